This design comes from an exercise in tuning for small area on the open sky130 flow, not from production work. Where RTL was checked, it was by simulation tests only, not by an equivalence proof against the original. The runs stand in the order in which they began. Some may have run side by side, so a run need not build on the results above it, and the first need not be the original design. Not every run is shown, and edits may drop behaviour that the tests do not exercise. The RTL of runs 1 and 2 was laid out without a check of its function. Power and IR drop assume default switching activity.

`design/flow/config.mk`:
```
export PLATFORM = sky130hd
export DESIGN_NAME = writeback_pc_update
export DESIGN_NICKNAME = writeback_pc_update
export VERILOG_FILES = /design/flow/design.v
export SDC_FILE = /design/flow/constraint.sdc
export NUM_CORES = 4
export LEC_CHECK = 0
export CAP_MARGIN = 40
export CORE_MARGIN = 2
export CORE_UTILIZATION = 30
export PLACE_DENSITY = 0.45
export SLEW_MARGIN = 30
```
`design/flow/constraint.sdc`:
```
create_clock -name core_clock -period 8.0 [get_ports {clk}]
set_input_delay 1.6000 -clock core_clock [delete_from_list [all_inputs] [get_ports {clk}]]
set_output_delay 1.6000 -clock core_clock [all_outputs]
set_load 0.01 [all_outputs]
```
`design/flow/design.v`:
```
package y86_pkg;
    localparam logic [3:0] IHALT   = 4'h0;
    localparam logic [3:0] INOP    = 4'h1;
    localparam logic [3:0] IRRMOVQ = 4'h2;
    localparam logic [3:0] IIRMOVQ = 4'h3;
    localparam logic [3:0] IRMMOVQ = 4'h4;
    localparam logic [3:0] IMRMOVQ = 4'h5;
    localparam logic [3:0] IOPQ    = 4'h6;
    localparam logic [3:0] IJXX    = 4'h7;
    localparam logic [3:0] ICALL   = 4'h8;
    localparam logic [3:0] IRET    = 4'h9;
    localparam logic [3:0] IPUSHQ  = 4'hA;
    localparam logic [3:0] IPOPQ   = 4'hB;
    localparam logic [3:0] RNONE = 4'hF;
    localparam logic [3:0] RRSP  = 4'h4;
    typedef enum logic [2:0] {
        SAOK = 3'd1,
        SHLT = 3'd2,
        SADR = 3'd3,
        SINS = 3'd4
    } stat_t;
    typedef enum logic {
        S_RUN  = 1'b0,
        S_STOP = 1'b1
    } state_t;
endpackage
import y86_pkg::*;
module y86_regfile
(
    input  logic        clk,
    input  logic        rst,
    input  logic        i_we,
    input  logic [3:0]  i_dst_e,
    input  logic [3:0]  i_dst_m,
    input  logic [63:0] i_val_e,
    input  logic [63:0] i_val_m,
    input  logic [3:0]  i_src_a,
    input  logic [3:0]  i_src_b,
    output logic [63:0] o_val_a,
    output logic [63:0] o_val_b
);
    logic [63:0] r_regs [15];
    logic [63:0] w_rd   [16];
    generate
        for (genvar gi = 0; gi < 15; gi++) begin : g_reg
            always_ff @(posedge clk) begin
                if (rst) begin
                    r_regs[gi] <= '0;
                end else if (i_we) begin
                    if (i_dst_m == 4'(gi))
                        r_regs[gi] <= i_val_m;
                    else if (i_dst_e == 4'(gi))
                        r_regs[gi] <= i_val_e;
                end
            end
            assign w_rd[gi] = r_regs[gi];
        end
    endgenerate
    assign w_rd[RNONE] = '0;
    assign o_val_a     = w_rd[i_src_a];
    assign o_val_b     = w_rd[i_src_b];
endmodule
import y86_pkg::*;
module writeback_pc_update
#(
    parameter logic [63:0] RESET_PC = 64'd0,
    parameter int          CNT_W    = 16
) (
    input  logic                 clk,
    input  logic                 rst,
    input  logic                 en,
    input  logic [3:0]           icode,
    input  logic                 cnd,
    input  logic                 instr_valid,
    input  logic                 imem_error,
    input  logic                 dmem_error,
    input  logic [3:0]           dstE,
    input  logic [3:0]           dstM,
    input  logic [63:0]          valE,
    input  logic [63:0]          valM,
    input  logic [63:0]          valC,
    input  logic [63:0]          valP,
    input  logic [3:0]           srcA,
    input  logic [3:0]           srcB,
    output logic [63:0]          valA,
    output logic [63:0]          valB,
    output logic [63:0]          pc,
    output logic [2:0]           stat,
    output logic                 halted,
    output logic [CNT_W-1:0]     cycle_count,
    output logic [CNT_W-1:0]     retire_count
);
    function automatic logic [2:0] classify(input logic imem_err, input logic dmem_err,
                                       input logic instr_valid, input logic [3:0] icode);
        if (imem_err || dmem_err)  classify = SADR;
        else if (!instr_valid)     classify = SINS;
        else if (icode == IHALT)   classify = SHLT;
        else                       classify = SAOK;
    endfunction
    logic             r_state;
    logic             w_state_next;
    logic [2:0]       r_stat;
    logic [2:0]       w_stat_next;
    logic [63:0]      r_pc,    w_pc_next;
    logic [CNT_W-1:0] r_cycle, w_cycle_next;
    logic [CNT_W-1:0] r_retire, w_retire_next;
    logic [2:0]       w_new_stat;
    logic             w_we;
    localparam logic [CNT_W-1:0] CNT_ONE = CNT_W'(1);
    assign w_new_stat = classify(imem_error, dmem_error, instr_valid, icode);
    always_comb begin
        w_state_next  = r_state;
        w_stat_next   = r_stat;
        w_pc_next     = r_pc;
        w_cycle_next  = r_cycle;
        w_retire_next = r_retire;
        w_we          = 1'b0;
        if (en && r_state == S_RUN) begin
            w_cycle_next = (r_cycle == '1) ? r_cycle : r_cycle + CNT_ONE;
            if (w_new_stat == SAOK) begin
                w_we          = 1'b1;
                w_retire_next = (r_retire == '1) ? r_retire : r_retire + CNT_ONE;
                if (icode == ICALL || (icode == IJXX && cnd))
                    w_pc_next = valC;
                else if (icode == IRET)
                    w_pc_next = valM;
                else
                    w_pc_next = valP;
            end else begin
                w_stat_next  = w_new_stat;
                w_state_next = S_STOP;
            end
        end
    end
    always_ff @(posedge clk) begin
        if (rst) begin
            r_state  <= S_RUN;
            r_stat   <= SAOK;
            r_pc     <= RESET_PC;
            r_cycle  <= '0;
            r_retire <= '0;
        end else begin
            r_state  <= w_state_next;
            r_stat   <= w_stat_next;
            r_pc     <= w_pc_next;
            r_cycle  <= w_cycle_next;
            r_retire <= w_retire_next;
        end
    end
    y86_regfile u_regfile (
        .clk     (clk),
        .rst     (rst),
        .i_we    (w_we),
        .i_dst_e (dstE),
        .i_dst_m (dstM),
        .i_val_e (valE),
        .i_val_m (valM),
        .i_src_a (srcA),
        .i_src_b (srcB),
        .o_val_a (valA),
        .o_val_b (valB)
    );
    assign pc           = r_pc;
    assign stat         = r_stat;
    assign halted       = (r_state == S_STOP);
    assign cycle_count  = r_cycle;
    assign retire_count = r_retire;
endmodule
```
`design/flow/run.sh`:
```
#!/bin/bash
# synth_recipe.tcl (not shown) runs the flow's synth.tcl, then flattens the netlist and writes it again
# the make line also repeats each setting of config.mk as NAME=value (left out here)
make -C /OpenROAD-flow-scripts/flow DESIGN_CONFIG=/design/flow/config.mk WORK_HOME=/design/flow/orfs CLKGATE_MAP_FILE= SYNTH_SCRIPT=/design/flow/synth_recipe.tcl finish
```
==> qor.yml, run 1 <==
num_vias: 69800
p_sw_mw: 4.35
worst-path-max-fanout: 34
viasPerCell: 6.62
ant_nets: 0
detail_route.wl_per_cell_um: 40.0
finalWorstSetupSlack_ns: 0.769
synthCells: 7522
syn_to_final_growth_pct: 21.1
synth_area_leaders: "dfxtp_1 33%, mux2i_1 18%, a211oi_1 12%"
met3_usage_pct: 15.0
ir_drop_uv: 255
ctsResizeCount: 0
synth_common_cells: "1,218 x nor2_1, 1,171 x mux2i_1, 1,060 x dfxtp_1, 1,050 x a211oi_1, 429 x clkbuf_1"
rsz0062_at_grt: "false"
synth_most_common_cell: "nor2_1"
power_frac_seq_pct: 38.0
insertion_delay_ns: 0.87
synth_area_leader_cell: "dfxtp_1"
cts_setup_buffers: 0
fp.coreArea_sq_um: 210000
synthArstFlopShare_pct: 0
finalHoldViolations: 0
fp.dieW_um: 464
critPathKind: "in2out"
layout_min_cycle_time_ns: 7.23
hp-class: "reg2reg"
power_mw: 14.1
die_y_um: 464
preCtsSetupSlack_ns: 1.22
synthFlopType: "dfxtp_1"
cts-htree-levels: 4
overflow: 0
comb_power_share_pct: 15.3
cp-end-kind: "output port"
fill_cells: 21600
p_int_mw: 9.76
p_per_area_nw_per_um2: 184
fmax_ghz: 0.138
synth_seq_cells: 1060
antenna_found_initial: 57
cts.clk_slew.worst_paths_ns: 0.06
cts_root_buffer: "clkbuf_16"
skew_ns: 0.0394
routed_wl_um: 422000
cts_tree: "built"
slew_headroom_pct: 4.54
r2r_slack_ns: 5.09
switching_share_pct: 30.8
grt_pass1_vias: 63300
initial_core_util_pct: 30.2
nets: 7885
drtIter0Drc: 11600
setup_viol: 0
clock_path_buffers: 3
use_met1_pct: 46.5
synth_cell_types: 83
cts.sinks: 1060
place_congestion: 1.05
synth.net_count: 7807
grt_use_total_pct: 37.3
synth.cell_area_sq_um: 63500
cap_viol_max_count: 0
drc: 0
finalMaxSlewViolations: 0
drive_gt1_share_pct: 10.1
fin_crit_sh_pct: 90.4
power.share.clock_pct: 46.7
port_buffers: 510
worst_pin_slew_ns: 1.43
num_rows: 168
grt_max_degree: 191
dr.pass1.iters: 8
dieArea_sq_um: 215000
postCtsHoldBufs: 0
top_usage_layer: "met2"
synth_top_area_share_pct: 33.4
cts_buffers: 138
cp.arrival_ns: 5.63
ioPinCount: 511
detailed_place_hpwl_um: 277000
synth.avg_cell_area_sq_um: 8.44
worst-endpoint-required_ns: 6.40
synth-seq-area-share_pct: 33.4
startpoint_type: "input port"
dpl-instance-area_sq_um: 71700
design_area_sq_um: 76900
grt_pass1_wl_um: 562000
yosys_warnings: 4
met2_usage_pct: 52.5
synth_edf_count: 0
p_leak_nw: 24.9
status: "no timing/DRC/antenna violations"
finalSetupTns_ns: 0
-- critical path, stage by stage --
cell,delay (ns)
buf_4,0.29
buf_12,0.28
nor2_2,0.66
nand2_1,0.80
o22ai_1,0.38
a31oi_1,0.07
a41oi_1,0.70
buf_4,0.22
clkdlybuf4s50_1,0.53
-- registers in the layout, indices dropped and copies added, names as in the netlist --
signal	cells
u_regfile.r_regs	960
r_pc	64
r_cycle	16
r_retire	16
r_stat	3
r_state	1
-- cell type report --
class	instances	area (sq um)	area share, %
repair buffers	883	8850	11.5
clock inverters	47	669	0.871
flip-flops and latches	1060	21200	27.6
clock buffers	200	4030	5.24
inverters	22	82.6	0.107
diodes	42	105	0.137
well taps	2805	3510	4.57
multi-input cells	5495	38400	49.9
-- placed cells by master, fill, tap and decap left out, types with 15 or more instances in the layout --
cell and instances:
clkbuf_8 34, buf_4 285, a21oi_1 197, nand3_1 79
buf_8 16, buf_6 27, nand2_1 222, mux2i_1 1171
mux2_2 54, o22ai_1 122, inv_1 15, clkinv_2 20
nor2_1 1194, a22oi_1 291, a31oi_1 50, nor2b_1 75
buf_12 41, a221oi_1 86, nand2b_1 39, clkbuf_1 28
a211oi_1 1050, nor3_1 28, clkdlybuf4s50_1 501, o21ai_1 16
o221ai_1 31, o21ai_0 264, dfxtp_1 1060, a22o_1 67
o22a_1 42, and3_1 16, o32a_1 28, clkbuf_16 138
diode_2 42, a32oi_1 27, nor2_4 19
-- per-layer routing --
metal	up-vias	part of all wire (%)
met5	-	0.065
met1	34100	39
met2	5623	40
met3	1592	13
li1	28400	-
met4	34	7.9
-- stage by stage --
stage	cells	util [%]	hold slack, ns
after floorplan	7522	-	0.471
after global placement	10200	33.9	0.434
after detailed placement	10200	34.2	0.439
after CTS	10500	36.4	0.447
after global routing	10500	36.6	0.464
final	10600	36.6	0.443
-- worst paths after layout --
path              startpoint                       end  cells after the start
setup / recovery     srcA[1]                  valA[40]                      9
hold / removal      r_pc[39]                  r_pc[39]                      2
setup reg to reg     r_state  u_regfile.r_regs[12][41]                      8
hold reg to reg     r_pc[39]                  r_pc[39]                      2
-- logic make-up after synthesis --
family,count (synthesis),synth area share [%]
compound gates,2416,27.3
xor+xnor,17,0.235
fa+ha+maj,2,0.0394
buf+inv,967,6.85
flops,1060,33.4
mux,1232,19.7
simple gates,1828,12.5
-- power groups by stage --
stage	clock network [mW]	logic, mW	registers, mW
2_1_floorplan	0	0.936	5.46
6_report	6.58	2.16	5.36
4_1_cts	6.63	2.01	5.36
3_3_place_gp	0	1.97	5.47
5_1_grt	6.84	2.14	5.36
3_5_place_dp	0	2.01	5.47
==> run 2: changes to the inputs <==
--- a/design/flow/design.v
+++ b/design/flow/design.v
@@ -26,4 +26,24 @@
 endpackage
 import y86_pkg::*;
+module y86_rf_wbit
+(
+    input  logic i_sel_m,
+    input  logic i_sel_e,
+    input  logic i_hold,
+    input  logic i_m,
+    input  logic i_e,
+    input  logic i_q,
+    output logic o_d
+);
+    assign o_d = (i_sel_m & i_m) | (i_sel_e & i_e) | (i_hold & i_q);
+endmodule
+module y86_rf_rbit
+(
+    input  logic [14:0] i_sel,
+    input  logic [14:0] i_d,
+    output logic        o_q
+);
+    assign o_q = |(i_sel & i_d);
+endmodule
 module y86_regfile
 (
@@ -41,23 +61,35 @@
 );
     logic [63:0] r_regs [15];
-    logic [63:0] w_rd   [16];
+    logic [63:0] w_next [15];
+    logic [14:0] w_sel_m, w_sel_e, w_hold, w_rd_a, w_rd_b;
     generate
         for (genvar gi = 0; gi < 15; gi++) begin : g_reg
-            always_ff @(posedge clk) begin
-                if (rst) begin
-                    r_regs[gi] <= '0;
-                end else if (i_we) begin
-                    if (i_dst_m == 4'(gi))
-                        r_regs[gi] <= i_val_m;
-                    else if (i_dst_e == 4'(gi))
-                        r_regs[gi] <= i_val_e;
-                end
+            assign w_sel_m[gi] = !rst && i_we && (i_dst_m == 4'(gi));
+            assign w_sel_e[gi] = !rst && i_we && (i_dst_e == 4'(gi)) && (i_dst_m != 4'(gi));
+            assign w_hold[gi]  = !rst && !(i_we && (i_dst_m == 4'(gi) || i_dst_e == 4'(gi)));
+            assign w_rd_a[gi]  = (i_src_a == 4'(gi));
+            assign w_rd_b[gi]  = (i_src_b == 4'(gi));
+            for (genvar gb = 0; gb < 64; gb++) begin : g_bit
+                y86_rf_wbit u_wbit (
+                    .i_sel_m (w_sel_m[gi]),
+                    .i_sel_e (w_sel_e[gi]),
+                    .i_hold  (w_hold[gi]),
+                    .i_m     (i_val_m[gb]),
+                    .i_e     (i_val_e[gb]),
+                    .i_q     (r_regs[gi][gb]),
+                    .o_d     (w_next[gi][gb])
+                );
             end
-            assign w_rd[gi] = r_regs[gi];
+            always_ff @(posedge clk) r_regs[gi] <= w_next[gi];
+        end
+        for (genvar gb = 0; gb < 64; gb++) begin : g_rd
+            logic [14:0] w_col;
+            for (genvar gi = 0; gi < 15; gi++) begin : g_col
+                assign w_col[gi] = r_regs[gi][gb];
+            end
+            y86_rf_rbit u_rd_a (.i_sel(w_rd_a), .i_d(w_col), .o_q(o_val_a[gb]));
+            y86_rf_rbit u_rd_b (.i_sel(w_rd_b), .i_d(w_col), .o_q(o_val_b[gb]));
         end
     endgenerate
-    assign w_rd[RNONE] = '0;
-    assign o_val_a     = w_rd[i_src_a];
-    assign o_val_b     = w_rd[i_src_b];
 endmodule
 import y86_pkg::*;
@@ -99,51 +131,36 @@
     endfunction
     logic             r_state;
-    logic             w_state_next;
     logic [2:0]       r_stat;
-    logic [2:0]       w_stat_next;
-    logic [63:0]      r_pc,    w_pc_next;
-    logic [CNT_W-1:0] r_cycle, w_cycle_next;
-    logic [CNT_W-1:0] r_retire, w_retire_next;
+    logic [63:0]      r_pc;
+    logic [CNT_W-1:0] r_cycle, r_retire;
     logic [2:0]       w_new_stat;
-    logic             w_we;
-    localparam logic [CNT_W-1:0] CNT_ONE = CNT_W'(1);
+    logic             w_step, w_aok, w_we;
+    logic             w_sel_c, w_sel_m, w_sel_p, w_sel_hold;
     assign w_new_stat = classify(imem_error, dmem_error, instr_valid, icode);
-    always_comb begin
-        w_state_next  = r_state;
-        w_stat_next   = r_stat;
-        w_pc_next     = r_pc;
-        w_cycle_next  = r_cycle;
-        w_retire_next = r_retire;
-        w_we          = 1'b0;
-        if (en && r_state == S_RUN) begin
-            w_cycle_next = (r_cycle == '1) ? r_cycle : r_cycle + CNT_ONE;
-            if (w_new_stat == SAOK) begin
-                w_we          = 1'b1;
-                w_retire_next = (r_retire == '1) ? r_retire : r_retire + CNT_ONE;
-                if (icode == ICALL || (icode == IJXX && cnd))
-                    w_pc_next = valC;
-                else if (icode == IRET)
-                    w_pc_next = valM;
-                else
-                    w_pc_next = valP;
-            end else begin
-                w_stat_next  = w_new_stat;
-                w_state_next = S_STOP;
-            end
-        end
-    end
+    assign w_step     = en && (r_state == S_RUN);
+    assign w_aok      = (w_new_stat == SAOK);
+    assign w_we       = w_step && w_aok;
+    assign w_sel_c    = !rst && w_we && (icode == ICALL || (icode == IJXX && cnd));
+    assign w_sel_m    = !rst && w_we && (icode == IRET);
+    assign w_sel_p    = !rst && w_we && !(icode == ICALL || (icode == IJXX && cnd)) && (icode != IRET);
+    assign w_sel_hold = !rst && !w_we;
     always_ff @(posedge clk) begin
+        r_pc <= ({64{w_sel_c}} & valC) | ({64{w_sel_m}} & valM)
+              | ({64{w_sel_p}} & valP) | ({64{w_sel_hold}} & r_pc);
         if (rst) begin
             r_state  <= S_RUN;
             r_stat   <= SAOK;
-            r_pc     <= RESET_PC;
             r_cycle  <= '0;
             r_retire <= '0;
-        end else begin
-            r_state  <= w_state_next;
-            r_stat   <= w_stat_next;
-            r_pc     <= w_pc_next;
-            r_cycle  <= w_cycle_next;
-            r_retire <= w_retire_next;
+        end else if (w_step) begin
+            if (r_cycle != '1)
+                r_cycle <= r_cycle + 1'b1;
+            if (w_aok) begin
+                if (r_retire != '1)
+                    r_retire <= r_retire + 1'b1;
+            end else begin
+                r_stat  <= w_new_stat;
+                r_state <= S_STOP;
+            end
         end
     end
--- a/design/flow/config.mk
+++ b/design/flow/config.mk
@@ -11,2 +11,3 @@
 export PLACE_DENSITY = 0.45
 export SLEW_MARGIN = 30
+export SYNTH_HIERARCHICAL = 1
==> run 2 against run 1 <==
Compared with the run above:
- still clean on timing, DRC and antenna
- clock power down 7.8%
- sequential power down 0.7%
- register-to-register slack worse by 1.1 ns
- first-iteration DRC count up 23%
- sequential share of layout area up 6.8 points
- clock skew down 0.017 ns
- cell count down 27%
==> qor.yml, run 2 <==
cts_tree: "built"
finalWorstSetupSlack_ns: 1.42
p_per_area_nw_per_um2: 199
detailed_place_hpwl_um: 152000
finalMaxSlewViolations: 0
synthArstFlopShare_pct: 0
grt_max_degree: 74
ioPinCount: 511
dp_cells: 7427
insertion_delay_ns: 0.80
design_area_sq_um: 61700
critPathTopFamily: "buffers and inverters"
top_usage_layer: "met2"
ir_drop_uv: 217
routed_wl_um: 281000
synthFlopType: "dfxtp_1"
drtIter0Drc: 14300
synth.net_count: 5039
ant_nets: 0
num_rows: 145
yosys_warnings: 11
rsz0062_at_grt: "false"
dieArea_sq_um: 160000
synth.avg_cell_area_sq_um: 9.92
cp.arrival_ns: 4.98
mostFrequentLayoutCells: "1,088 x a222oi_1, 1,060 x dfxtp_1, 966 x inv_1, 577 x a22oi_1, 507 x clkdlybuf4s50_1"
cts.sinks: 1060
final_core_util_pct: 39.5
place_congestion: 0.821
startpoint_type: "input port"
fp.dieW_um: 401
cpMostUsedCell: "clkdlybuf4s50_1"
slowest_delay_ns: 0.75
hold_ws_ns: 0.465
viasPerCell: 7.03
setup_viol: 0
port_buffers: 510
syn_to_final_growth_pct: 30.8
synthCells: 4754
crit_chain: "clkdlybuf4s50_1, nand2b_1, nor2_4, buf_4, a22o_1, a221oi_1, nand4_1, clkdlybuf4s50_1"
cts.clk_slew.worst_paths_ns: 0.06
cts_setup_buffers: 0
layout_min_cycle_time_ns: 6.58
synth_area_leaders: "dfxtp_1 45%, a222oi_1 23%, a22oi_1 9.2%"
finalSetupTns_ns: 0
drc: 0
status: "no timing/DRC/antenna violations"
synth_top_area_share_pct: 45.0
die_y_um: 401
hp-class: "reg2reg"
slowest_stage: "nor2_4"
grt_use_total_pct: 33.0
synth_most_common_cell: "a222oi_1"
cts_root_buffer: "clkbuf_16"
synth_common_cells: "1,088 x a222oi_1, 1,060 x dfxtp_1, 966 x inv_1, 577 x a22oi_1, 199 x and3_1"
synth.cell_area_sq_um: 47200
finalNonFillerCells: 7669
detail_route.wl_per_cell_um: 36.7
grt_pass1_wl_um: 388000
initial_core_util_pct: 30.2
use_met1_pct: 45.7
synth_seq_cells: 1060
ctsResizeCount: 0
dr.pass1.iters: 12
dpl-instance-area_sq_um: 57300
worst-endpoint-required_ns: 6.40
synth_cell_types: 59
drive_gt1_share_pct: 8.47
slew_headroom_pct: 35.5
reg.largest.list: "u_regfile.r_regs: 960 flops, r_pc: 64 flops"
clock_path_buffers: 3
nets: 5796
overflow: 0
cp-end-kind: "output port"
p_leak_nw: 27.6
synth_edf_count: 0
skew_ns: 0.0223
fin_crit_sh_pct: 82.3
synth-seq-area-share_pct: 45.0
met2_usage_pct: 48.6
finalHoldViolations: 0
power_mw: 12.3
top_register: "u_regfile.r_regs"
synth_area_leader_cell: "dfxtp_1"
critPathKind: "in2out"
met3_usage_pct: 8.34
fp.coreArea_sq_um: 156000
cap_viol_max_count: 0
antenna_found_initial: 10
grt_pass1_vias: 50400
num_vias: 53900
preCtsSetupSlack_ns: 1.47
final_common_cell: "a222oi_1"
largest_reg_flops: 960
cts-htree-levels: 4
fmax_ghz: 0.152
worst_pin_slew_ns: 0.968
cts_buffers: 132
worst-path-max-fanout: 23
cp.buffers_inverters: 3
postCtsHoldBufs: 0
run 2: power breakdown:
group	switching, mW	internal, mW
clock network	2.54	3.53
registers	0.0188	5.30
logic	0.670	0.238
run 2: Yosys stat by module (local to each module, per instance):
| module | cells | flops+latches | copies in the design |
|---|---|---|---|
| writeback_pc_update | 571 | 100 | 1 |
| y86_regfile | 1111 | 960 | 1 |
| y86_rf_rbit | 9 | 0 | 128 |
| y86_rf_wbit | 2 | 0 | 960 |
run 2: worst paths after layout:
| path | from | endpoint | slack, ns | depth (start not counted) |
|---|---|---|---|---|
| min reg2reg | r_stat[1] | r_stat[1] | 0.46 | 2 |
| max reg2reg | r_state | u_regfile.r_regs[9][28] | 3.98 | 11 |
| max | srcB[1] | valB[16] | 1.42 | 8 |
| min | r_stat[1] | r_stat[1] | 0.46 | 2 |
run 2: cell type report:
| type | count | area [sq um] |
|---|---|---|
| Fill cell | 15500 | 94500 |
| Multi-Input combinational cell | 2663 | 22600 |
| Sequential cell | 1060 | 21200 |
| Timing Repair Buffer | 687 | 7390 |
| Clock buffer | 196 | 3890 |
| Inverter | 967 | 3630 |
| Tap cell | 2058 | 2570 |
| Clock inverter | 35 | 389 |
| Antenna cell | 3 | 7.51 |
run 2: cell families (layout without fill, tap and decap cells):
family / count (synthesis) / in the layout / share of synthesized area [%]
xor gates and xnor gates: 24 / 24 / 0.446
DFF: 1060 / 1060 / 45.0
other: 0 / 3 / 0
adders and majority gates: 2 / 2 / 0.0530
and+or+nand+nor: 524 / 524 / 6.75
buffers and inverters: 1031 / 1885 / 8.40
AOI/OAI and AO/OA: 2111 / 2111 / 39.3
muxes: 2 / 2 / 0.0424
run 2: metal layers:
layer | share of wire, % | wire length, um
met1 | 41 | 115000
met3 | 13 | 36300
met2 | 42 | 119000
met5 | 0.017 | 49
met4 | 4.0 | 11100
run 2: worst register-to-register path: cells and delay by family, from the launching register on:
family,cells,cell delay [ns]
buf+inv,5,1.76
simple gates,5,1.66
flops,1,0.35
compound gates,1,0.17
==> run 3: changes to the inputs <==
--- a/design/flow/design.v
+++ b/design/flow/design.v
@@ -28,21 +28,33 @@
 module y86_rf_wbit
 (
-    input  logic i_sel_m,
-    input  logic i_sel_e,
-    input  logic i_hold,
+    input  logic i_sel_m,    
+    input  logic i_sel_e,    
+    input  logic i_wr,       
     input  logic i_m,
     input  logic i_e,
-    input  logic i_q,
-    output logic o_d
-);
-    assign o_d = (i_sel_m & i_m) | (i_sel_e & i_e) | (i_hold & i_q);
+    input  logic i_qn,       
+    output logic o_dn        
+);
+    logic w_keep;
+    y86_nor2    u_keep (.i_a(i_wr), .i_b(i_qn), .o_y(w_keep));
+    y86_aoi221  u_next (.i_a1(i_sel_m), .i_a2(i_m), .i_b1(i_sel_e), .i_b2(i_e), .i_c(w_keep), .o_y(o_dn));
+endmodule
+module y86_nor2 (input logic i_a, input logic i_b, output logic o_y);
+    assign o_y = !(i_a | i_b);
+endmodule
+module y86_aoi221
+(
+    input  logic i_a1, i_a2, i_b1, i_b2, i_c,
+    output logic o_y
+);
+    assign o_y = !((i_a1 & i_a2) | (i_b1 & i_b2) | i_c);
 endmodule
 module y86_rf_rbit
 (
-    input  logic [14:0] i_sel,
-    input  logic [14:0] i_d,
+    input  logic [14:0] i_sel_n,
+    input  logic [14:0] i_dn,
     output logic        o_q
 );
-    assign o_q = |(i_sel & i_d);
+    assign o_q = !(&(i_sel_n | i_dn));
 endmodule
 module y86_regfile
@@ -60,38 +72,52 @@
     output logic [63:0] o_val_b
 );
-    logic [63:0] r_regs [15];
-    logic [63:0] w_next [15];
-    logic [14:0] w_sel_m, w_sel_e, w_hold, w_rd_a, w_rd_b;
+    logic [63:0] r_regs_n [15];
+    logic [63:0] w_next_n [15];
+    logic [14:0] w_sel_m, w_sel_e, w_wr, w_rd_a_n, w_rd_b_n;
     generate
         for (genvar gi = 0; gi < 15; gi++) begin : g_reg
-            assign w_sel_m[gi] = !rst && i_we && (i_dst_m == 4'(gi));
-            assign w_sel_e[gi] = !rst && i_we && (i_dst_e == 4'(gi)) && (i_dst_m != 4'(gi));
-            assign w_hold[gi]  = !rst && !(i_we && (i_dst_m == 4'(gi) || i_dst_e == 4'(gi)));
-            assign w_rd_a[gi]  = (i_src_a == 4'(gi));
-            assign w_rd_b[gi]  = (i_src_b == 4'(gi));
+            assign w_sel_m[gi]  = !rst && i_we && (i_dst_m == 4'(gi));
+            assign w_sel_e[gi]  = !rst && i_we && (i_dst_e == 4'(gi)) && (i_dst_m != 4'(gi));
+            assign w_wr[gi]     = rst || (i_we && (i_dst_m == 4'(gi) || i_dst_e == 4'(gi)));
+            assign w_rd_a_n[gi] = (i_src_a != 4'(gi));
+            assign w_rd_b_n[gi] = (i_src_b != 4'(gi));
             for (genvar gb = 0; gb < 64; gb++) begin : g_bit
                 y86_rf_wbit u_wbit (
                     .i_sel_m (w_sel_m[gi]),
                     .i_sel_e (w_sel_e[gi]),
-                    .i_hold  (w_hold[gi]),
+                    .i_wr    (w_wr[gi]),
                     .i_m     (i_val_m[gb]),
                     .i_e     (i_val_e[gb]),
-                    .i_q     (r_regs[gi][gb]),
-                    .o_d     (w_next[gi][gb])
+                    .i_qn    (r_regs_n[gi][gb]),
+                    .o_dn    (w_next_n[gi][gb])
                 );
             end
-            always_ff @(posedge clk) r_regs[gi] <= w_next[gi];
+            always_ff @(posedge clk) r_regs_n[gi] <= w_next_n[gi];
         end
         for (genvar gb = 0; gb < 64; gb++) begin : g_rd
-            logic [14:0] w_col;
+            logic [14:0] w_col_n;
             for (genvar gi = 0; gi < 15; gi++) begin : g_col
-                assign w_col[gi] = r_regs[gi][gb];
+                assign w_col_n[gi] = r_regs_n[gi][gb];
             end
-            y86_rf_rbit u_rd_a (.i_sel(w_rd_a), .i_d(w_col), .o_q(o_val_a[gb]));
-            y86_rf_rbit u_rd_b (.i_sel(w_rd_b), .i_d(w_col), .o_q(o_val_b[gb]));
+            y86_rf_rbit u_rd_a (.i_sel_n(w_rd_a_n), .i_dn(w_col_n), .o_q(o_val_a[gb]));
+            y86_rf_rbit u_rd_b (.i_sel_n(w_rd_b_n), .i_dn(w_col_n), .o_q(o_val_b[gb]));
         end
     endgenerate
 endmodule
 import y86_pkg::*;
+module y86_pc_bit
+(
+    input  logic i_sel_c,
+    input  logic i_sel_m,
+    input  logic i_sel_p,
+    input  logic i_hold,
+    input  logic i_c,
+    input  logic i_m,
+    input  logic i_p,
+    input  logic i_q,
+    output logic o_d
+);
+    assign o_d = (i_sel_c & i_c) | (i_sel_m & i_m) | (i_sel_p & i_p) | (i_hold & i_q);
+endmodule
 module writeback_pc_update
 #(
@@ -145,7 +171,14 @@
     assign w_sel_p    = !rst && w_we && !(icode == ICALL || (icode == IJXX && cnd)) && (icode != IRET);
     assign w_sel_hold = !rst && !w_we;
+    logic [63:0] w_pc_next;
+    for (genvar gb = 0; gb < 64; gb++) begin : g_pc
+        y86_pc_bit u_pc_bit (
+            .i_sel_c (w_sel_c), .i_sel_m (w_sel_m), .i_sel_p (w_sel_p), .i_hold (w_sel_hold),
+            .i_c (valC[gb]), .i_m (valM[gb]), .i_p (valP[gb]), .i_q (r_pc[gb]),
+            .o_d (w_pc_next[gb])
+        );
+    end
     always_ff @(posedge clk) begin
-        r_pc <= ({64{w_sel_c}} & valC) | ({64{w_sel_m}} & valM)
-              | ({64{w_sel_p}} & valP) | ({64{w_sel_hold}} & r_pc);
+        r_pc <= w_pc_next;
         if (rst) begin
             r_state  <= S_RUN;
==> design/flow/flow/run.sh (new file) <==
#!/bin/bash
# Standard ORFS layout with three changes:
#  - ports are buffered with buf_1 instead of the default buffer cell,
#  - CTS inserts no dummy loads,
#  - after global routing, non-critical cells are downsized (recover_power).
set -e
cp standard.sh standard_sh_copy.log
export BUFFER_PORTS_ARGS="-buffer_cell sky130_fd_sc_hd__buf_1"
export CTS_ARGS="-sink_clustering_enable -repair_clock_nets -dont_use_dummy_load"
export RECOVER_POWER=100
bash standard.sh finish > standard_finish.log 2>&1
==> design/flow/standard.sh (new file) <==
#!/bin/bash
# synth_recipe.tcl (not shown) runs the flow's synth.tcl, then flattens the netlist and writes it again
# the make line also repeats each setting of config.mk as NAME=value (left out here)
make -C /OpenROAD-flow-scripts/flow DESIGN_CONFIG=/design/flow/config.mk WORK_HOME=/design/flow/orfs CLKGATE_MAP_FILE= SYNTH_SCRIPT=/design/flow/synth_recipe.tcl "${@:-finish}"
--- a/design/flow/config.mk
+++ b/design/flow/config.mk
@@ -6,8 +6,8 @@
 export NUM_CORES = 4
 export LEC_CHECK = 0
-export CAP_MARGIN = 40
+export CAP_MARGIN = 20
 export CORE_MARGIN = 2
-export CORE_UTILIZATION = 30
-export PLACE_DENSITY = 0.45
-export SLEW_MARGIN = 30
+export CORE_UTILIZATION = 55
+export PLACE_DENSITY = 0.65
+export SLEW_MARGIN = 20
 export SYNTH_HIERARCHICAL = 1
removed: design/flow/run.sh
==> run 3 against run 2 <==
Compared with the run above:
- sequential cell count did not move
- combinational power shrank 18%
- clock power is 25% lower
- now fails the layout checks on max-capacitance violations, max-slew violations
- worst hold slack got worse by 0.0045 ns
- largest power group is now registers
- clock skew rose by 0.053 ns
- maximum frequency fell by 11%
- setup slack lost 0.80 ns
- largest cell class unchanged
==> qor.yml, run 3 <==
status: "finished with violations"
failed_checks: "max-capacitance violations, max-slew violations"
antenna_found_initial: 13
synth_most_common_cell: "nor2_1"
design_area_sq_um: 53100
holdPathStages: 2
dpl-instance-area_sq_um: 55800
synthCells: 4920
worst-endpoint-required_ns: 6.40
comb_power_share_pct: 7.0
cp-end-kind: "output port"
skew_ns: 0.0756
final_common_cell: "nor2_1"
num_vias: 54400
largest_reg_flops: 960
ant_nets: 0
drive_gt1_share_pct: 7.87
place_congestion: 0.904
rr_startpoint: "r_state"
synth_area_leader_cell: "dfxtp_1"
synth.net_count: 5205
synth_comb_area_leader: "compound AO/OA/AOI/OAI gates"
cap_viol_max_count: 28
cts_setup_buffers: 0
p_per_area_nw_per_um2: 200
cts-htree-levels: 3
routed_wl_um: 236000
die_y_um: 307
min_to: "r_stat[1]"
p_leak_nw: 16.8
ff2ff_path_depth: 9
cts_buffers: 113
synth_mux_area_share_pct: 0.131
yosys.area_share.simple_pct: 15.0
dr.pass1.iters: 7
initial_core_util_pct: 55.4
hp-class: "reg2reg"
nets: 5953
multi_input_area_sq_um: 24300
grt_use_total_pct: 47.0
fp.coreArea_sq_um: 91400
drtIter0Drc: 8686
cts_tree: "built"
synthFlopType: "dfxtp_1"
detailed_place_hpwl_um: 126000
p_int_mw: 7.89
crit_chain: "clkbuf_1, nor2b_1, nand3_2, buf_4, o22ai_1, nor4_1, nand2_1, buf_1"
cp.arrival_ns: 5.79
ioPinCount: 511
synth-xor-area-share_pct: 0
synth_area_leaders: "dfxtp_1 42%, a221oi_2 28%, o22ai_1 11%"
cts_root_buffer: "clkbuf_16"
syn_to_final_growth_pct: 4.90
rsz0062_at_grt: "false"
clock_path_buffers: 3
fmax_ghz: 0.135
drc: 0
worstHoldStart: "r_stat[1]"
finalSetupTns_ns: 0
yosys_warnings: 11
synth.avg_cell_area_sq_um: 10.3
grt_max_degree: 65
viasPerCell: 7.93
worst-path-max-fanout: 49
power_mw: 10.6
seq_area_sq_um: 21200
num_rows: 111
finalMaxSlewViolations: 1049
switching_share_pct: 25.9
fin_crit_sh_pct: 92.3
ir_drop_uv: 213
worst_pin_slew_ns: 3.16
synth_edf_count: 0
finalHoldViolations: 0
setup_viol: 0
top_register: "u_regfile.r_regs_n"
synth_cell_types: 48
slowest_delay_ns: 1.80
grt_pass1_vias: 50700
reg.largest.list: "u_regfile.r_regs_n: 960 flops, r_pc: 64 flops"
slew_headroom_pct: -111
r2r_end: "u_regfile.r_regs_n[5][62]"
ctsResizeCount: 0
synth.cell_area_sq_um: 50600
dieArea_sq_um: 94500
power_frac_seq_pct: 50.0
layout_min_cycle_time_ns: 7.39
synth-adder-area-share_pct: 0.0494
startpoint_type: "input port"
synth-seq-area-share_pct: 41.9
postCtsHoldBufs: 0
grt_pass1_wl_um: 337000
synthArstFlopShare_pct: 0
synth_seq_cells: 1060
synth_top_area_share_pct: 41.9
cts.sinks: 1060
synth_common_cells: "1,116 x nor2_1, 1,060 x dfxtp_1, 960 x a221oi_2, 907 x o22ai_1, 258 x nor4_1"
power.share.clock_pct: 43.0
synth-compound-area-share_pct: 42.6
slowest_stage: "nand3_2"
detail_route.wl_per_cell_um: 34.4
fill_cells: 8688
r2r_slack_ns: 1.76
overflow: 0
critPathKind: "in2out"
port_buffers: 510
insertion_delay_ns: 0.74
mostFrequentLayoutCells: "1,116 x nor2_1, 1,060 x dfxtp_1, 907 x o22ai_1, 866 x a221oi_1, 472 x buf_1"
p_sw_mw: 2.75
fp.dieW_um: 307
cts.clk_slew.worst_paths_ns: 0.05
## run 3: cell count changes after synthesis, moves of 249 or more
cell,before,now
a221oi_2,0,960
a222oi_1,1088,0
a22oi_1,577,128
inv_1,966,7
nor2_1,56,1116
nor4_1,9,258
o22ai_1,8,907
## run 3: worst max-delay path, delay by kind of cell
kind,cells,cell delay [ns]
AO/OA/AOI/OAI,1,0.16
buffers and inverters,3,1.44
AND/OR/NAND/NOR,4,2.57
## run 3: how the worst max path moves through the flow
| stage | start | endpoint | cells after the start | slack (ns) |
|---|---|---|---|---|
| final | srcA[1] | valA[5] | 8 | 0.61 |
| after global routing | srcA[1] | valA[18] | 8 | 0.78 |
| after CTS | srcA[0] | valA[9] | 8 | 1.73 |
| after detailed placement | srcA[0] | valA[9] | 8 | 1.73 |
| after global placement | srcB[2] | valB[12] | 8 | 1.82 |
| after floorplan | dmem_error | u_regfile.r_regs_n[6][0] | 9 | -2.00 |
## run 3: metal layers
layer	wire length [um]	share of wire (%)	GRT usage, %
met5	94	0.040	0.517
met4	15300	6.5	24.7
met3	36800	16	14.7
met2	97600	41	68.9
met1	86500	37	61.8
## run 3: modules after synthesis (local to each module, per instance), a selection
module / cell area, sq um / copies in the design
y86_nor2: 3.75 / 960
y86_rf_rbit: 63.8 / 128
y86_regfile: 20000 / 1
y86_aoi221: 15.0 / 960
y86_pc_bit: 18.8 / 64
writeback_pc_update: 3190 / 1
## run 3: final cells by class
class                   instances  area share (%)
multi-input cells            3831            45.9
flip-flops and latches       1060            40.0
well taps                    1186            2.79
inverters                       7          0.0495
diodes                         10          0.0471
repair buffers                655            5.96
clock buffers                 113            5.33
## run 3: power by group through the flow
stage	combinational (mW)	sequential (mW)	clock, mW
floorplan	0.220	5.44	0
global placement	0.766	5.44	0
detailed placement	0.775	5.44	0
CTS	0.775	5.32	4.53
global route	0.733	5.32	4.72
finish	0.741	5.32	4.58
## run 3: cells by family after synthesis
family                   Yosys count
AO/OA/AOI/OAI                   2076
multiplexers                       6
adder cells (fa/ha/maj)            2
flip-flops                      1060
AND/OR/NAND/NOR                 1747
buffers and inverters             29
## run 3: per-stage QoR
stage                     utilization (%)  cells  setup WS, ns  hold WS [ns]
after floorplan                         -   4920         -2.00         0.478
after global placement               61.0   6723          1.82         0.452
after detailed placement             61.1   6728          1.73         0.454
after CTS                            64.2   6841          1.73         0.462
after global routing                 58.1   6857         0.776         0.487
final                                58.1   6862         0.615         0.460
==> run 4: changes to the inputs <==
==> design/flow/flow/run.sh (replaced) <==
#!/bin/bash
# Standard ORFS layout with three changes:
#  - after synthesis, every combinational cell is swapped to the smallest
#    cell of the same function (flow/downsize.tcl); placement's repair
#    then sizes up or buffers what needs more drive,
#  - ports are buffered with buf_1 instead of the default buffer cell,
#  - CTS inserts no dummy loads and clusters up to 24 sinks per leaf buffer.
set -e
cp standard.sh standard_sh_copy.log
export BUFFER_PORTS_ARGS="-buffer_cell sky130_fd_sc_hd__buf_1"
export CTS_ARGS="-sink_clustering_enable -repair_clock_nets -dont_use_dummy_load -buf_list sky130_fd_sc_hd__clkbuf_16 -sink_clustering_size 24 -sink_clustering_max_diameter 80"
bash standard.sh synth > standard_synth.log 2>&1
openroad -no_init -exit flow/downsize.tcl > downsize.log 2>&1
bash standard.sh finish > standard_finish.log 2>&1
==> design/flow/flow/downsize.tcl (new file) <==
# Swap every combinational cell of the synthesized netlist to the smallest
# cell of the same function (same name but for the drive-strength suffix).
# Flip-flops, latches, tie, tap and fill cells are left alone. Placement's
# repair_design later resizes or buffers whatever needs more drive.
set f orfs/results/sky130hd/writeback_pc_update/base/1_synth.odb
read_db $f
set db [ord::get_db]
set block [ord::get_db_block]
foreach lib [$db getLibs] {
  foreach m [$lib getMasters] {
    if {[regexp {^(sky130_fd_sc_hd__.+)_([0-9]+)$} [$m getName] -> base sz]} {
      lappend var($base) $m
    }
  }
}
set count 0
foreach inst [$block getInsts] {
  set m [$inst getMaster]
  set n [$m getName]
  if {![regexp {^(sky130_fd_sc_hd__.+)_([0-9]+)$} $n -> base sz]} { continue }
  if {[regexp {__(df|edf|sdf|sedf|dl|conb|tap|fill|decap|diode|lpflow|probe)} $n]} { continue }
  set best $m
  foreach c $var($base) {
    if {[$c getWidth] < [$best getWidth]} { set best $c }
  }
  if {$best ne $m} {
    puts "swap [$inst getName] $n -> [$best getName]"
    $inst swapMaster $best
    incr count
  }
}
puts "downsized $count instances"
write_db $f
==> run 4 against run 3 <==
Compared with the run above:
- the run now finishes clean
- utilization grew 4.8 points
- critical path depth shrank 1
- routed wire length shrank 3.9%
- highest routed layer unchanged
- clock power shrank 36%
- clock skew shrank 0.0046 ns
- count of clock-buffer cells in the layout shrank 61
- largest power group unchanged
- setup slack gained 0.89 ns
==> qor.yml, run 4 <==
rsz0062_at_grt: "false"
fp.dieW_um: 289
grt_pass1_vias: 49800
mostFrequentLayoutCells: "1,115 x nor2_1, 1,060 x dfxtp_1, 960 x a221oi_1, 907 x o22ai_1, 509 x buf_1"
status: "no timing/DRC/antenna violations"
finalHoldViolations: 0
grt_max_degree: 65
p_leak_nw: 15.6
cp.arrival_ns: 4.90
routed_wl_um: 227000
insertion_delay_ns: 0.67
reg.largest.list: "u_regfile.r_regs_n: 960 flops, r_pc: 64 flops"
cts_tree: "built"
yosys_warnings: 11
slew_headroom_pct: 10.7
detail_route.wl_per_cell_um: 34.2
viasPerCell: 8.20
p_sw_mw: 2.39
grt_use_total_pct: 51.3
dieArea_sq_um: 83300
hp-class: "reg2reg"
initial_core_util_pct: 55.5
synth.avg_cell_area_sq_um: 9.05
fp.coreArea_sq_um: 80300
place_congestion: 0.927
synth.cell_area_sq_um: 44500
overflow: 0
startpoint_type: "input port"
ir_drop_uv: 162
largest_reg_flops: 960
power.share.clock_pct: 32.7
p_int_mw: 6.57
synth.net_count: 5205
dp_cells: 6572
drtIter0Drc: 10300
finalNonFillerCells: 6645
p_per_area_nw_per_um2: 177
ctsResizeCount: 0
top_register: "u_regfile.r_regs_n"
num_vias: 54500
nets: 5853
skew_ns: 0.0710
preCtsSetupSlack_ns: 1.76
die_y_um: 289
dr.pass1.iters: 9
finalMaxSlewViolations: 0
worst_pin_slew_ns: 1.34
antenna_found_initial: 21
ant_nets: 0
fmax_ghz: 0.154
postCtsHoldBufs: 0
worst-endpoint-required_ns: 6.40
port_buffers: 510
ff2ff_path_depth: 8
finalWorstSetupSlack_ns: 1.50
power_frac_seq_pct: 59.3
layout_min_cycle_time_ns: 6.50
comb_power_share_pct: 7.9
syn_to_final_growth_pct: 13.4
synthCells: 4920
cap_viol_max_count: 0
holdPathStages: 2
drc: 0
finalSetupTns_ns: 0
fin_crit_sh_pct: 81.2
r2r_slack_ns: 2.94
drive_gt1_share_pct: 4.42
cts.clk_slew.worst_paths_ns: 0.05
switching_share_pct: 26.7
cp-end-kind: "output port"
num_rows: 104
cts_root_buffer: "clkbuf_16"
critPathKind: "in2out"
cts-htree-levels: 2
setup_viol: 0
ioPinCount: 511
worst-path-max-fanout: 48
final_common_cell: "nor2_1"
clock_path_buffers: 3
cts_buffers: 52
detailed_place_hpwl_um: 115000
cts_setup_buffers: 0
cts.sinks: 1060
grt_pass1_wl_um: 323000
-- run 4: changes by cell type in the layout (fill, tap and decap cells not counted), sizes merged --
cell	change
diode	+9
clkbuf	-116
buf	+16
-- run 4: metal layers --
layer,vias to the layer above,track usage [%],routed length [um]
met2,5590,73.1,91500
met1,25500,65.3,78400
li1,22000,-,-
met4,12,31.9,17600
met3,1481,19.3,39400
met5,-,0.682,117
-- run 4: power groups by stage --
| stage | clock, mW | sequential, mW | combinational [mW] |
|---|---|---|---|
| floorplan | 0 | 5.44 | 0.193 |
| global placement | 0 | 5.44 | 0.644 |
| detailed placement | 0 | 5.44 | 0.647 |
| CTS | 2.90 | 5.31 | 0.648 |
| global route | 3.07 | 5.32 | 0.696 |
| finish | 2.93 | 5.32 | 0.710 |
-- run 4: final timing paths --
kind,from,end
min reg2reg,r_stat[1],r_stat[1]
max,srcA[2],valA[29]
min,r_stat[1],r_stat[1]
max reg2reg,r_state,u_regfile.r_regs_n[2][20]
-- run 4: final cells by class --
cell class	count	area (sq um)
antenna	19	47.5
clock buffer	52	1300
fill	7050	29800
inverter	7	26.3
multi-input combinational	3831	23800
sequential	1060	21200
tap	1060	1330
timing repair buffer	616	2770
-- run 4: critical path: stages --
cell	delay, ns
buf_1	0.33
nor2b_1	0.69
nand3_4	0.99
o22ai_1	0.55
nor4_1	0.10
nand2_1	0.28
buf_1	0.20
-- run 4: metrics by stage --
stage	cell area (sq um)	utilization [%]	hold WS [ns]	total power [mW]
CTS	50400	62.8	0.458	8.86
global route	50500	62.9	0.475	9.09
floorplan	44500	-	0.478	5.63
detailed placement	49100	61.2	0.447	6.08
finish	50500	62.9	0.455	8.96
global placement	49100	61.1	0.452	6.08
==> run 5: changes to the inputs <==
--- a/design/flow/design.v
+++ b/design/flow/design.v
@@ -106,4 +106,19 @@
 endmodule
 import y86_pkg::*;
+module y86_sat_inc
+(
+    input  logic         i_rst,
+    input  logic         i_inc,
+    input  logic [15:0]  i_q,
+    output logic [15:0]  o_d
+);
+    localparam int W = 16;
+    logic [W:0] w_carry;
+    assign w_carry[0] = i_inc && !(&i_q);
+    for (genvar gb = 0; gb < W; gb++) begin : g_bit
+        assign w_carry[gb+1] = w_carry[gb] & i_q[gb];
+        assign o_d[gb]       = !i_rst & (i_q[gb] ^ w_carry[gb]);
+    end
+endmodule
 module y86_pc_bit
 (
@@ -156,6 +171,6 @@
         else                       classify = SAOK;
     endfunction
-    logic             r_state;
-    logic [2:0]       r_stat;
+    logic [1:0]       r_stat;
+    logic             w_halted;
     logic [63:0]      r_pc;
     logic [CNT_W-1:0] r_cycle, r_retire;
@@ -164,5 +179,6 @@
     logic             w_sel_c, w_sel_m, w_sel_p, w_sel_hold;
     assign w_new_stat = classify(imem_error, dmem_error, instr_valid, icode);
-    assign w_step     = en && (r_state == S_RUN);
+    assign w_halted   = r_stat[1] || !r_stat[0];
+    assign w_step     = en && !w_halted;
     assign w_aok      = (w_new_stat == SAOK);
     assign w_we       = w_step && w_aok;
@@ -182,19 +198,19 @@
         r_pc <= w_pc_next;
         if (rst) begin
-            r_state  <= S_RUN;
-            r_stat   <= SAOK;
-            r_cycle  <= '0;
-            r_retire <= '0;
-        end else if (w_step) begin
-            if (r_cycle != '1)
-                r_cycle <= r_cycle + 1'b1;
-            if (w_aok) begin
-                if (r_retire != '1)
-                    r_retire <= r_retire + 1'b1;
-            end else begin
-                r_stat  <= w_new_stat;
-                r_state <= S_STOP;
-            end
+            r_stat   <= 2'b01;    
+        end else if (w_step && !w_aok) begin
+            r_stat  <= w_new_stat[1:0];
         end
+    end
+    logic [CNT_W-1:0] w_cycle_next, w_retire_next;
+    y86_sat_inc u_cycle_inc (
+        .i_rst (rst), .i_inc (w_step), .i_q (r_cycle), .o_d (w_cycle_next)
+    );
+    y86_sat_inc u_retire_inc (
+        .i_rst (rst), .i_inc (w_we), .i_q (r_retire), .o_d (w_retire_next)
+    );
+    always_ff @(posedge clk) begin
+        r_cycle  <= w_cycle_next;
+        r_retire <= w_retire_next;
     end
     y86_regfile u_regfile (
@@ -212,6 +228,6 @@
     );
     assign pc           = r_pc;
-    assign stat         = r_stat;
-    assign halted       = (r_state == S_STOP);
+    assign stat         = {!r_stat[1] && !r_stat[0], r_stat};
+    assign halted       = w_halted;
     assign cycle_count  = r_cycle;
     assign retire_count = r_retire;
==> run 5 against run 4 <==
Compared with the run above:
- synthesized cell count fell by 1.9%
- clock skew is 0.035 ns lower
- routed wire length down 1.3%
- power barely moved
- final area fell by 0.78%
- critical path type unchanged
- largest power group unchanged
- highest routed layer unchanged
==> qor.yml, run 5 <==
multi_input_area_sq_um: 23500
largest_reg_flops: 960
r2r_slack_ns: 3.61
clock_path_buffers: 3
cts_buffers: 52
dp_cells: 6482
detail_route.wl_per_cell_um: 34.3
ctsResizeCount: 0
skew_ns: 0.0358
holdPathStages: 2
fp.coreArea_sq_um: 79300
syn_to_final_growth_pct: 13.5
cp.arrival_ns: 4.95
fill_cells: 6940
dieArea_sq_um: 82600
final_core_util_pct: 63.2
rsz0062_at_grt: "false"
cts.clk_slew.worst_paths_ns: 0.09
finalWorstSetupSlack_ns: 1.45
seq_area_sq_um: 21200
port_buffers: 510
synth.net_count: 5141
viasPerCell: 8.19
synth.cell_area_sq_um: 44200
min_to: "r_pc[52]"
postCtsHoldBufs: 0
fmax_ghz: 0.153
cap_viol_max_count: 0
setup_viol: 0
finalSetupTns_ns: 0
finalHoldViolations: 0
yosys_warnings: 11
cp-end-kind: "output port"
grt_pass1_wl_um: 318000
hp-class: "reg2reg"
cts.sinks: 1058
grt_max_degree: 65
final_common_cell: "nor2_1"
mostFrequentLayoutCells: "1,111 x nor2_1, 1,058 x dfxtp_1, 960 x a221oi_1, 907 x o22ai_1, 509 x buf_1"
finalMaxSlewViolations: 0
dr.pass1.iters: 14
worstHoldStart: "r_pc[52]"
worst_pin_slew_ns: 1.31
top_register: "u_regfile.r_regs_n"
ant_nets: 0
synth.avg_cell_area_sq_um: 9.15
critPathKind: "in2out"
dpl-instance-area_sq_um: 48800
design_area_sq_um: 50100
overflow: 0
num_rows: 103
num_vias: 53600
antenna_found_initial: 11
reg.largest.list: "u_regfile.r_regs_n: 960 flops, r_pc: 64 flops"
preCtsSetupSlack_ns: 1.81
insertion_delay_ns: 0.66
rr_startpoint: "r_stat[1]"
worst-path-max-fanout: 44
drive_gt1_share_pct: 4.43
fp.dieW_um: 287
ioPinCount: 511
grt_pass1_vias: 48600
worst-endpoint-required_ns: 6.40
die_y_um: 287
p_leak_nw: 15.8
nets: 5800
drtIter0Drc: 10400
startpoint_type: "input port"
place_congestion: 0.921
routed_wl_um: 224000
layout_min_cycle_time_ns: 6.55
synthCells: 4828
fin_crit_sh_pct: 81.8
drc: 0
r2r_end: "r_retire[15]"
initial_core_util_pct: 55.7
cts_root_buffer: "clkbuf_16"
finalNonFillerCells: 6544
ff2ff_path_depth: 21
ir_drop_uv: 170
status: "no timing/DRC/antenna violations"
p_per_area_nw_per_um2: 179
cts_setup_buffers: 0
cts_tree: "built"
cts-htree-levels: 2
slew_headroom_pct: 12.4
detailed_place_hpwl_um: 114000
grt_use_total_pct: 50.8
## run 5: cell count changes in the layout (fill, tap and decap cells not counted), moves of 11 or more
cell / before / now
a21oi_1: 27 / 1
ha_1: 2 / 30
nand2_1: 210 / 196
nor2b_1: 15 / 39
o21ai_0: 11 / 0
o31ai_1: 15 / 0
or4_1: 18 / 1
## run 5: stage by stage
stage          power, mW  hold slack [ns]
5_1_grt             9.08            0.496
3_3_place_gp        6.07            0.452
6_report            8.95            0.476
3_5_place_dp        6.07            0.455
2_1_floorplan       5.62            0.489
4_1_cts             8.84            0.475
## run 5: power by group
part	internal [mW]	switching [mW]
logic	0.112	0.598
registers	5.29	0.0186
clock network	1.16	1.78
## run 5: worst max-delay path, cell delays in order
cell	delay, ns
buf_1	0.34
nor2b_1	0.67
nand3_4	0.96
buf_4	0.62
o22ai_1	0.22
nor4_1	0.08
nand2_1	0.22
buf_1	0.20
## run 5: metal layers
metal	up-vias	global-route usage [%]	wire (um)
li1	21600	-	-
met5	-	0.116	191
met3	1467	20.8	39900
met4	9	27.1	16600
met1	24900	66.1	79400
met2	5649	71.3	88100
## run 5: area by class of cell
| class | instances | area share, % |
|---|---|---|
| clock buffer | 52 | 2.60 |
| antenna | 9 | 0.0450 |
| multi-input combinational | 3753 | 46.9 |
| inverter | 2 | 0.0150 |
| tap | 1050 | 2.62 |
| timing repair buffer | 620 | 5.53 |
| sequential | 1058 | 42.3 |
## run 5: how the worst max path moves through the flow
stage / from / endpoint / slack (ns) / depth (start not counted)
after CTS: srcA[2] / valA[62] / 1.80 / 8
after floorplan: en / r_pc[0] / 0.40 / 5
after global routing: srcA[2] / valA[62] / 1.56 / 8
after global placement: srcA[2] / valA[62] / 1.83 / 8
final: srcA[2] / valA[62] / 1.45 / 8
after detailed placement: srcA[2] / valA[62] / 1.81 / 8
==> run 6: changes to the inputs <==
--- a/design/flow/config.mk
+++ b/design/flow/config.mk
@@ -6,8 +6,8 @@
 export NUM_CORES = 4
 export LEC_CHECK = 0
-export CAP_MARGIN = 20
+export CAP_MARGIN = 10
 export CORE_MARGIN = 2
 export CORE_UTILIZATION = 55
 export PLACE_DENSITY = 0.65
-export SLEW_MARGIN = 20
+export SLEW_MARGIN = 10
 export SYNTH_HIERARCHICAL = 1
==> run 6 against run 5 <==
Compared with the run above:
- combinational power about the same
- routed wire length about the same
- final area about the same
- power hardly changed
- synthesized area unchanged
- via count fell by 0.45%
==> qor.yml, run 6 <==
clock_path_buffers: 3
cap_viol_max_count: 0
worstHoldStart: "r_pc[3]"
detailed_place_hpwl_um: 114000
fill_cells: 6940
ctsResizeCount: 0
layout_min_cycle_time_ns: 6.55
dr.pass1.iters: 11
antenna_found_initial: 11
final_core_util_pct: 63.2
fp.dieW_um: 287
worst-path-max-fanout: 44
finalSetupTns_ns: 0
hp-class: "reg2reg"
yosys_warnings: 11
rsz0062_at_grt: "false"
startpoint_type: "input port"
synthCells: 4828
postCtsHoldBufs: 0
port_buffers: 510
cts_tree: "built"
cp.arrival_ns: 4.95
drtIter0Drc: 10300
viasPerCell: 8.15
finalMaxSlewViolations: 0
cts_root_buffer: "clkbuf_16"
setup_viol: 0
skew_ns: 0.0393
fmax_ghz: 0.153
grt_max_degree: 65
grt_pass1_wl_um: 318000
mostFrequentLayoutCells: "1,111 x nor2_1, 1,058 x dfxtp_1, 960 x a221oi_1, 907 x o22ai_1, 509 x buf_1"
status: "no timing/DRC/antenna violations"
critPathKind: "in2out"
detail_route.wl_per_cell_um: 34.2
drive_gt1_share_pct: 4.41
synth.avg_cell_area_sq_um: 9.15
critPathLaunch: "srcA[2]"
num_rows: 103
cp-end-kind: "output port"
die_y_um: 287
syn_to_final_growth_pct: 13.4
dieArea_sq_um: 82600
synth.net_count: 5141
multi_input_area_sq_um: 23500
final_common_cell: "nor2_1"
cts.clk_slew.worst_paths_ns: 0.08
rr_startpoint: "r_stat[1]"
nets: 5799
ant_nets: 0
cts-htree-levels: 2
fin_crit_sh_pct: 81.8
power_mw: 8.95
num_vias: 53400
ir_drop_uv: 169
fp.coreArea_sq_um: 79300
seq_area_sq_um: 21200
ioPinCount: 511
top_register: "u_regfile.r_regs_n"
place_congestion: 0.921
cts.sinks: 1058
drc: 0
worst-endpoint-required_ns: 6.40
p_per_area_nw_per_um2: 179
grt_pass1_vias: 48600
overflow: 0
largest_reg_flops: 960
slew_headroom_pct: 10.8
routed_wl_um: 224000
cts_setup_buffers: 0
finalHoldViolations: 0
synth.cell_area_sq_um: 44200
grt_use_total_pct: 50.8
reg.largest.list: "u_regfile.r_regs_n: 960 flops, r_pc: 64 flops"
initial_core_util_pct: 55.7
insertion_delay_ns: 0.66
worst_pin_slew_ns: 1.34
cts_buffers: 52
p_leak_nw: 15.8
run 6: through the flow:
step / instance area, sq um / instances / setup slack [ns] / hold slack, ns
finish: 50100 / 6547 / 1.45 / 0.471
global route: 50100 / 6538 / 1.55 / 0.496
CTS: 50100 / 6534 / 1.80 / 0.475
detailed placement: 48800 / 6482 / 1.81 / 0.455
global placement: 48800 / 6482 / 1.83 / 0.452
floorplan: 44200 / 4828 / 0.400 / 0.489
run 6: critical path, cell delays in order:
cell and delay (ns):
buf_1 0.34, nor2b_1 0.66, nand3_4 0.96, buf_4 0.62
o22ai_1 0.22, nor4_1 0.09, nand2_1 0.23, buf_1 0.19
run 6: worst paths after layout:
| path | end | slack, ns | depth (start not counted) |
|---|---|---|---|
| worst max-delay path | valA[62] | 1.45 | 8 |
| worst min-delay path | r_pc[3] | 0.47 | 2 |
| worst max register to register | r_retire[15] | 3.60 | 21 |
| worst min register to register | r_pc[3] | 0.47 | 2 |
run 6: area by class of cell:
class	instances	area share (%)
Inverter	2	0.0150
Timing Repair Buffer	619	5.48
Sequential cell	1058	42.3
Clock buffer	52	2.60
Antenna cell	13	0.0650
Tap cell	1050	2.62
Multi-Input combinational cell	3753	46.9
run 6: power by group:
group          total (mW)  internal [mW]  switching, mW
logic               0.708          0.111          0.597
registers            5.31           5.29         0.0186
clock network        2.93           1.16           1.77
run 6: metal layers:
metal	vias to the layer above	part of all wire, %	track usage, %
met5	-	0.054	0.116
met3	1327	18	20.8
met4	10	7.0	27.1
met2	5585	40	71.3
li1	21600	-	-
met1	24900	35	66.1
==> run 7: changes to the inputs <==
--- a/design/flow/design.v
+++ b/design/flow/design.v
@@ -56,5 +56,36 @@
     output logic        o_q
 );
-    assign o_q = !(&(i_sel_n | i_dn));
+    logic [6:0] w_pair;    
+    logic       w_lo_n, w_hi_n;
+    for (genvar gk = 0; gk < 7; gk++) begin : g_pair
+        y86_oai22 u_pair (
+            .i_a1 (i_sel_n[2*gk]),   .i_a2 (i_dn[2*gk]),
+            .i_b1 (i_sel_n[2*gk+1]), .i_b2 (i_dn[2*gk+1]),
+            .o_y  (w_pair[gk])
+        );
+    end
+    y86_nor4  u_lo (.i_a(w_pair[0]), .i_b(w_pair[1]), .i_c(w_pair[2]), .i_d(w_pair[3]), .o_y(w_lo_n));
+    y86_nor3  u_hi (.i_a(w_pair[4]), .i_b(w_pair[5]), .i_c(w_pair[6]), .o_y(w_hi_n));
+    y86_oai211 u_out (.i_a1(i_sel_n[14]), .i_a2(i_dn[14]), .i_b(w_lo_n), .i_c(w_hi_n), .o_y(o_q));
+endmodule
+module y86_oai22
+(
+    input  logic i_a1, i_a2, i_b1, i_b2,
+    output logic o_y
+);
+    assign o_y = !((i_a1 | i_a2) & (i_b1 | i_b2));
+endmodule
+module y86_oai211
+(
+    input  logic i_a1, i_a2, i_b, i_c,
+    output logic o_y
+);
+    assign o_y = !((i_a1 | i_a2) & i_b & i_c);
+endmodule
+module y86_nor4 (input logic i_a, i_b, i_c, i_d, output logic o_y);
+    assign o_y = !(i_a | i_b | i_c | i_d);
+endmodule
+module y86_nor3 (input logic i_a, i_b, i_c, output logic o_y);
+    assign o_y = !(i_a | i_b | i_c);
 endmodule
 module y86_regfile
@@ -133,5 +164,19 @@
     output logic o_d
 );
-    assign o_d = (i_sel_c & i_c) | (i_sel_m & i_m) | (i_sel_p & i_p) | (i_hold & i_q);
+    logic w_new_n, w_keep_n;
+    y86_aoi222 u_new (.i_a1(i_sel_c), .i_a2(i_c), .i_b1(i_sel_m), .i_b2(i_m),
+                      .i_c1(i_sel_p), .i_c2(i_p), .o_y(w_new_n));
+    y86_nand2  u_keep (.i_a(i_hold), .i_b(i_q), .o_y(w_keep_n));
+    y86_nand2  u_out  (.i_a(w_new_n), .i_b(w_keep_n), .o_y(o_d));
+endmodule
+module y86_aoi222
+(
+    input  logic i_a1, i_a2, i_b1, i_b2, i_c1, i_c2,
+    output logic o_y
+);
+    assign o_y = !((i_a1 & i_a2) | (i_b1 & i_b2) | (i_c1 & i_c2));
+endmodule
+module y86_nand2 (input logic i_a, input logic i_b, output logic o_y);
+    assign o_y = !(i_a & i_b);
 endmodule
 module writeback_pc_update
--- a/design/flow/config.mk
+++ b/design/flow/config.mk
@@ -6,8 +6,8 @@
 export NUM_CORES = 4
 export LEC_CHECK = 0
-export CAP_MARGIN = 10
+export CAP_MARGIN = 20
 export CORE_MARGIN = 2
 export CORE_UTILIZATION = 55
 export PLACE_DENSITY = 0.65
-export SLEW_MARGIN = 10
+export SLEW_MARGIN = 20
 export SYNTH_HIERARCHICAL = 1
==> run 7 against run 6 <==
Compared with the run above:
- critical path depth is the same
- sequential power about the same
- die area down 0.54%
- clock power decreased by 1%
- still clean
- count of clock-buffer cells in the layout shrank 1
- cell count decreased by 1.8%
- via count rose by 0.64%
- critical path type unchanged
- first-iteration DRC count grew 15%
- synthesized cell count decreased by 2.7%
- non-clock buffer count grew 6
- highest routed layer is now met4
==> qor.yml, run 7 <==
status: "no timing/DRC/antenna violations"
cp.arrival_ns: 4.89
p_int_mw: 6.54
ctsResizeCount: 0
die_y_um: 287
synthCells: 4700
fin_crit_sh_pct: 81.1
skew_ns: 0.0314
endpoint: "valA[53]"
worst-path-max-fanout: 41
drive_gt1_share_pct: 4.61
rr_startpoint: "r_stat[1]"
drc: 0
power_frac_seq_pct: 59.5
fp.dieW_um: 287
cap_viol_max_count: 0
cts_root_buffer: "clkbuf_16"
slowest_stage: "nor2b_1"
drtIter0Drc: 11900
grt_max_degree: 65
detail_route.wl_per_cell_um: 35.3
setup_viol: 0
cts-htree-levels: 2
viasPerCell: 8.36
ant_nets: 0
cp-end-kind: "output port"
ff2ff_path_depth: 9
finalHoldViolations: 0
worst_pin_slew_ns: 1.33
cts.sinks: 1058
slowest_delay_ns: 0.69
reg.largest.list: "u_regfile.r_regs_n: 960 flops, r_pc: 64 flops"
synth.avg_cell_area_sq_um: 9.34
r2r_slack_ns: 3.50
routed_wl_um: 227000
ioPinCount: 511
synth.net_count: 5013
power.share.clock_pct: 32.4
finalMaxSlewViolations: 0
fmax_ghz: 0.154
hold_ws_ns: 0.438
final_common_cell: "dfxtp_1"
place_congestion: 0.928
nets: 5676
grt_use_total_pct: 51.7
slew_headroom_pct: 11.5
dr.pass1.iters: 12
p_sw_mw: 2.37
finalWorstSetupSlack_ns: 1.51
p_per_area_nw_per_um2: 179
clock_path_buffers: 3
largest_reg_flops: 960
num_vias: 53700
synth.cell_area_sq_um: 43900
mostFrequentLayoutCells: "1,058 x dfxtp_1, 983 x nor2_1, 960 x a221oi_1, 907 x o22ai_1, 509 x buf_1"
detailed_place_hpwl_um: 116000
overflow: 0
comb_power_share_pct: 8.0
yosys_warnings: 11
syn_to_final_growth_pct: 13.6
postCtsHoldBufs: 0
crit_chain: "buf_1, nor2b_1, nand3_4, buf_4, o22ai_1, nor3_1, o211ai_1, buf_1"
num_rows: 103
grt_pass1_vias: 49200
r2r_end: "u_regfile.r_regs_n[4][45]"
preCtsSetupSlack_ns: 1.83
layout_min_cycle_time_ns: 6.49
top_register: "u_regfile.r_regs_n"
cts_tree: "built"
dieArea_sq_um: 82100
finalSetupTns_ns: 0
switching_share_pct: 26.6
port_buffers: 510
final_core_util_pct: 63.2
rsz0062_at_grt: "false"
grt_pass1_wl_um: 321000
cts_buffers: 51
ir_drop_uv: 181
p_leak_nw: 15.0
critPathLaunch: "srcA[0]"
cts_setup_buffers: 0
hp-class: "reg2reg"
antenna_found_initial: 6
cpMostUsedCell: "buf_1"
power_mw: 8.92
worst-endpoint-required_ns: 6.40
initial_core_util_pct: 55.6
cts.clk_slew.worst_paths_ns: 0.08
critPathKind: "in2out"
startpoint_type: "input port"
insertion_delay_ns: 0.67
fp.coreArea_sq_um: 79000
[run 7: layer usage]
layer	share of wire (%)	global-route usage, %
met3	18	19.0
met4	8.0	35.0
met2	40	73.0
met5	0	0.174
met1	34	65.5
[run 7: area by class of cell]
class                      count  area, sq um
tap                         1050         1310
clock buffer                  51         1280
multi-input combinational   3625        23300
antenna                       16         40.0
sequential                  1058        21200
fill                        6962        29100
timing repair buffer         625         2820
inverter                       2         7.51
[run 7: how the worst min path moves through the flow]
stage,start,endpoint,slack [ns],depth (start not counted)
2_1_floorplan,r_pc[0],r_pc[0],0.46,2
3_3_place_gp,r_pc[44],r_pc[44],0.42,2
3_5_place_dp,r_pc[23],r_pc[23],0.43,2
4_1_cts,r_pc[30],r_pc[30],0.44,2
5_1_grt,r_pc[4],r_pc[4],0.45,2
6_report,r_pc[30],r_pc[30],0.44,2
[run 7: stage by stage]
stage | std cells | instance area, sq um
after floorplan | 4700 | 43900
after global placement | 6358 | 48500
after detailed placement | 6359 | 48600
after CTS | 6410 | 49800
after global routing | 6414 | 49900
final | 6427 | 49900
[run 7: power by group through the flow]
| stage | Sequential [mW] | Clock, mW | Combinational, mW |
|---|---|---|---|
| detailed placement | 5.43 | 0 | 0.651 |
| global route | 5.31 | 3.03 | 0.700 |
| CTS | 5.31 | 2.86 | 0.652 |
| global placement | 5.43 | 0 | 0.648 |
| floorplan | 5.43 | 0 | 0.191 |
| finish | 5.31 | 2.89 | 0.717 |
[run 7: critical path: cells and delay by family]
kind,cells,cell delay (ns)
AOI/OAI and AO/OA,2,0.59
and+or+nand+nor,3,1.42
buffers and inverters,3,1.21
==> run 8: changes to the inputs <==
==> design/flow/flow/run.sh (replaced) <==
#!/bin/bash
# Standard ORFS layout with three changes:
#  - after synthesis, every combinational cell is swapped to the smallest
#    cell of the same function (flow/downsize.tcl); placement's repair
#    then sizes up or buffers what needs more drive,
#  - ports are buffered with buf_1 instead of the default buffer cell,
#  - CTS inserts no dummy loads and clusters up to 28 sinks per leaf buffer.
set -e
cp standard.sh standard_sh_copy.log
export BUFFER_PORTS_ARGS="-buffer_cell sky130_fd_sc_hd__buf_1"
export CTS_ARGS="-sink_clustering_enable -repair_clock_nets -dont_use_dummy_load -buf_list sky130_fd_sc_hd__clkbuf_16 -sink_clustering_size 28 -sink_clustering_max_diameter 90"
bash standard.sh synth > standard_synth.log 2>&1
openroad -no_init -exit flow/downsize.tcl > downsize.log 2>&1
bash standard.sh finish > standard_finish.log 2>&1
--- a/design/flow/config.mk
+++ b/design/flow/config.mk
@@ -6,8 +6,8 @@
 export NUM_CORES = 4
 export LEC_CHECK = 0
-export CAP_MARGIN = 20
+export CAP_MARGIN = 10
 export CORE_MARGIN = 2
 export CORE_UTILIZATION = 55
 export PLACE_DENSITY = 0.65
-export SLEW_MARGIN = 20
+export SLEW_MARGIN = 10
 export SYNTH_HIERARCHICAL = 1
==> run 8 against run 7 <==
Compared with the run above:
- setup slack better by 0.054 ns
- largest power group unchanged
- critical endpoint is now valA[0]
- maximum frequency grew 0.83%
- first-iteration DRC count is 0.92% lower
- non-clock buffer count fell by 2
==> qor.yml, run 8 <==
status: "no timing/DRC/antenna violations"
port_buffers: 510
multi_input_area_sq_um: 23300
fin_crit_sh_pct: 80.4
p_leak_nw: 14.9
finalMaxSlewViolations: 0
die_y_um: 287
cts_setup_buffers: 0
cts_root_buffer: "clkbuf_16"
largest_reg_flops: 960
synth.cell_area_sq_um: 43900
cp.arrival_ns: 4.84
fp.dieW_um: 287
grt_max_degree: 65
fp.coreArea_sq_um: 79000
seq_area_sq_um: 21200
hold_ws_ns: 0.438
grt_pass1_vias: 49300
finalHoldViolations: 0
num_vias: 53700
viasPerCell: 8.38
initial_core_util_pct: 55.6
antenna_found_initial: 10
grt_pass1_wl_um: 322000
fill_cells: 6957
ir_drop_uv: 180
dr.pass1.iters: 13
grt_use_total_pct: 52.0
layout_min_cycle_time_ns: 6.44
finalWorstSetupSlack_ns: 1.56
fmax_ghz: 0.155
slew_headroom_pct: 10.7
top_register: "u_regfile.r_regs_n"
drc: 0
final_core_util_pct: 62.9
mostFrequentLayoutCells: "1,058 x dfxtp_1, 983 x nor2_1, 960 x a221oi_1, 907 x o22ai_1, 509 x buf_1"
cts.clk_slew.worst_paths_ns: 0.07
insertion_delay_ns: 0.66
place_congestion: 0.928
cp-end-kind: "output port"
hp-class: "reg2reg"
final_common_cell: "dfxtp_1"
clock_path_buffers: 3
startpoint_type: "input port"
ioPinCount: 511
dieArea_sq_um: 82100
ctsResizeCount: 0
nets: 5668
preCtsSetupSlack_ns: 1.87
skew_ns: 0.0442
worst-path-max-fanout: 37
postCtsHoldBufs: 0
setup_viol: 0
synth.avg_cell_area_sq_um: 9.34
drive_gt1_share_pct: 4.46
cts.sinks: 1058
reg.largest.list: "u_regfile.r_regs_n: 960 flops, r_pc: 64 flops"
cap_viol_max_count: 0
dp_cells: 6358
syn_to_final_growth_pct: 13.1
synthCells: 4700
worst-endpoint-required_ns: 6.40
rsz0062_at_grt: "false"
overflow: 0
critPathKind: "in2out"
cts-htree-levels: 2
ant_nets: 0
p_per_area_nw_per_um2: 177
drtIter0Drc: 11800
num_rows: 103
synth.net_count: 5013
finalSetupTns_ns: 0
cts_buffers: 45
worst_pin_slew_ns: 1.34
detail_route.wl_per_cell_um: 35.5
finalNonFillerCells: 6411
routed_wl_um: 227000
cts_tree: "built"
yosys_warnings: 11
detailed_place_hpwl_um: 116000
-- run 8: layer usage --
layer	vias to the layer above	wire [um]	GRT usage (%)
li1	21300	-	-
met1	25000	77900	65.7
met2	5858	90500	73.1
met3	1516	39900	19.8
met4	4	19000	35.3
met5	-	18	0
-- run 8: final cells by class --
class / count / share of cell area, %
flip-flops and latches: 1058 / 42.6
multi-input cells: 3625 / 46.8
diodes: 8 / 0.0403
clock buffers: 45 / 2.27
inverters: 2 / 0.0151
well taps: 1050 / 2.64
repair buffers: 623 / 5.59
-- run 8: worst max-delay path: stages --
cell      delay, ns
buf_1          0.37
nor2b_1        0.31
nand2_4        0.67
buf_4          0.65
o22ai_1        0.14
nor4_1         0.58
o211ai_1       0.29
buf_1          0.20
-- run 8: metrics by stage --
stage	total power, mW	instance area (sq um)
5_1_grt	8.90	49700
6_report	8.78	49700
4_1_cts	8.67	49700
3_5_place_dp	6.08	48500
2_1_floorplan	5.62	43900
3_3_place_gp	6.08	48500
-- run 8: final timing paths --
kind	slack [ns]	to	cells after the start	start
hold / removal	0.44	r_pc[16]	2	r_pc[16]
hold reg to reg	0.44	r_pc[16]	2	r_pc[16]
setup reg to reg	3.56	u_regfile.r_regs_n[0][19]	9	r_stat[0]
setup / recovery	1.56	valA[0]	8	srcA[1]
-- run 8: power breakdown --
part           internal, mW  switching [mW]
clock                  1.02            1.74
sequential             5.29          0.0188
combinational         0.112           0.603
==> run 9: changes to the inputs <==
==> design/flow/flow/run.sh (replaced) <==
#!/bin/bash
# Standard ORFS layout with three changes:
#  - after synthesis, every combinational cell is swapped to the smallest
#    cell of the same function (flow/downsize.tcl); placement's repair
#    then sizes up or buffers what needs more drive,
#  - ports are buffered with buf_1 instead of the default buffer cell,
#  - CTS inserts no dummy loads and clusters up to 24 sinks per leaf buffer.
set -e
cp standard.sh standard_sh_copy.log
export BUFFER_PORTS_ARGS="-buffer_cell sky130_fd_sc_hd__buf_1"
export CTS_ARGS="-sink_clustering_enable -repair_clock_nets -dont_use_dummy_load -buf_list sky130_fd_sc_hd__clkbuf_16 -sink_clustering_size 24 -sink_clustering_max_diameter 80"
bash standard.sh synth > standard_synth.log 2>&1
openroad -no_init -exit flow/downsize.tcl > downsize.log 2>&1
bash standard.sh finish > standard_finish.log 2>&1
--- a/design/flow/config.mk
+++ b/design/flow/config.mk
@@ -8,6 +8,6 @@
 export CAP_MARGIN = 10
 export CORE_MARGIN = 2
-export CORE_UTILIZATION = 55
-export PLACE_DENSITY = 0.65
+export CORE_UTILIZATION = 60
+export PLACE_DENSITY = 0.68
 export SLEW_MARGIN = 10
 export SYNTH_HIERARCHICAL = 1
==> run 9 against run 8 <==
Compared with the run above:
- critical endpoint is now valA[22]
- final area about the same
- still clean on timing, DRC and antenna
- synthesized area is the same
- global-route usage grew 3.1 points
- critical path type unchanged
- highest routed layer unchanged
- largest cell class unchanged
- sequential cell count is the same
==> qor.yml, run 9 <==
routed_wl_um: 220000
skew_ns: 0.0469
place_congestion: 0.940
port_buffers: 510
initial_core_util_pct: 60.4
final_common_cell: "dfxtp_1"
power_mw: 8.92
drc: 0
grt_max_degree: 65
rsz0062_at_grt: "false"
slew_headroom_pct: 4.62
p_per_area_nw_per_um2: 180
worst-endpoint-required_ns: 6.40
grt_use_total_pct: 55.0
insertion_delay_ns: 0.70
die_y_um: 275
finalNonFillerCells: 6321
critPathTopFamily: "simple AND/OR/NAND/NOR gates"
dr.pass1.iters: 14
ir_drop_uv: 206
dp_cells: 6258
yosys_warnings: 11
crit_chain: "buf_1, nor2b_1, nand3_4, buf_4, o22ai_1, nor3_1, o211ai_1, buf_1"
cap_viol_max_count: 0
synthCells: 4700
layout_min_cycle_time_ns: 6.64
antenna_found_initial: 13
reg.largest.list: "u_regfile.r_regs_n: 960 flops, r_pc: 64 flops"
ant_nets: 0
grt_pass1_wl_um: 315000
synth.avg_cell_area_sq_um: 9.34
dieArea_sq_um: 75400
postCtsHoldBufs: 0
synth.net_count: 5013
cp-end-kind: "output port"
cp.arrival_ns: 5.04
finalSetupTns_ns: 0
ioPinCount: 511
worst-path-max-fanout: 49
hp-class: "reg2reg"
mostFrequentLayoutCells: "1,058 x dfxtp_1, 983 x nor2_1, 960 x a221oi_1, 907 x o22ai_1, 509 x buf_1"
cts.clk_slew.worst_paths_ns: 0.10
largest_reg_flops: 960
drive_gt1_share_pct: 4.41
grt_pass1_vias: 49300
finalHoldViolations: 0
critPathKind: "in2out"
cts.sinks: 1058
ctsResizeCount: 0
syn_to_final_growth_pct: 13.1
detail_route.wl_per_cell_um: 34.8
fin_crit_sh_pct: 83.0
worst_pin_slew_ns: 1.43
fp.coreArea_sq_um: 72700
viasPerCell: 8.61
setup_viol: 0
num_rows: 99
cp.buffers_inverters: 3
top_register: "u_regfile.r_regs_n"
fmax_ghz: 0.151
num_vias: 54400
detailed_place_hpwl_um: 109000
cts_root_buffer: "clkbuf_16"
slowest_delay_ns: 1.14
cts_setup_buffers: 0
fp.dieW_um: 275
nets: 5665
cts_buffers: 51
slowest_stage: "nand3_4"
finalMaxSlewViolations: 0
drtIter0Drc: 13400
overflow: 0
startpoint_type: "input port"
clock_path_buffers: 3
p_leak_nw: 14.9
status: "no timing/DRC/antenna violations"
synth.cell_area_sq_um: 43900
cpMostUsedCell: "buf_1"
final_core_util_pct: 68.3
cts_tree: "built"
cts-htree-levels: 2
[run 9: power by group]
part | switching (mW) | internal (mW) | leakage (nW)
sequential | 0.0187 | 5.29 | 8.57
clock | 1.77 | 1.14 | 0.629
combinational | 0.596 | 0.108 | 5.71
total | 2.38 | 6.54 | 14.9
[run 9: worst paths after layout]
path             start                         to  slack (ns)  cells past startpoint
max            srcA[0]                   valA[22]        1.36                      8
min            r_pc[8]                    r_pc[8]        0.44                      2
max reg2reg  r_stat[0]  u_regfile.r_regs_n[4][34]        3.52                      9
min reg2reg    r_pc[8]                    r_pc[8]        0.44                      2
[run 9: layer usage]
| metal | vias up | track usage, % | wire length, um |
|---|---|---|---|
| li1 | 21300 | - | - |
| met1 | 25100 | 69.2 | 73700 |
| met2 | 6217 | 75.8 | 85600 |
| met3 | 1750 | 25.9 | 42500 |
| met4 | 16 | 33.8 | 18300 |
| met5 | - | 0.313 | 171 |
[run 9: through the flow]
step | area, sq um | hold slack [ns] | setup slack [ns]
2_1_floorplan | 43900 | 0.463 | 0.468
3_3_place_gp | 48300 | 0.422 | 1.77
3_5_place_dp | 48300 | 0.427 | 1.67
4_1_cts | 49600 | 0.441 | 1.69
5_1_grt | 49600 | 0.459 | 1.45
6_report | 49700 | 0.438 | 1.36
[run 9: area by class of cell]
cell class / instances / area, sq um
clock buffer: 51 / 1280
multi-input combinational: 3625 / 23300
timing repair buffer: 614 / 2700
antenna: 12 / 30.0
fill: 6098 / 23100
inverter: 2 / 7.51
tap: 959 / 1200
sequential: 1058 / 21200
[run 9: worst register-to-register path, stage by stage, from the launching register on]
cell      delay [ns]
dfxtp_1         0.41
and3b_1         0.25
nand4_1         0.24
inv_2           0.46
nand2b_1        0.65
or3_1           0.65
nor3_2          0.20
buf_4           0.57
buf_4           0.71
a221oi_1        0.19

## port drivers added, routing unchanged
How much do the figures lean on ideal ports? The routed layouts below were timed once more, with nothing changed but the port constraints. Step 1 sets driving cells, clkbuf_16 on the clock port and buf_2 on the other inputs (assumed; they add their load-dependent delay and slew). Step 2 moves the port delays by t, midway between the first and last clock arrival at a register: inputs arrive t later, outputs are due t later. That takes back most of the time a late clock gives input paths. Slacks: ideal / step 1 / step 2; pairs: ideal / step 1.
run	t (ns)	setup WS [ns]	cell pins on the clock port's net
run 1	0.935	0.769 / 0.700 / 0.700	1
run 2	0.862	1.415 / 1.386 / 1.386	1
run 3	0.783	0.615 / 0.551 / 0.366	1
run 4	0.714	1.505 / 1.364 / 1.364	1
run 5	0.730	1.453 / 1.420 / 1.420	1
run 6	0.730	1.454 / 1.420 / 1.420	1
run 7	0.724	1.511 / 1.483 / 1.483	1
run 8	0.715	1.565 / 1.528 / 1.528	1
run 9	0.744	1.360 / 1.315 / 1.315	1
For run 3, which loses most, drivers alone change the setup slack by -0.064 ns; drivers and shift together by -0.249 ns.
